Background: an optimization exercise with open tools, aiming at small area. Do not read the settings as production practice.
Function was checked by simulation only, so behaviour that the tests miss may differ from the original.
Runs are listed by start time; runs that overlapped did not see each other's results, and the first one shown may already differ from the original design.
Some runs may be left out. An edit can pass the tests and still lose a function that they never use.
Power figures rest on the tool's default switching activity, not on a simulated workload.

[design.v]
package regfile_pkg;
  localparam int ROB_SIZE = 16;
  localparam int ROB_WIDTH = $clog2(ROB_SIZE);
  localparam int REG_NUM = 32;
  localparam logic [4:0] ZERO_REG = 5'd0;
endpackage
module regfile_rdport
(
  input  logic [4:0]           rs,
  input  logic [31:0]          reg_val,
  input  logic                 reg_busy,
  input  logic [regfile_pkg::ROB_WIDTH-1:0] reg_tag,
  input  logic                 commit_valid,
  input  logic [regfile_pkg::ROB_WIDTH-1:0] commit_rob_id,
  input  logic [31:0]          commit_val,
  input  logic                 search_ready,
  input  logic [31:0]          search_val,
  output logic [31:0]          val,
  output logic                 has_dep,
  output logic [regfile_pkg::ROB_WIDTH-1:0] dep
);
  logic hit;
  assign hit = commit_valid && commit_rob_id == reg_tag;
  always_comb begin
    val = rs == regfile_pkg::ZERO_REG ? '0 : !reg_busy ? reg_val : hit ? commit_val : search_val;
    has_dep = rs != regfile_pkg::ZERO_REG && reg_busy && !hit && !search_ready;
    dep = reg_tag;
  end
endmodule
module regfile
(
  input  logic                 clk_in,
  input  logic                 rst_in,
  input  logic                 rdy_in,
  input  logic                 clear,
  input  logic                 issue_valid,
  input  logic [4:0]           issue_rd,
  input  logic [regfile_pkg::ROB_WIDTH-1:0] issue_rob_id,
  input  logic [4:0]           rs1,
  input  logic [4:0]           rs2,
  output logic [31:0]          val1,
  output logic [31:0]          val2,
  output logic                 has_dep1,
  output logic                 has_dep2,
  output logic [regfile_pkg::ROB_WIDTH-1:0] dep1,
  output logic [regfile_pkg::ROB_WIDTH-1:0] dep2,
  output logic [regfile_pkg::ROB_WIDTH-1:0] search_rob_id_1,
  output logic [regfile_pkg::ROB_WIDTH-1:0] search_rob_id_2,
  input  logic                 search_ready_1,
  input  logic                 search_ready_2,
  input  logic [31:0]          search_val_1,
  input  logic [31:0]          search_val_2,
  input  logic                 commit_valid,
  input  logic [regfile_pkg::ROB_WIDTH-1:0] commit_rob_id,
  input  logic [4:0]           commit_reg_id,
  input  logic [31:0]          commit_val
);
  logic [31:0]          regs [regfile_pkg::REG_NUM];
  logic [regfile_pkg::ROB_WIDTH-1:0] tag  [regfile_pkg::REG_NUM];
  logic [regfile_pkg::REG_NUM-1:0]   busy;
  assign search_rob_id_1 = tag[rs1];
  assign search_rob_id_2 = tag[rs2];
  always_ff @(posedge clk_in) begin
    if (rst_in) begin
      for (int i = 0; i < regfile_pkg::REG_NUM; i++) begin
        regs[i] <= '0;
        tag[i] <= '0;
      end
      busy <= '0;
    end else if (rdy_in) begin
      if (commit_valid && commit_reg_id != regfile_pkg::ZERO_REG) begin
        regs[commit_reg_id] <= commit_val;
        if (busy[commit_reg_id] && tag[commit_reg_id] == commit_rob_id) busy[commit_reg_id] <= 1'b0;
      end
      if (clear) busy <= '0;
      else if (issue_valid && issue_rd != regfile_pkg::ZERO_REG) begin
        busy[issue_rd] <= 1'b1;
        tag[issue_rd] <= issue_rob_id;
      end
    end
  end
  regfile_rdport u_rd1 (
    .rs(rs1), .reg_val(regs[rs1]), .reg_busy(busy[rs1]), .reg_tag(tag[rs1]),
    .commit_valid(commit_valid), .commit_rob_id(commit_rob_id), .commit_val(commit_val),
    .search_ready(search_ready_1), .search_val(search_val_1),
    .val(val1), .has_dep(has_dep1), .dep(dep1)
  );
  regfile_rdport u_rd2 (
    .rs(rs2), .reg_val(regs[rs2]), .reg_busy(busy[rs2]), .reg_tag(tag[rs2]),
    .commit_valid(commit_valid), .commit_rob_id(commit_rob_id), .commit_val(commit_val),
    .search_ready(search_ready_2), .search_val(search_val_2),
    .val(val2), .has_dep(has_dep2), .dep(dep2)
  );
endmodule
[run.sh]
#!/bin/bash
# synth_recipe.tcl (not shown) runs the flow's synth.tcl, then flattens the netlist and writes it again
# the make line also repeats each setting of config.mk as NAME=value (left out here)
make -C /OpenROAD-flow-scripts/flow DESIGN_CONFIG=/design/flow/config.mk WORK_HOME=/design/flow/orfs CLKGATE_MAP_FILE= SYNTH_SCRIPT=/design/flow/synth_recipe.tcl finish
[config.mk]
export PLATFORM = sky130hd
export DESIGN_NAME = regfile
export DESIGN_NICKNAME = regfile
export VERILOG_FILES = /design/flow/design.v
export SDC_FILE = /design/flow/constraint.sdc
export NUM_CORES = 4
export LEC_CHECK = 0
export CAP_MARGIN = 20
export CORE_MARGIN = 2
export CORE_UTILIZATION = 45
export SLEW_MARGIN = 20
[constraint.sdc]
create_clock -name core_clock -period 8.0 [get_ports {clk_in}]
set_input_delay 1.6000 -clock core_clock [delete_from_list [all_inputs] [get_ports {clk_in}]]
set_output_delay 1.6000 -clock core_clock [all_outputs]
set_load 0.01 [all_outputs]
==> summary.md, run 1 <==
| Metric | Value |
|---|---|
| DR WL/cell | around 33 um |
| Placed Cells | slightly below 7,000 |
| # rows | between 100 and 150 |
| Register area share after synthesis | 0.522 |
| PortBufs | ~210 |
| First-pass GRT wire length | around 330,000 um |
| Crit-path max FO | 25 |
| Tot Pwr | approximately 16 mW |
| Top-level I/O count | 214 |
| Initial antenna violation count | 14 |
| Starting Density | 0.452 |
| Vias in the first global route | 45,500 |
| Final net count | 5,159 |
| Post-CTS setup buffer count | 0 |
| Final cell count without fillers | a little over 7,000 |
| Synthesized area | between 60,000 and 70,000 sq um |
| Max-slew violations | 0 |
| CTS sink cnt | 1,184 |
| CORE AREA | between 100,000 and 150,000 sq um |
| Worst-case clock buffer depth | 3 |
| Crit start category | input pin |
| # DRC | 0 |
| Synthesized instance count | about 5,000 |
| Dpl ws | ~0.87 ns |
| Cell variety after synth | 69 |
| Setup_tns | 0 ns |
| Pwr Density | ~210 nW/um^2 |
| Post-DP HPWL | 147,000 um |
| Die Width | just under 400 um |
| Number of synthesized register bits | 1,184 |
| CP endpoint kind | output port |
| Synth warn | 2 |
| Post-synth EDFFs | around 1,200 |
| Remaining global-route overflow | 0 |
| Synth Flop Type | edfxtp_1 |
| Util after Layout | 0.508 |
| Router iterations before antenna repair | 5 |
| Wirelength, routed | between 200,000 and 250,000 um |
| Total die area | 153,000 sq um |
| Via Count | 45,600 |
| Crit Path Class | in -> out |
| Synthesized area per cell | roughly 14 sq um |
| Clock latency (worst-skew pair) | 0.80 ns |
| Setup WS post-layout | a little over 0.7 ns |
| CP top delay family | simple AND/OR/NAND/NOR gates |
| Critical path's largest stage delay | between 0.7 and 0.8 ns |
| Crit share post-route | 0.911 |
| Root Buffer | clkbuf_16 |
| P_leak | about 27 nW |
| CP max stage cell | and4_2 |
| GRT met3 Usage | 0.0598 |
| Grt met2 use | 0.496 |
| Worst-Margin Slew | between 1 and 1.5 ns |
| Vias per inst | about 6.4 |
| Crit path DAT | about 5.7 ns |
| Die span in y | ~390 um |
| Setup Viol. Count Final | 0 |
| Post-route antenna net violation count | 0 |
| GRT Total Usage | 0.306 |
| Slew margin rel. | 0.191 |
| Clock Skew | roughly 0.017 ns |
| Max VDD drop | ~0.15 mV |
| Crit-path cells | buf_6, nor2b_1, a22o_1, a211oi_1, a31oi_1, xnor2_1, and4_2, buf_12, mux2i_1, a211oi_1, clkdlybuf4s50_1 |
| Reg clk slew, reported paths | around 0.060 ns |
| Status | timing/DRC/antenna clean |
| Final hold vios | 0 |
| Cell mode on critical path | a211oi_1 |
| Async S/R FF share, synth | 0 |
| Resized cells post-CTS | 0 |
| Largest net degree at the start of global routing | 96 |
| Filler Cell Count | roughly 13,000 |
| CTS Buf Count | about 140 |
| Hold_buf cts | 0 |
| CTS tree | done |
| Total of max-cap violations | 0 |
| Most frequent cells in the layout | 1,152 x edfxtp_1, 1,151 x and2_1, 488 x mux2i_1, 467 x mux4_2, 199 x clkdlybuf4s50_1 |
| CTS H-tree depth | 4 |
| Minimum clock period | about 7.3 ns |
| Buf/Inv on CP | 3 |
| Drt initial violations | about 5,300 |
| Share of post-route cells with drive strength above 1 | 0.194 |
| RSZ-0062 raised after global routing | false |
| M1 GR Usage | 0.402 |
| Max Freq | ~140 MHz |
| Most common cell after layout, fill and taps aside | edfxtp_1 |
| Hold/Removal Path Class | reg -> reg |
| Busiest grt layer | met2 |
| Syn nets | between 5,000 and 6,000 |
| Area grow syn2layout | 12.4% |
| Critical path required time | ~6.4 ns |
| Final RePlAce weighted congestion | around 0.94 |
[worst register-to-register path, cell delays in order (launching register included)]
cell and delay [ns]:
edfxtp_1 0.42, mux4_2 0.50, nor2b_1 0.15, nor3_1 0.29
nand3_1 0.14, xnor2_1 0.14, or3_1 0.60, nor3_4 0.86
a41oi_1 0.25
[synthesized netlist by cell type, types with 16 or more instances]
library cell | number | area (sq um)
edfxtp_1 | 1152 | 34600
nor2b_1 | 16 | 100
nor3_1 | 46 | 230
and3_1 | 17 | 106
mux2_2 | 20 | 225
mux2i_1 | 488 | 4880
buf_1 | 35 | 131
nand3_1 | 23 | 115
and2_1 | 1151 | 7200
buf_2 | 74 | 370
a21oi_1 | 191 | 956
dfxtp_1 | 32 | 641
mux4_2 | 467 | 10500
o22ai_1 | 20 | 125
nand2b_1 | 35 | 219
or2_2 | 61 | 382
o21ai_0 | 112 | 561
nor2_1 | 110 | 413
a31oi_1 | 37 | 231
a221oi_1 | 95 | 832
nand2_1 | 127 | 477
buf_6 | 25 | 282
a211oi_1 | 39 | 293
a22oi_1 | 57 | 428
buf_4 | 37 | 278
clkbuf_1 | 334 | 1250
[path summary, 6_finish.rpt]
kind	startpoint	end	slack, ns	cells after the start
max	rs1[3]	val1[0]	0.71	11
max reg2reg	tag[27][0]	busy[15]	4.46	8
min reg2reg	busy[9]	busy[9]	0.52	2
min	busy[9]	busy[9]	0.52	2
[sequential cells by signal, indices dropped and copies added (netlist names)]
signal / flops
busy: 32
regs: 1024
tag: 128
[report_power, final]
part | switching (mW) | internal, mW | total, mW
sequential | 0.178 | 7.12 | 7.29
combinational | 1.31 | 0.911 | 2.22
clock | 2.72 | 3.46 | 6.18
total | 4.21 | 11.5 | 15.7
[cell type report]
type / instances / area, sq um / area share
flip-flops and latches: 1184 / 35200 / 0.465
multi-input cells: 3280 / 30000 / 0.395
repair buffers: 397 / 3730 / 0.0492
clock buffers: 166 / 3540 / 0.0466
well taps: 1944 / 2430 / 0.0321
clock inverters: 82 / 826 / 0.0109
inverters: 15 / 56.3 / 0.000743
diodes: 12 / 30.0 / 0.000396
[metrics by stage]
step           instance area [sq um]  hold slack [ns]
2_1_floorplan                  67400            0.468
3_3_place_gp                   71400            0.512
3_5_place_dp                   71400            0.513
4_1_cts                        75800            0.521
5_1_grt                        75800            0.544
6_report                       75800            0.523
[kinds of logic (layout without fill, tap and decap cells)]
kind of cell    count (synthesis)  in the layout  share of synthesized area
fa+ha+maj                      12             12                    0.00223
buf+inv                       523            660                     0.0361
mux                           978            978                      0.233
simple gates                 1650           1650                      0.144
flops                        1184           1184                      0.522
compound gates                626            626                     0.0601
other cells                     0             12                          0
xor+xnor                       14             14                    0.00182
[metal layers]
layer / part of all wire / vias up / wire, um
met5: 0.00023 / - / 55
met2: 0.48 / 2459 / 112000
met3: 0.087 / 523 / 20300
li1: - / 19100 / -
met4: 0.047 / 8 / 11100
met1: 0.39 / 23500 / 91200
==> run 2: changes to the inputs <==
--- a/design.v
+++ b/design.v
@@ -9,5 +9,5 @@
   input  logic [4:0]           rs,
-  input  logic [31:0]          reg_val,
-  input  logic                 reg_busy,
-  input  logic [regfile_pkg::ROB_WIDTH-1:0] reg_tag,
+  input  logic [32*31-1:0]     regs_flat,    
+  input  logic [4*31-1:0]      tags_flat,    
+  input  logic [31:1]          busy,
   input  logic                 commit_valid,
@@ -21,8 +21,20 @@
 );
-  logic hit;
-  assign hit = commit_valid && commit_rob_id == reg_tag;
+  logic [31:1] dec, sel;
+  logic [3:0]  tag;
+  logic        reg_busy, hit, use_cv, use_sv;
   always_comb begin
-    val = rs == regfile_pkg::ZERO_REG ? '0 : !reg_busy ? reg_val : hit ? commit_val : search_val;
-    has_dep = rs != regfile_pkg::ZERO_REG && reg_busy && !hit && !search_ready;
-    dep = reg_tag;
+    for (int i = 1; i < 32; i++) begin
+      dec[i] = rs == 5'(i);
+      sel[i] = dec[i] && !busy[i];
+    end
+    tag = '0;
+    for (int i = 1; i < 32; i++) tag |= tags_flat[4*(i-1) +: 4] & {4{dec[i]}};
+    reg_busy = |(dec & busy);
+    hit = commit_valid && commit_rob_id == tag;
+    use_cv = reg_busy && hit;
+    use_sv = reg_busy && !hit;
+    val = (commit_val & {32{use_cv}}) | (search_val & {32{use_sv}});
+    for (int i = 1; i < 32; i++) val |= regs_flat[32*(i-1) +: 32] & {32{sel[i]}};
+    has_dep = reg_busy && !hit && !search_ready;
+    dep = tag;
   end
@@ -57,24 +69,33 @@
 );
-  logic [31:0]          regs [regfile_pkg::REG_NUM];
-  logic [regfile_pkg::ROB_WIDTH-1:0] tag  [regfile_pkg::REG_NUM];
-  logic [regfile_pkg::REG_NUM-1:0]   busy;
-  assign search_rob_id_1 = tag[rs1];
-  assign search_rob_id_2 = tag[rs2];
+  logic [32*31-1:0] regs_flat;
+  logic [4*31-1:0]  tags_flat;
+  logic [31:1]      busy;
+  logic [31:1]      cdec, idec, reg_we, tag_we, busy_set, busy_clr;
+  logic [31:0]      reg_wdata;
+  logic [3:0]       tag_wdata, ctag;
+  logic             cbusy, release_c, busy_kill;
+  always_comb begin
+    for (int i = 1; i < 32; i++) begin
+      cdec[i] = commit_reg_id == 5'(i);
+      idec[i] = issue_rd == 5'(i);
+    end
+    ctag = '0;
+    for (int i = 1; i < 32; i++) ctag |= tags_flat[4*(i-1) +: 4] & {4{cdec[i]}};
+    cbusy = |(cdec & busy);
+    release_c = cbusy && ctag == commit_rob_id;
+    reg_wdata = commit_val & {32{!rst_in}};
+    tag_wdata = issue_rob_id & {4{!rst_in}};
+    busy_kill = rst_in || (rdy_in && clear);
+    for (int i = 1; i < 32; i++) begin
+      reg_we[i]   = rst_in || (rdy_in && commit_valid && cdec[i]);
+      busy_set[i] = rdy_in && issue_valid && !clear && idec[i];
+      busy_clr[i] = rdy_in && commit_valid && release_c && cdec[i];
+      tag_we[i]   = rst_in || busy_set[i];
+    end
+  end
   always_ff @(posedge clk_in) begin
-    if (rst_in) begin
-      for (int i = 0; i < regfile_pkg::REG_NUM; i++) begin
-        regs[i] <= '0;
-        tag[i] <= '0;
-      end
-      busy <= '0;
-    end else if (rdy_in) begin
-      if (commit_valid && commit_reg_id != regfile_pkg::ZERO_REG) begin
-        regs[commit_reg_id] <= commit_val;
-        if (busy[commit_reg_id] && tag[commit_reg_id] == commit_rob_id) busy[commit_reg_id] <= 1'b0;
-      end
-      if (clear) busy <= '0;
-      else if (issue_valid && issue_rd != regfile_pkg::ZERO_REG) begin
-        busy[issue_rd] <= 1'b1;
-        tag[issue_rd] <= issue_rob_id;
-      end
+    for (int i = 1; i < 32; i++) begin
+      if (reg_we[i]) regs_flat[32*(i-1) +: 32] <= reg_wdata;
+      if (tag_we[i]) tags_flat[4*(i-1) +: 4] <= tag_wdata;
+      busy[i] <= !busy_kill && (busy_set[i] || (busy[i] && !busy_clr[i]));
     end
@@ -82,3 +103,3 @@
   regfile_rdport u_rd1 (
-    .rs(rs1), .reg_val(regs[rs1]), .reg_busy(busy[rs1]), .reg_tag(tag[rs1]),
+    .rs(rs1), .regs_flat(regs_flat), .tags_flat(tags_flat), .busy(busy),
     .commit_valid(commit_valid), .commit_rob_id(commit_rob_id), .commit_val(commit_val),
@@ -88,3 +109,3 @@
   regfile_rdport u_rd2 (
-    .rs(rs2), .reg_val(regs[rs2]), .reg_busy(busy[rs2]), .reg_tag(tag[rs2]),
+    .rs(rs2), .regs_flat(regs_flat), .tags_flat(tags_flat), .busy(busy),
     .commit_valid(commit_valid), .commit_rob_id(commit_rob_id), .commit_val(commit_val),
@@ -93,2 +114,4 @@
   );
+  assign search_rob_id_1 = dep1;
+  assign search_rob_id_2 = dep2;
 endmodule
==> run 2 against run 1 <==
  * Still clean on timing, DRC and antenna
  * Routed wire length grew 22%
  * Worst setup slack lost 0.46 ns
  * Power shrank 4.2%
  * Via count grew 5.3%
  * Sequential share of layout area grew 8.2 points
  * Worst hold slack gained 0.042 ns
  * Combinational power shrank 23%
  * Cell area shrank 18%
  * Clock skew grew 0.047 ns
==> summary.md, run 2 <==
| Metric | Value |
|---|---|
| Status | timing/DRC/antenna clean (unchanged) |
| GRT Total Usage | 0.460 (was 0.306) |
| R2R Path End | busy[2] (was busy[15]) |
| # DRC | 0 (unchanged) |
| Slew margin rel. | 0.0905 (was 0.191) |
| R2R Path Start | tags_flat[54] (was tag[27][0]) |
| Largest net degree at the start of global routing | 63 (was 96) |
| Final cell count without fillers | 5,825 (was 7,080) |
| Length of routed met2 wiring | 113,000 um (was 112,000 um) |
| PortBufs | 213 (unchanged) |
| Hold Startpoint | busy[26] (was busy[9]) |
| Synth warn | 2 (unchanged) |
| Setup Viol. Count Final | 0 (unchanged) |
| Critical path required time | 6.40 ns (about the same) |
| Final RePlAce weighted congestion | 1.17 (was 0.939) |
| Crit Path Class | in -> out (unchanged) |
| CTS tree | done (unchanged) |
| Top cell type's share of synthesized area | 0.630 (was 0.513) |
| Share of post-route cells with drive strength above 1 | 0.140 (was 0.194) |
| Reg clk slew, reported paths | 0.06 ns (about the same) |
| Most frequent cells in the layout | 1,116 x edfxtp_1, 642 x a22oi_1, 206 x clkdlybuf4s50_1, 202 x buf_4, 188 x nand4_1 (was 1,152 x edfxtp_1, 1,151 x and2_1, 488 x mux2i_1, 467 x mux4_2, 199 x clkdlybuf4s50_1) |
| Vias per inst | 8.25 (was 6.45) |
| Metal3 WL | 51,900 um (was 20,300 um) |
| Register area share after synthesis | 0.642 (was 0.522) |
| Top cells by area, synth | edfxtp_1 63%, a22oi_1 9.1%, nand4_1 2.2% (was edfxtp_1 51%, mux4_2 16%, and2_1 11%) |
| Max Freq | 129 MHz (was 137 MHz) |
| Max VDD drop | 0.216 mV (was 0.153 mV) |
| Most common cell after layout, fill and taps aside | edfxtp_1 (unchanged) |
| Post-CTS setup buffer count | 0 (unchanged) |
| Synthesized area per cell | 13.4 sq um (was 13.5 sq um) |
| Wirelength, routed | 286,000 um (was 235,000 um) |
| Root Buffer | clkbuf_16 (unchanged) |
| Top Metal Used | met5 (unchanged) |
| DR WL/cell | 49.1 um (was 33.1 um) |
| Die span in y | 348 um (was 391 um) |
| Placed Cells | 5,598 (was 6,819) |
| Tot Pwr | 15.0 mW (was 15.7 mW) |
| WHS Path Cells | 2 (unchanged) |
| Clock latency (worst-skew pair) | 0.77 ns (was 0.80 ns) |
| Initial antenna violation count | 12 (was 14) |
| Clock Skew | 0.0646 ns (was 0.0174 ns) |
| Drt initial violations | 12,900 (was 5,347) |
| Largest register by flop count | regs_flat (was regs) |
| Final hold vios | 0 (unchanged) |
| Setup_tns | 0 ns (unchanged) |
| Synthesized instance count | 3,963 (was 4,987) |
| Post-Route M1 WL | 96,800 um (was 91,200 um) |
| Synthesized area | 53,200 sq um (was 67,400 sq um) |
| Post-route antenna net violation count | 0 (unchanged) |
| Worst-case clock buffer depth | 3 (unchanged) |
| CTS Buf Count | 115 (was 137) |
| Top-level I/O count | 214 (unchanged) |
| Die Width | 348 um (was 391 um) |
| CORE AREA | 118,000 sq um (was 149,000 sq um) |
| Via Count | 48,100 (was 45,600) |
| Number of synthesized register bits | 1,147 (was 1,184) |
| Total of max-cap violations | 0 (unchanged) |
| Async S/R FF share, synth | 0 (unchanged) |
| P_leak | 20.5 nW (was 26.7 nW) |
| Hold/Removal Path Class | reg -> reg (unchanged) |
| Pwr Density | 241 nW/um^2 (was 207 nW/um^2) |
| R2R setup slack | 4.56 ns (was 4.46 ns) |
| Post-DP HPWL | 167,000 um (was 147,000 um) |
| # rows | 126 (was 142) |
| Resized cells post-CTS | 0 (unchanged) |
| Largest registers | regs_flat (992), tags_flat (124), busy (31) (was regs (1024), tag (128), busy (32)) |
| Cell taking the most area after synthesis | edfxtp_1 (unchanged) |
| Hold_buf cts | 0 (unchanged) |
| Crit start category | input pin (unchanged) |
| Starting Density | 0.452 (about the same) |
| Top-count cell post-synth | edfxtp_1 (unchanged) |
| RSZ-0062 raised after global routing | false (unchanged) |
| Remaining global-route overflow | 0 (unchanged) |
| Worst-Margin Slew | 1.36 ns (was 1.21 ns) |
| CTS H-tree depth | 3 (was 4) |
| Final net count | 4,313 (was 5,159) |
| CTS sink cnt | 1,147 (was 1,184) |
| Hold Path Sink | busy[26] (was busy[9]) |
| Max-slew violations | 0 (unchanged) |
| Crit-path max FO | 35 (was 25) |
| Minimum clock period | 7.75 ns (was 7.29 ns) |
| Crit share post-route | 0.969 (was 0.911) |
| Reg2Reg Depth | 9 (was 8) |
| Area grow syn2layout | 17.4% (was 12.4%) |
| Cell variety after synth | 95 (was 69) |
| Total die area | 121,000 sq um (was 153,000 sq um) |
| Router iterations before antenna repair | 9 (was 5) |
| CP endpoint kind | output port (unchanged) |
| Crit path DAT | 6.15 ns (was 5.69 ns) |
| Synth Flop Type | edfxtp_1 (unchanged) |
| First-pass GRT wire length | 380,000 um (was 334,000 um) |
| Synth cell count leaders | 1,116 x edfxtp_1, 642 x a22oi_1, 196 x clkbuf_1 (was 1,152 x edfxtp_1, 1,151 x and2_1, 488 x mux2i_1) |
| Largest register FFs | 992 (was 1,024) |
| Post-synth EDFFs | 1,116 (was 1,152) |
| Vias in the first global route | 44,400 (was 45,500) |
| Syn nets | 4,095 (was 5,131) |
run 2: kinds of logic (layout without fill, tap and decap cells):
group                  count (synthesis)  after routing  share of synthesized area
multiplexers                          71             71                     0.0137
XOR/XNOR                               5              5                   0.000965
buffers and inverters                370            682                     0.0320
AO/OA/AOI/OAI                       1343           1343                      0.201
other                                  0             14                          0
flip-flops                          1147           1147                      0.642
AND/OR/NAND/NOR                     1027           1027                      0.110
run 2: worst max path at each step:
stage / start / to / slack (ns)
after floorplan: rs2[0] / val2[10] / 2.43
after global placement: rs1[3] / val1[16] / 0.43
after detailed placement: rs1[2] / val1[3] / 0.50
after CTS: rs1[2] / val1[3] / 0.48
after global routing: rs2[0] / val2[8] / 0.16
final: rs1[3] / val1[17] / 0.25
run 2: worst max-delay path, stage by stage:
cell and delay [ns]:
buf_2 0.58, nor3b_1 0.89, buf_4 0.28, and2_2 0.84, buf_4 0.38, a22oi_1 0.09
and4_1 0.27, nand4_1 0.27, nor2_1 0.07, a31oi_1 0.18, a41o_1 0.11, clkdlybuf4s50_1 0.54
run 2: metrics by stage:
| step | hold slack, ns | area [sq um] | worst slack [ns] | utilization |
|---|---|---|---|---|
| floorplan | 0.550 | 53200 | 2.43 | - |
| global placement | 0.546 | 58300 | 0.425 | 0.496 |
| detailed placement | 0.549 | 58400 | 0.502 | 0.496 |
| CTS | 0.555 | 62300 | 0.478 | 0.530 |
| global route | 0.575 | 62400 | 0.164 | 0.530 |
| finish | 0.564 | 62400 | 0.250 | 0.531 |
run 2: final cells by class:
class | instances | area [sq um]
well taps | 1536 | 1920
diodes | 14 | 35.0
flip-flops and latches | 1147 | 34100
clock buffers | 133 | 2950
clock inverters | 78 | 1010
repair buffers | 447 | 4260
fillers | 9759 | 55200
multi-input cells | 2446 | 18000
inverters | 24 | 90.1
run 2: power by group:
part | total [mW] | leakage (nW) | internal, mW | switching, mW
clock | 5.74 | 1.92 | 3.27 | 2.47
combinational | 1.72 | 7.55 | 0.556 | 1.17
sequential | 7.57 | 11.0 | 7.15 | 0.414
run 2: metal layers:
layer,vias up,track usage
li1,17300,-
met1,23300,0.593
met2,5889,0.631
met3,1558,0.197
met4,14,0.293
met5,-,0.00800
==> run 3: changes to the inputs <==
==> flow/run.sh (new file) <==
#!/bin/bash
# Own layout flow: the standard synthesis, then its logic between the flip-flops
# is replaced by a hand-mapped netlist (flow/gen_netlist.py) holding the very same
# flip-flops (names and cell types, checked by flow/check_regs.py); the rest of the
# layout is the standard one. Each tool's output goes to a log file here.
set -euo pipefail
R=orfs/results/${FLOW_PLATFORM}/regfile/base
bash standard.sh synth > log_synth_standard.txt 2>&1
python3 flow/gen_netlist.py hand_netlist.v > log_gen_netlist.txt 2>&1
if python3 flow/check_regs.py $R/1_2_yosys.v hand_netlist.v > log_check_regs.txt 2>&1; then
  cp $R/1_2_yosys.v standard_1_2_yosys.v
  cp hand_netlist.v $R/1_2_yosys.v
  rm -f $R/1_synth.odb $R/1_synth.sdc
  bash standard.sh synth > log_synth_odb.txt 2>&1
else
  echo "flip-flops differ; keeping the standard netlist" >> log_check_regs.txt
fi
bash standard.sh > log_layout.txt 2>&1
==> flow/check_regs.py (new file) <==
#!/usr/bin/env python3
"""usage: check_regs.py STANDARD.v HAND.v
Exits 0 when both netlists hold the same flip-flops: same instance names, same cell types."""
import re, sys


def regs(path):
    txt = open(path).read()
    return {m.group(2): m.group(1) for m in
            re.finditer(r'\b(sky130_fd_sc_hd__\w*df\w*)\s+(\\\S+|\w+)\s*\(', txt)}


a, b = regs(sys.argv[1]), regs(sys.argv[2])
if a != b:
    print('flip-flops differ: %d standard, %d hand' % (len(a), len(b)))
    for k in sorted(set(a) ^ set(b))[:20]:
        print('  only in one:', k)
    for k in sorted(set(a) & set(b)):
        if a[k] != b[k]:
            print('  cell differs:', k, a[k], b[k])
    sys.exit(1)
print('flip-flops match: %d' % len(a))
==> flow/gen_netlist.py (new file) <==
#!/usr/bin/env python3
"""Writes a hand-mapped sky130hd gate netlist of regfile (the RTL in rtl/).

The flip-flops are the ones the standard synthesis makes from the RTL, with the
same instance names and cell types; only the logic between them is mapped by
hand: one-hot AND-OR read ports built from a222oi gates, predecoded addresses,
and the reset folded into the write enables and write data.
usage: gen_netlist.py OUT.v
"""
import sys

P = 'sky130_fd_sc_hd__'
cells = []
nets = set()
cnt = [0]


def net(name=None):
    if name is None:
        cnt[0] += 1
        name = 'n%d' % cnt[0]
    nets.add(name)
    return name


def cell(kind, pins, inst=None):
    cnt[0] += 1
    if inst is None:
        inst = 'g%d' % cnt[0]
    cells.append((P + kind, inst, pins))


def g(kind, out_pin, **ins):
    y = net()
    pins = dict(ins)
    pins[out_pin] = y
    cell(kind, pins)
    return y


def inv(a): return g('inv_1', 'Y', A=a)
def nand2(a, b): return g('nand2_1', 'Y', A=a, B=b)
def nand3(a, b, c): return g('nand3_1', 'Y', A=a, B=b, C=c)
def nand4(a, b, c, d): return g('nand4_1', 'Y', A=a, B=b, C=c, D=d)
def nor2(a, b): return g('nor2_1', 'Y', A=a, B=b)
def nor3(a, b, c): return g('nor3_1', 'Y', A=a, B=b, C=c)
def nor4(a, b, c, d): return g('nor4_1', 'Y', A=a, B=b, C=c, D=d)
def and2(a, b): return g('and2_1', 'X', A=a, B=b)
def or2(a, b): return g('or2_1', 'X', A=a, B=b)
def or3(a, b, c): return g('or3_1', 'X', A=a, B=b, C=c)
def xnor2(a, b): return g('xnor2_1', 'Y', A=a, B=b)
def o21ai(a1, a2, b1): return g('o21ai_1', 'Y', A1=a1, A2=a2, B1=b1)
def a21oi(a1, a2, b1): return g('a21oi_1', 'Y', A1=a1, A2=a2, B1=b1)
def a21o(a1, a2, b1): return g('a21o_1', 'X', A1=a1, A2=a2, B1=b1)
def a22oi(a1, a2, b1, b2): return g('a22oi_1', 'Y', A1=a1, A2=a2, B1=b1, B2=b2)
def a222oi(a1, a2, b1, b2, c1, c2):
    return g('a222oi_1', 'Y', A1=a1, A2=a2, B1=b1, B2=b2, C1=c1, C2=c2)


def and_nlow(lows):
    """OR of the active-low terms' complements: given active-low signals y_k
    (y_k = !t_k), returns OR(t_k) = !AND(y_k)."""
    lows = list(lows)
    if len(lows) == 1:
        return inv(lows[0])
    groups = [lows[i:i + 4] for i in range(0, len(lows), 4)]
    # balance: avoid a group of 1
    if len(groups) > 1 and len(groups[-1]) == 1:
        groups[-1].insert(0, groups[-2].pop())
    parts = []
    for gr in groups:
        if len(gr) == 4: parts.append(nand4(*gr))
        elif len(gr) == 3: parts.append(nand3(*gr))
        elif len(gr) == 2: parts.append(nand2(*gr))
        else: parts.append(inv(gr[0]))
    if len(parts) == 1:
        return parts[0]
    if len(parts) == 2:
        return or2(*parts)
    if len(parts) == 3:
        return or3(*parts)
    raise ValueError('too many terms')


def and_or(pairs):
    """OR over (a & b) for the given pairs."""
    pairs = list(pairs)
    lows = []
    i = 0
    while i < len(pairs):
        rest = len(pairs) - i
        if rest >= 3 or rest == 0:
            (a1, a2), (b1, b2), (c1, c2) = pairs[i:i + 3]
            lows.append(a222oi(a1, a2, b1, b2, c1, c2))
            i += 3
        elif rest == 2:
            (a1, a2), (b1, b2) = pairs[i:i + 2]
            lows.append(a22oi(a1, a2, b1, b2))
            i += 2
        else:
            a1, a2 = pairs[i]
            lows.append(nand2(a1, a2))
            i += 1
    return and_nlow(lows)


def bit(name, i):
    return '%s[%d]' % (name, i)


def predecode(addr, en=None):
    """Active-low predecode lines of a 5-bit address: nlo[j] low when
    addr[1:0] == j (and en high, if en is given), nhi[k] low when addr[4:2] == k."""
    a = [bit(addr, i) for i in range(5)]
    na = [inv(x) for x in a]
    lit = lambda i, v: a[i] if v else na[i]
    nlo = []
    for j in range(4):
        ins = [lit(0, j & 1), lit(1, (j >> 1) & 1)]
        nlo.append(nand3(en, *ins) if en else nand2(*ins))
    nhi = [nand3(lit(2, k & 1), lit(3, (k >> 1) & 1), lit(4, (k >> 2) & 1)) for k in range(8)]
    return nlo, nhi


def eq4(a, b):
    """Active-low 4-bit equality: low when a == b."""
    return nand4(*[xnor2(a[j], b[j]) for j in range(4)])


R = range(1, 32)
regq = {i: ['regs_flat[%d]' % (32 * (i - 1) + b) for b in range(32)] for i in R}
tagq = {i: ['tags_flat[%d]' % (4 * (i - 1) + j) for j in range(4)] for i in R}
busyq = {i: 'busy[%d]' % i for i in R}
for i in R:
    for x in regq[i] + tagq[i] + [busyq[i]]:
        net(x)

# ---- write side ----
nrst = inv('rst_in')
wd = [and2(bit('commit_val', b), nrst) for b in range(32)]
tw = [and2(bit('issue_rob_id', j), nrst) for j in range(4)]
ce = and2('rdy_in', 'commit_valid')
nclear = inv('clear')
ie = g('and3_1', 'X', A='rdy_in', B='issue_valid', C=nclear)
kill = a21o('rdy_in', 'clear', 'rst_in')
cnlo, cnhi = predecode('commit_reg_id', ce)
inlo, inhi = predecode('issue_rd', ie)
we = {i: o21ai(cnlo[i & 3], cnhi[i >> 2], nrst) for i in R}
twe = {i: o21ai(inlo[i & 3], inhi[i >> 2], nrst) for i in R}
# tag and busy of the committing register (only used when we[i] comes from a commit)
ctag = [and_or((we[i], tagq[i][j]) for i in R) for j in range(4)]
cbusy = and_or((we[i], busyq[i]) for i in R)
nmatch = eq4(ctag, [bit('commit_rob_id', j) for j in range(4)])
release = nor2(nmatch, inv(cbusy))
for i in R:
    for b in range(32):
        cell('edfxtp_1', dict(CLK='clk_in', D=wd[b], DE=we[i], Q=regq[i][b]),
             inst='\\regs_flat[%d]$_DFFE_PP_ ' % (32 * (i - 1) + b))
    for j in range(4):
        cell('edfxtp_1', dict(CLK='clk_in', D=tw[j], DE=twe[i], Q=tagq[i][j]),
             inst='\\tags_flat[%d]$_DFFE_PP_ ' % (4 * (i - 1) + j))
    nclr = nand2(we[i], release)
    bd = nor2(a21oi(busyq[i], nclr, twe[i]), kill)
    cell('dfxtp_1', dict(CLK='clk_in', D=bd, Q=busyq[i]), inst='\\busy[%d]$_DFF_P_ ' % i)

# ---- read ports ----
ncv = inv('commit_valid')
crob = [bit('commit_rob_id', j) for j in range(4)]
for k in (1, 2):
    rs = 'rs%d' % k
    nlo, nhi = predecode(rs)
    sel = {i: nor3(nlo[i & 3], nhi[i >> 2], busyq[i]) for i in R}
    dec = {i: nor2(nlo[i & 3], nhi[i >> 2]) for i in R}
    tag = [and_or((dec[i], tagq[i][j]) for i in R) for j in range(4)]
    # any register selected and not busy
    sl = [sel[i] for i in R]
    lows = [nor4(*sl[x:x + 4]) if len(sl[x:x + 4]) == 4 else nor3(*sl[x:x + 3]) for x in range(0, 31, 4)]
    anysel = and_nlow(lows)
    rsz = nor2(nlo[0], nhi[0])
    reg_busy = nor2(anysel, rsz)
    nbusy = inv(reg_busy)
    hit = nor2(eq4(crob, tag), ncv)
    use_cv = and2(reg_busy, hit)
    use_sv = nor2(nbusy, hit)
    hd = nor3(nbusy, hit, 'search_ready_%d' % k)
    cell('buf_1', dict(A=hd, X='has_dep%d' % k))
    for j in range(4):
        cell('buf_1', dict(A=tag[j], X='dep%d[%d]' % (k, j)))
        cell('buf_1', dict(A=tag[j], X='search_rob_id_%d[%d]' % (k, j)))
    for b in range(32):
        pairs = [(sel[i], regq[i][b]) for i in R]
        pairs += [(use_cv, bit('commit_val', b)), (use_sv, bit('search_val_%d' % k, b))]
        v = and_or(pairs)
        cell('buf_1', dict(A=v, X='val%d[%d]' % (k, b)))

ports = [
    ('input', 'clk_in', 1), ('input', 'rst_in', 1), ('input', 'rdy_in', 1), ('input', 'clear', 1),
    ('input', 'issue_valid', 1), ('input', 'issue_rd', 5), ('input', 'issue_rob_id', 4),
    ('input', 'rs1', 5), ('input', 'rs2', 5), ('output', 'val1', 32), ('output', 'val2', 32),
    ('output', 'has_dep1', 1), ('output', 'has_dep2', 1), ('output', 'dep1', 4), ('output', 'dep2', 4),
    ('output', 'search_rob_id_1', 4), ('output', 'search_rob_id_2', 4),
    ('input', 'search_ready_1', 1), ('input', 'search_ready_2', 1),
    ('input', 'search_val_1', 32), ('input', 'search_val_2', 32),
    ('input', 'commit_valid', 1), ('input', 'commit_rob_id', 4), ('input', 'commit_reg_id', 5),
    ('input', 'commit_val', 32),
]


def ref(n):
    """Verilog reference of a net name."""
    if '[' in n:
        base, idx = n[:-1].split('[')
        if base in portw or base in ('regs_flat', 'tags_flat', 'busy'):
            return '%s[%s]' % (base, idx)
    return n


portw = {n: w for _, n, w in ports}
out = []
out.append('module regfile(%s);' % ', '.join(n for _, n, _ in ports))
for d, n, w in ports:
    out.append('  %s %s%s;' % (d, '' if w == 1 else '[%d:0] ' % (w - 1), n))
out.append('  wire [991:0] regs_flat;')
out.append('  wire [123:0] tags_flat;')
out.append('  wire [31:1] busy;')
for n in sorted(nets):
    if '[' not in n:
        out.append('  wire %s;' % n)
for kind, inst, pins in cells:
    if not inst.startswith('\\'):
        inst = inst
    out.append('  %s %s (%s);' % (kind, inst, ', '.join('.%s(%s)' % (p, ref(v)) for p, v in pins.items())))
out.append('endmodule')
open(sys.argv[1], 'w').write('\n'.join(out) + '\n')
==> standard.sh (new file) <==
#!/bin/bash
# synth_recipe.tcl (not shown) runs the flow's synth.tcl, then flattens the netlist and writes it again
# the make line also repeats each setting of config.mk as NAME=value (left out here)
make -C /OpenROAD-flow-scripts/flow DESIGN_CONFIG=/design/flow/config.mk WORK_HOME=/design/flow/orfs CLKGATE_MAP_FILE= SYNTH_SCRIPT=/design/flow/synth_recipe.tcl "${@:-finish}"
removed: run.sh
==> run 3 against run 2 <==
  * Now fails the layout checks on negative setup slack
  * Critical path type unchanged
  * Highest routed layer unchanged
  * Synthesized cell count fell by 29%
  * Power fell by 5.4%
  * Clock power fell by 9.8%
  * Die area fell by 12%
  * Cell count fell by 19%
==> summary.md, run 3 <==
| Metric | Value |
|---|---|
| Status | failed layout checks (was timing/DRC/antenna clean) |
| SO Faults | negative setup slack |
| # DRC | 0 (unchanged) |
| Pwr Density | 253 nW/um^2 (was 241 nW/um^2) |
| Setup WS post-layout | -0.0797 ns (was 0.250 ns) |
| Crit start category | input pin (unchanged) |
| Hold_buf cts | 0 (unchanged) |
| Synth warn | 2 (unchanged) |
| Max-slew violations | 0 (unchanged) |
| # rows | 118 (was 126) |
| Most frequent cells in the layout | 1,116 x edfxtp_1, 834 x a222oi_1, 207 x clkdlybuf4s50_1, 181 x buf_4, 161 x nand4_1 (was 1,116 x edfxtp_1, 642 x a22oi_1, 206 x clkdlybuf4s50_1, 202 x buf_4, 188 x nand4_1) |
| Max VDD drop | 0.202 mV (was 0.216 mV) |
| Initial antenna violation count | 10 (was 12) |
| Metal3 WL | 36,500 um (was 51,900 um) |
| CTS Buf Count | 112 (was 115) |
| Largest net degree at the start of global routing | 40 (was 63) |
| Wirelength, routed | 211,000 um (was 286,000 um) |
| Top-level I/O count | 214 (unchanged) |
| CTS sink cnt | 1,147 (unchanged) |
| CP top delay family | simple AND/OR/NAND/NOR gates (unchanged) |
| Router iterations before antenna repair | 17 (was 9) |
| Remaining global-route overflow | 0 (unchanged) |
| CORE AREA | 103,000 sq um (was 118,000 sq um) |
| Total die area | 107,000 sq um (was 121,000 sq um) |
| Post-route antenna net violation count | 0 (unchanged) |
| Slew margin rel. | 0.261 (was 0.0905) |
| Starting Density | 0.453 (was 0.452) |
| Synthesized area per cell | 16.6 sq um (was 13.4 sq um) |
| WHS Path Cells | 2 (unchanged) |
| CP max stage cell | nor4_1 (was nor3b_1) |
| Area grow syn2layout | 20.2% (was 17.4%) |
| Drt initial violations | 12,600 (was 12,900) |
| Worst-Margin Slew | 1.11 ns (was 1.36 ns) |
| Reg2Reg Depth | 10 (was 9) |
| Worst-case clock buffer depth | 3 (unchanged) |
| Crit Path Class | in -> out (unchanged) |
| Share of post-route cells with drive strength above 1 | 0.144 (was 0.140) |
| Hold/Removal Path Class | reg -> reg (unchanged) |
| Crit-path cells | clkdlybuf4s50_1, inv_1, nand2_1, buf_4, buf_4, nor3_2, nor4_1, buf_4, nand4_1, or2_1, nor2_1, and2_4, buf_4, a222oi_1, nand3_1, or3_1, clkdlybuf4s50_1 (was buf_2, nor3b_1, buf_4, and2_2, buf_4, a22oi_1, and4_1, nand4_1, nor2_1, a31oi_1, a41o_1, clkdlybuf4s50_1) |
| Clock latency (worst-skew pair) | 0.72 ns (was 0.77 ns) |
| Root Buffer | clkbuf_16 (unchanged) |
| Die span in y | 326 um (was 348 um) |
| Reg clk slew, reported paths | 0.06 ns (about the same) |
| Area of the multi-input gates | 13,100 sq um (was 18,000 sq um) |
| Critical path required time | 6.40 ns (about the same) |
| Vias per inst | 8.23 (was 8.25) |
| Crit. path cell count | 17 (was 12) |
| Final net count | 3,393 (was 4,313) |
| Cell mode on critical path | buf_4 (unchanged) |
| Final RePlAce weighted congestion | 0.997 (was 1.17) |
| Synthesized area | 46,800 sq um (was 53,200 sq um) |
| CTS H-tree depth | 3 (unchanged) |
| Length of routed met2 wiring | 89,900 um (was 113,000 um) |
| Minimum clock period | 8.08 ns (was 7.75 ns) |
| Total of max-cap violations | 0 (unchanged) |
| P_leak | 18.3 nW (was 20.5 nW) |
| Crit path DAT | 6.48 ns (was 6.15 ns) |
| Post-DP HPWL | 123,000 um (was 167,000 um) |
| Via Count | 39,000 (was 48,100) |
| Buf/Inv on CP | 7 (was 4) |
| Post-Route M1 WL | 70,900 um (was 96,800 um) |
| Setup Viol. Count Final | 6 (was 0) |
| Crit-path max FO | 8 (was 35) |
| CTS tree | done (unchanged) |
| First-pass GRT wire length | 286,000 um (was 380,000 um) |
| Critical path's largest stage delay | 0.69 ns (was 0.89 ns) |
| RSZ-0062 raised after global routing | true (was false) |
| Largest register by flop count | regs_flat (unchanged) |
| Dpl ws | -0.733 ns (was 0.502 ns) |
| GRT Total Usage | 0.382 (was 0.460) |
| Largest register FFs | 992 (unchanged) |
| PortBufs | 213 (unchanged) |
| Vias in the first global route | 37,900 (was 44,400) |
| Final hold vios | 0 (unchanged) |
| Filler Cell Count | 8,253 (was 9,759) |
| Clock Skew | 0.0130 ns (was 0.0646 ns) |
| Die Width | 326 um (was 348 um) |
| CP endpoint kind | output port (unchanged) |
| FF/Latch Area | 34,100 sq um (unchanged) |
| Crit share post-route | 1.01 (was 0.969) |
| Setup_tns | -0.177 ns (was 0 ns) |
| DR WL/cell | 44.6 um (was 49.1 um) |
| Synthesized instance count | 2,826 (was 3,963) |
| Syn nets | 2,958 (was 4,095) |
| Most common cell after layout, fill and taps aside | edfxtp_1 (unchanged) |
| Max Freq | 124 MHz (was 129 MHz) |
| Largest registers | regs_flat (992), tags_flat (124), busy (31) (unchanged) |
| Top Metal Used | met5 (unchanged) |
[run 3: routing by layer]
| metal | vias to the layer above | GRT usage |
|---|---|---|
| li1 | 14600 | - |
| met4 | 8 | 0.213 |
| met3 | 859 | 0.135 |
| met1 | 19300 | 0.497 |
| met5 | - | 0 |
| met2 | 4287 | 0.559 |
[run 3: through the flow]
step | total power, mW | area [sq um] | utilization | instances | hold slack, ns
4_1_cts | 14.1 | 56100 | 0.543 | 4732 | 0.570
6_report | 14.2 | 56300 | 0.544 | 4739 | 0.569
5_1_grt | 14.5 | 56300 | 0.544 | 4734 | 0.594
3_5_place_dp | 9.05 | 52500 | 0.508 | 4522 | 0.562
2_1_floorplan | 8.11 | 46800 | - | 2826 | 0.517
3_3_place_gp | 9.00 | 52500 | 0.508 | 4522 | 0.562
[run 3: where the power goes]
part | switching (mW) | internal [mW]
clock | 2.30 | 2.88
combinational | 1.03 | 0.538
sequential | 0.312 | 7.16
[run 3: what timing repair did]
action	CTS	global route
setup endpoints to repair	57	32
gates resized for setup	30	21
pin swaps	12	19
setup buffers	3	0
[run 3: final cells by class]
cell class | count | share of cell area
sequential | 1147 | 0.607
multi-input combinational | 1571 | 0.233
timing repair buffer | 403 | 0.0647
clock buffer | 147 | 0.0531
tap | 1380 | 0.0307
clock inverter | 60 | 0.00952
inverter | 26 | 0.00178
antenna | 5 | 0.000222
[run 3: worst min-delay path, cell delays in order (launching register included)]
cell and delay (ns):
dfxtp_1 0.34, a21oi_1 0.13, nor2_1 0.05
[run 3: worst paths after layout]
check                                    from       end  slack (ns)
worst max-delay path                   rs1[1]   val1[1]       -0.08
worst min-delay path                 busy[25]  busy[25]        0.57
worst max register to register  tags_flat[38]   busy[2]        4.33
worst min register to register       busy[25]  busy[25]        0.57
==> run 4: changes to the inputs <==
--- a/flow/run.sh
+++ b/flow/run.sh
@@ -17,2 +17,7 @@
 fi
-bash standard.sh > log_layout.txt 2>&1
+# Port buffers: a plain buffer (the standard flow picks a delay cell); clock
+# tree: larger sink clusters and no dummy loads.
+bash standard.sh finish \
+  "BUFFER_PORTS_ARGS=-buffer_cell sky130_fd_sc_hd__buf_1" \
+  "CTS_ARGS=-sink_clustering_enable -repair_clock_nets -dont_use_dummy_load -buf_list {sky130_fd_sc_hd__clkbuf_4 sky130_fd_sc_hd__clkbuf_8 sky130_fd_sc_hd__clkbuf_16} -sink_clustering_size 25 -sink_clustering_max_diameter 80" \
+  > log_layout.txt 2>&1
==> run 4 against run 3 <==
  * Still fails the layout checks on negative setup slack
  * Critical path depth rose by 1
  * Sequential cell count did not move
  * Maximum frequency rose by 0.50%
  * Largest power group unchanged
  * Global-route usage rose by 0.12 points
  * Die area did not move
  * Combinational power fell by 12%
  * Synthesized cell count did not move
  * Via count fell by 1.1%
==> summary.md, run 4 <==
| Metric | Value |
|---|---|
| Die span in y | 326 um (unchanged) |
| CP endpoint kind | output port (unchanged) |
| Crit-path max FO | 16 (was 8) |
| Max Freq | 124 MHz (about the same) |
| Share of post-route cells with drive strength above 1 | 0.103 (was 0.144) |
| Max-slew violations | 0 (unchanged) |
| Final RePlAce weighted congestion | 1.00 (was 0.997) |
| Slew margin rel. | 0.239 (was 0.261) |
| Final net count | 3,303 (was 3,393) |
| Status | failed layout checks (unchanged) |
| Crit start category | input pin (unchanged) |
| Critical path required time | 6.40 ns (about the same) |
| # DRC | 0 (unchanged) |
| Max VDD drop | 0.178 mV (was 0.202 mV) |
| CTS tree | done (unchanged) |
| # rows | 118 (unchanged) |
| Vias in the first global route | 37,000 (was 37,900) |
| CTS H-tree depth | 2 (was 3) |
| Syn nets | 2,958 (unchanged) |
| RSZ-0062 raised after global routing | false (was true) |
| Final hold vios | 0 (unchanged) |
| Total die area | 107,000 sq um (unchanged) |
| Top-level I/O count | 214 (unchanged) |
| Area grow syn2layout | 12.0% (was 20.2%) |
| Largest registers | regs_flat (992), tags_flat (124), busy (31) (unchanged) |
| Clock Skew | 0.0544 ns (was 0.0130 ns) |
| Most common cell after layout, fill and taps aside | edfxtp_1 (unchanged) |
| Minimum clock period | 8.04 ns (was 8.08 ns) |
| Root Buffer | clkbuf_16 (unchanged) |
| Filler Cell Count | 8,604 (was 8,253) |
| Starting Density | 0.453 (unchanged) |
| First-pass GRT wire length | 286,000 um (about the same) |
| CORE AREA | 103,000 sq um (unchanged) |
| Remaining global-route overflow | 0 (unchanged) |
| Router iterations before antenna repair | 17 (unchanged) |
| CTS Buf Count | 56 (was 112) |
| Largest register FFs | 992 (unchanged) |
| Worst-case clock buffer depth | 3 (unchanged) |
| Crit share post-route | 1.00 (was 1.01) |
| Synthesized instance count | 2,826 (unchanged) |
| Synth warn | 2 (unchanged) |
| Post-route antenna net violation count | 0 (unchanged) |
| P_leak | 16.4 nW (was 18.3 nW) |
| Reg clk slew, reported paths | 0.06 ns (about the same) |
| Pwr Density | 227 nW/um^2 (was 253 nW/um^2) |
| Total of max-cap violations | 0 (unchanged) |
| Wirelength, routed | 212,000 um (was 211,000 um) |
| Worst-Margin Slew | 1.14 ns (was 1.11 ns) |
| Hold/Removal Path Class | reg -> reg (unchanged) |
| Synthesized area per cell | 16.6 sq um (unchanged) |
| Die Width | 326 um (unchanged) |
| Tot Pwr | 11.9 mW (was 14.2 mW) |
| Crit path DAT | 6.44 ns (was 6.48 ns) |
| Via Count | 38,600 (was 39,000) |
| Final cell count without fillers | 4,555 (was 4,739) |
| Placed Cells | 4,489 (was 4,522) |
| Vias per inst | 8.47 (was 8.23) |
| Setup WS post-layout | -0.0398 ns (was -0.0797 ns) |
| Drt initial violations | 12,500 (was 12,600) |
| Synthesized area | 46,800 sq um (unchanged) |
| DR WL/cell | 46.5 um (was 44.6 um) |
| GRT Total Usage | 0.383 (was 0.382) |
| Largest net degree at the start of global routing | 45 (was 40) |
| PortBufs | 213 (unchanged) |
| Critical path's largest stage delay | 0.62 ns (was 0.69 ns) |
| Largest register by flop count | regs_flat (unchanged) |
| Most frequent cells in the layout | 1,116 x edfxtp_1, 834 x a222oi_1, 213 x buf_1, 161 x nand4_1, 147 x buf_4 (was 1,116 x edfxtp_1, 834 x a222oi_1, 207 x clkdlybuf4s50_1, 181 x buf_4, 161 x nand4_1) |
| Clock latency (worst-skew pair) | 0.71 ns (was 0.72 ns) |
| CP max stage cell | or3_1 (was nor4_1) |
| Post-DP HPWL | 122,000 um (was 123,000 um) |
| Setup Viol. Count Final | 3 (was 6) |
| CTS sink cnt | 1,147 (unchanged) |
| Hold_buf cts | 0 (unchanged) |
| SO Faults | negative setup slack (unchanged) |
| Initial antenna violation count | 17 (was 10) |
| Crit-path cells | buf_1, inv_1, nand2_1, buf_4, nor2_1, a222oi_1, nand4_1, or3_1, xnor2_1, nand4_1, nor2_2, nor2_4, buf_12, buf_4, a222oi_1, nand3_1, or3_1, buf_1 (was clkdlybuf4s50_1, inv_1, nand2_1, buf_4, buf_4, nor3_2, nor4_1, buf_4, nand4_1, or2_1, nor2_1, and2_4, buf_4, a222oi_1, nand3_1, or3_1, clkdlybuf4s50_1) |
| Crit Path Class | in -> out (unchanged) |
run 4: cell types whose count changed in the layout (fill, tap and decap cells not counted), moves of 13 or more:
cell | previous run | this run
clkbuf_16 | 114 | 56
clkdlybuf4s50_1 | 207 | 0
buf_4 | 181 | 147
clkinv_1 | 28 | 0
clkinv_2 | 13 | 0
buf_1 | 0 | 213
clkbuf_1 | 32 | 0
run 4: area by class of cell:
type	instances	area (sq um)	area share
sequential	1147	34100	0.651
timing repair buffer	369	2060	0.0393
clock buffer	56	1400	0.0267
inverter	26	100	0.00191
tap	1380	1730	0.0329
multi-input combinational	1571	13000	0.248
antenna	6	15.0	0.000286
run 4: routing by layer:
| metal | vias to the layer above | GRT usage | part of all wire |
|---|---|---|---|
| li1 | 14300 | - | - |
| met5 | - | 0 | 0.00054 |
| met3 | 883 | 0.140 | 0.18 |
| met4 | 16 | 0.235 | 0.074 |
| met1 | 18900 | 0.487 | 0.33 |
| met2 | 4467 | 0.560 | 0.42 |
run 4: final timing paths:
path	startpoint	to	slack [ns]	cells after the start
hold reg to reg	busy[25]	busy[25]	0.58	2
setup / recovery	rs2[1]	val2[23]	-0.04	18
setup reg to reg	tags_flat[50]	busy[20]	4.56	10
hold / removal	busy[25]	busy[25]	0.58	2
run 4: metrics by stage:
| stage | setup TNS [ns] | util | setup WS (ns) | hold slack (ns) | cell area [sq um] |
|---|---|---|---|---|---|
| after floorplan | 0 | - | 1.04 | 0.517 | 46800 |
| after global placement | 0 | 0.493 | 0.0135 | 0.552 | 50900 |
| after detailed placement | -0.00893 | 0.493 | -0.00893 | 0.563 | 50900 |
| after CTS | 0 | 0.506 | 0.122 | 0.574 | 52300 |
| after global routing | 0 | 0.507 | 0.0171 | 0.601 | 52400 |
| final | -0.0732 | 0.507 | -0.0398 | 0.581 | 52400 |
run 4: report_power, final:
group	internal, mW	total [mW]	switching, mW
clock	1.24	3.08	1.84
combinational	0.340	1.38	1.04
sequential	7.15	7.45	0.304
run 4: repair_timing:
| item | 4_1_cts | 5_1_grt |
|---|---|---|
| gates cloned | 0 | 0 |
| endpoints found under the setup margin | 1 | 5 |
| setup buffers | 0 | 0 |
| resized for setup | 1 | 3 |
run 4: worst max-delay path: cells and delay by family:
| family | cells | cell delay (ns) |
|---|---|---|
| buffers and inverters | 6 | 1.08 |
| AOI/OAI and AO/OA | 2 | 0.84 |
| and+or+nand+nor | 9 | 2.69 |
| xor gates and xnor gates | 1 | 0.19 |
==> run 5: changes to the inputs <==
--- a/flow/gen_netlist.py
+++ b/flow/gen_netlist.py
@@ -104,2 +104,34 @@
     return and_nlow(lows)
+
+
+def nand_or(pairs):
+    """NOR over (a & b) for the given pairs (the complement of and_or)."""
+    pairs = list(pairs)
+    lows = []
+    i = 0
+    while i < len(pairs):
+        rest = len(pairs) - i
+        if rest >= 3:
+            (a1, a2), (b1, b2), (c1, c2) = pairs[i:i + 3]
+            lows.append(a222oi(a1, a2, b1, b2, c1, c2))
+            i += 3
+        elif rest == 2:
+            (a1, a2), (b1, b2) = pairs[i:i + 2]
+            lows.append(a22oi(a1, a2, b1, b2))
+            i += 2
+        else:
+            lows.append(nand2(*pairs[i]))
+            i += 1
+    groups = [lows[x:x + 4] for x in range(0, len(lows), 4)]
+    if len(groups) > 1 and len(groups[-1]) == 1:
+        groups[-1].insert(0, groups[-2].pop())
+    parts = []
+    for gr in groups:
+        parts.append({4: nand4, 3: nand3, 2: nand2}[len(gr)](*gr))
+    return {3: nor3, 2: nor2}[len(parts)](*parts)
+
+
+def neq4_inv(a, nb):
+    """Active-low 4-bit equality of a and the complement of nb."""
+    return nand4(*[g('xor2_1', 'X', A=a[j], B=nb[j]) for j in range(4)])
 
@@ -173,3 +205,4 @@
     dec = {i: nor2(nlo[i & 3], nhi[i >> 2]) for i in R}
-    tag = [and_or((dec[i], tagq[i][j]) for i in R) for j in range(4)]
+    ntag = [nand_or((dec[i], tagq[i][j]) for i in R) for j in range(4)]
+    tag = [inv(x) for x in ntag]
     # any register selected and not busy
@@ -181,3 +214,3 @@
     nbusy = inv(reg_busy)
-    hit = nor2(eq4(crob, tag), ncv)
+    hit = nor2(neq4_inv(crob, ntag), ncv)
     use_cv = and2(reg_busy, hit)
@@ -190,5 +223,5 @@
     for b in range(32):
-        pairs = [(sel[i], regq[i][b]) for i in R]
-        pairs += [(use_cv, bit('commit_val', b)), (use_sv, bit('search_val_%d' % k, b))]
-        v = and_or(pairs)
+        q = nand_or((sel[i], regq[i][b]) for i in R)
+        byp = a22oi(use_cv, bit('commit_val', b), use_sv, bit('search_val_%d' % k, b))
+        v = nand2(q, byp)
         cell('buf_1', dict(A=v, X='val%d[%d]' % (k, b)))
--- a/config.mk
+++ b/config.mk
@@ -10,2 +10,3 @@
 export CORE_UTILIZATION = 45
+export SETUP_SLACK_MARGIN = 0.4
 export SLEW_MARGIN = 20
==> run 5 against run 4 <==
  * The run now finishes clean
  * Critical path depth down 4
  * Highest routed layer unchanged
  * Die area is 0.55% higher
  * Critical endpoint is now val2[15]
  * Count of clock-buffer cells in the layout is the same
==> summary.md, run 5 <==
| Metric | Value |
|---|---|
| Final RePlAce weighted congestion | 1.01 (was 1.00) |
| Total die area | 107,000 sq um (about the same) |
| Synthesized area | 47,100 sq um (was 46,800 sq um) |
| Max Freq | 134 MHz (was 124 MHz) |
| Post-CTS setup buffer count | 0 (unchanged) |
| Max-slew violations | 0 (unchanged) |
| Post-route antenna net violation count | 0 (unchanged) |
| Crit path DAT | 5.88 ns (was 6.44 ns) |
| Root Buffer | clkbuf_16 (unchanged) |
| Via Count | 38,100 (was 38,600) |
| Util after Layout | 0.505 (was 0.507) |
| CTS Buf Count | 56 (unchanged) |
| Vias per inst | 8.19 (was 8.47) |
| RSZ-0062 raised after global routing | false (unchanged) |
| PortBufs | 213 (unchanged) |
| Largest net degree at the start of global routing | 57 (was 45) |
| Crit-path cells | buf_1, nand2_1, nor2_1, a222oi_1, nand4_1, nor3_1, xor2_1, nand4_1, nor2_1, and2_4, buf_4, a22oi_1, nand2_1, buf_1 (was buf_1, inv_1, nand2_1, buf_4, nor2_1, a222oi_1, nand4_1, or3_1, xnor2_1, nand4_1, nor2_2, nor2_4, buf_12, buf_4, a222oi_1, nand3_1, or3_1, buf_1) |
| # rows | 118 (unchanged) |
| Final net count | 3,404 (was 3,303) |
| R2R setup slack | 4.73 ns (was 4.56 ns) |
| Worst-case clock buffer depth | 3 (unchanged) |
| Initial antenna violation count | 8 (was 17) |
| First-pass GRT wire length | 282,000 um (was 286,000 um) |
| Share of post-route cells with drive strength above 1 | 0.0872 (was 0.103) |
| Remaining global-route overflow | 0 (unchanged) |
| Crit share post-route | 0.935 (was 1.00) |
| Vias in the first global route | 37,000 (about the same) |
| Clock latency (worst-skew pair) | 0.70 ns (was 0.71 ns) |
| CP endpoint kind | output port (unchanged) |
| Die span in y | 327 um (was 326 um) |
| DR WL/cell | 44.8 um (was 46.5 um) |
| Synth warn | 2 (unchanged) |
| Post-DP HPWL | 119,000 um (was 122,000 um) |
| Synthesized instance count | 2,962 (was 2,826) |
| Drt initial violations | 12,300 (was 12,500) |
| Clock Skew | 0.0451 ns (was 0.0544 ns) |
| CP top delay family | simple AND/OR/NAND/NOR gates (unchanged) |
| P_leak | 16.5 nW (was 16.4 nW) |
| Router iterations before antenna repair | 13 (was 17) |
| Final hold vios | 0 (unchanged) |
| Die Width | 327 um (was 326 um) |
| Most frequent cells in the layout | 1,116 x edfxtp_1, 770 x a222oi_1, 213 x buf_1, 180 x nand2_1, 161 x nand4_1 (was 1,116 x edfxtp_1, 834 x a222oi_1, 213 x buf_1, 161 x nand4_1, 147 x buf_4) |
| Syn nets | 3,094 (was 2,958) |
| Largest register FFs | 992 (unchanged) |
| CTS sink cnt | 1,147 (unchanged) |
| Largest register by flop count | regs_flat (unchanged) |
| Reg clk slew, reported paths | 0.05 ns (was 0.06 ns) |
| Max VDD drop | 0.178 mV (about the same) |
| Total of max-cap violations | 0 (unchanged) |
| Crit Path Class | in -> out (unchanged) |
| Status | timing/DRC/antenna clean (was failed layout checks) |
| # DRC | 0 (unchanged) |
| Synthesized area per cell | 15.9 sq um (was 16.6 sq um) |
| Wirelength, routed | 209,000 um (was 212,000 um) |
| Critical path required time | 6.40 ns (about the same) |
| Buf/Inv on CP | 3 (was 6) |
| Most common cell after layout, fill and taps aside | edfxtp_1 (unchanged) |
| Critical path's largest stage delay | 0.78 ns (was 0.62 ns) |
| CP max stage cell | nand2_1 (was or3_1) |
| CTS tree | done (unchanged) |
| CORE AREA | 104,000 sq um (was 103,000 sq um) |
| GRT Total Usage | 0.377 (was 0.383) |
| Setup_tns | 0 ns (was -0.0732 ns) |
| Setup Viol. Count Final | 0 (was 3) |
| Top-level I/O count | 214 (unchanged) |
| Minimum clock period | 7.48 ns (was 8.04 ns) |
| Crit-path max FO | 24 (was 16) |
| Hold/Removal Path Class | reg -> reg (unchanged) |
| Slew margin rel. | 0.174 (was 0.239) |
| Pwr Density | 226 nW/um^2 (was 227 nW/um^2) |
| Starting Density | 0.454 (was 0.453) |
| Crit start category | input pin (unchanged) |
| Largest registers | regs_flat (992), tags_flat (124), busy (31) (unchanged) |
| Area grow syn2layout | 11.2% (was 12.0%) |
| CTS H-tree depth | 2 (unchanged) |
| Worst-Margin Slew | 1.23 ns (was 1.14 ns) |
run 5: cell types whose count changed in the layout (fill, tap and decap cells not counted), sizes merged, moves of 8 or more:
cell    previous run  this run
a222oi           834       770
a22oi              0        64
xor2               0         8
nor3              66       138
inv               26        34
or3               77         5
nand2             52       180
buf              369       334
xnor2             12         4
run 5: cell type report:
| class | instances | area [sq um] |
|---|---|---|
| inverters | 34 | 130 |
| diodes | 4 | 10.0 |
| clock buffers | 56 | 1400 |
| flip-flops and latches | 1147 | 34100 |
| multi-input cells | 1699 | 13200 |
| repair buffers | 334 | 1730 |
| fillers | 8691 | 51300 |
| well taps | 1380 | 1730 |
run 5: power by group:
group	total (mW)	switching, mW	internal, mW
Combinational	1.30	1.01	0.291
Sequential	7.46	0.307	7.15
Clock	3.08	1.84	1.24
Total	11.8	3.15	8.68
run 5: timing repair:
item | in CTS | in global routing
gates resized for setup | 0 | 1
setup endpoints to repair | 0 | 27
endpoints found under the hold margin | 0 | 0
hold buffers | 0 | 0
run 5: per-layer routing:
| layer | vias up | wire [um] | GRT usage |
|---|---|---|---|
| met5 | - | 73 | 0 |
| met1 | 18900 | 71100 | 0.492 |
| met4 | 10 | 13500 | 0.218 |
| li1 | 14500 | - | - |
| met2 | 4095 | 89600 | 0.556 |
| met3 | 690 | 34300 | 0.117 |
run 5: tightest hold or removal path, stage by stage (launching register included):
cell     delay [ns]
dfxtp_1        0.36
a21oi_1        0.14
nor2_1         0.05
run 5: final timing paths:
check / start / depth (start not counted) / to
hold / removal: busy[14] / 2 / busy[14]
setup reg to reg: tags_flat[15] / 10 / busy[31]
setup / recovery: rs2[1] / 14 / val2[15]
hold reg to reg: busy[14] / 2 / busy[14]
run 5: through the flow:
step                      cells  setup WS [ns]  instance area [sq um]  power, mW  hold slack, ns
after floorplan            2962           1.27                  47100       8.10           0.517
after global placement     4593          0.492                  50900       8.76           0.563
after detailed placement   4593          0.458                  50900       8.81           0.569
after CTS                  4649          0.436                  52300       11.8           0.584
after global routing       4651          0.470                  52300       12.1           0.609
final                      4654          0.523                  52300       11.8           0.596
==> run 6: changes to the inputs <==
--- a/flow/run.sh
+++ b/flow/run.sh
@@ -21,3 +21,3 @@
   "BUFFER_PORTS_ARGS=-buffer_cell sky130_fd_sc_hd__buf_1" \
-  "CTS_ARGS=-sink_clustering_enable -repair_clock_nets -dont_use_dummy_load -buf_list {sky130_fd_sc_hd__clkbuf_4 sky130_fd_sc_hd__clkbuf_8 sky130_fd_sc_hd__clkbuf_16} -sink_clustering_size 25 -sink_clustering_max_diameter 80" \
+  "CTS_ARGS=-sink_clustering_enable -repair_clock_nets -dont_use_dummy_load -buf_list {sky130_fd_sc_hd__clkbuf_4 sky130_fd_sc_hd__clkbuf_8 sky130_fd_sc_hd__clkbuf_16} -sink_clustering_size 30 -sink_clustering_max_diameter 80" \
   > log_layout.txt 2>&1
--- a/config.mk
+++ b/config.mk
@@ -9,3 +9,3 @@
 export CORE_MARGIN = 2
-export CORE_UTILIZATION = 45
+export CORE_UTILIZATION = 50
 export SETUP_SLACK_MARGIN = 0.4
==> run 6 against run 5 <==
  * Critical path depth up 2
  * Clock power down 6%
  * Sequential power about the same
  * Sequential share of layout area about the same
  * Routed wire length up 2.1%
  * Die area down 9.9%
  * Count of clock-buffer cells in the layout down 6
  * Register-to-register slack worse by 0.28 ns
  * Power down 1.4%
  * Worst hold slack worse by 0.0046 ns
  * Via count up 1.5%
  * Critical path type unchanged
==> summary.md, run 6 <==
| Metric | Value |
|---|---|
| Share of post-route cells with drive strength above 1 | 0.0919 (was 0.0872) |
| Final net count | 3,420 (was 3,404) |
| Hold_buf cts | 0 (unchanged) |
| Slew margin rel. | 0.223 (was 0.174) |
| Dpl ws | 0.442 ns (was 0.458 ns) |
| Hold/Removal Path Class | reg -> reg (unchanged) |
| First-pass GRT wire length | 287,000 um (was 282,000 um) |
| P_leak | 16.5 nW (about the same) |
| DR WL/cell | 46.9 um (was 44.8 um) |
| Crit start category | input pin (unchanged) |
| Status | timing/DRC/antenna clean (unchanged) |
| Initial antenna violation count | 10 (was 8) |
| Crit Path Class | in -> out (unchanged) |
| Final cell count without fillers | 4,545 (was 4,654) |
| Crit-path cells | buf_1, inv_1, nand2_1, buf_4, nor2_1, a222oi_1, nand4_1, nor3_1, xor2_1, nand4_1, nor2_1, nor2_4, buf_4, a22oi_1, nand2_1, buf_1 (was buf_1, nand2_1, nor2_1, a222oi_1, nand4_1, nor3_1, xor2_1, nand4_1, nor2_1, and2_4, buf_4, a22oi_1, nand2_1, buf_1) |
| Largest net degree at the start of global routing | 66 (was 57) |
| CTS sink cnt | 1,147 (unchanged) |
| Most frequent cells in the layout | 1,116 x edfxtp_1, 770 x a222oi_1, 213 x buf_1, 178 x nand2_1, 161 x nand4_1 (was 1,116 x edfxtp_1, 770 x a222oi_1, 213 x buf_1, 180 x nand2_1, 161 x nand4_1) |
| Crit-path max FO | 20 (was 24) |
| CP max stage cell | nor2_4 (was nand2_1) |
| Vias per inst | 8.51 (was 8.19) |
| CP endpoint kind | output port (unchanged) |
| Starting Density | 0.504 (was 0.454) |
| Design area | 52,300 sq um (about the same) |
| Largest registers | regs_flat (992), tags_flat (124), busy (31) (unchanged) |
| Max Freq | 133 MHz (was 134 MHz) |
| Post-CTS setup buffer count | 0 (unchanged) |
| Crit path DAT | 5.91 ns (was 5.88 ns) |
| Worst-Margin Slew | 1.16 ns (was 1.23 ns) |
| Filler Cell Count | 7,441 (was 8,691) |
| GRT Total Usage | 0.426 (was 0.377) |
| Largest register FFs | 992 (unchanged) |
| Clock Skew | 0.0759 ns (was 0.0451 ns) |
| Reg clk slew, reported paths | 0.11 ns (was 0.05 ns) |
| Syn nets | 3,094 (unchanged) |
| CORE AREA | 93,300 sq um (was 104,000 sq um) |
| # rows | 112 (was 118) |
| Largest register by flop count | regs_flat (unchanged) |
| Max-slew violations | 0 (unchanged) |
| Total die area | 96,600 sq um (was 107,000 sq um) |
| Critical path required time | 6.40 ns (about the same) |
| Post-DP HPWL | 121,000 um (was 119,000 um) |
| PortBufs | 213 (unchanged) |
| Synthesized area | 47,100 sq um (unchanged) |
| Top-level I/O count | 214 (unchanged) |
| CP top delay family | simple AND/OR/NAND/NOR gates (unchanged) |
| Setup_tns | 0 ns (unchanged) |
| Die span in y | 311 um (was 327 um) |
| Worst-case clock buffer depth | 3 (unchanged) |
| Synth warn | 2 (unchanged) |
| Most common cell after layout, fill and taps aside | edfxtp_1 (unchanged) |
| Pwr Density | 223 nW/um^2 (was 226 nW/um^2) |
| Via Count | 38,700 (was 38,100) |
| Clock latency (worst-skew pair) | 0.69 ns (was 0.70 ns) |
| Placed Cells | 4,483 (was 4,593) |
| Total of max-cap violations | 0 (unchanged) |
| CTS H-tree depth | 2 (unchanged) |
| # DRC | 0 (unchanged) |
| Synthesized instance count | 2,962 (unchanged) |
| Synthesized area per cell | 15.9 sq um (unchanged) |
| Setup Viol. Count Final | 0 (unchanged) |
| RSZ-0062 raised after global routing | false (unchanged) |
| Crit share post-route | 0.939 (was 0.935) |
| Setup WS post-layout | 0.491 ns (was 0.523 ns) |
| Router iterations before antenna repair | 13 (unchanged) |
| Remaining global-route overflow | 0 (unchanged) |
| Area grow syn2layout | 11.1% (was 11.2%) |
| Vias in the first global route | 36,900 (was 37,000) |
| DP Area | 50,900 sq um (about the same) |
| Buf/Inv on CP | 5 (was 3) |
| Wirelength, routed | 213,000 um (was 209,000 um) |
| CTS Buf Count | 50 (was 56) |
| Die Width | 311 um (was 327 um) |
| Critical path's largest stage delay | 0.63 ns (was 0.78 ns) |
| Final RePlAce weighted congestion | 1.07 (was 1.01) |
| Root Buffer | clkbuf_16 (unchanged) |
| Drt initial violations | 11,500 (was 12,300) |
| CTS tree | done (unchanged) |
| Final hold vios | 0 (unchanged) |
| Max VDD drop | 0.233 mV (was 0.178 mV) |
| Post-route antenna net violation count | 0 (unchanged) |
| Minimum clock period | 7.51 ns (was 7.48 ns) |
-- run 6: cell count changes in the layout (fill, tap and decap cells not counted) --
cell	delta
nor3_2	+1
clkbuf_16	-6
buf_12	+3
buf_4	+14
buf_16	+4
nand2_1	-2
buf_6	+1
nor2_2	-1
nor2_4	+1
and2_1	+2
nor3_1	-1
diode_2	+1
nand2_2	+2
and2_2	-2
-- run 6: cell type report --
class / instances / area [sq um] / area share
Antenna cell: 5 / 12.5 / 0.000239
Multi-Input combinational cell: 1699 / 13200 / 0.252
Clock buffer: 50 / 1250 / 0.0239
Timing Repair Buffer: 356 / 2010 / 0.0385
Sequential cell: 1147 / 34100 / 0.653
Inverter: 34 / 130 / 0.00249
Tap cell: 1254 / 1570 / 0.0300
-- run 6: report_power, final --
group	switching [mW]	internal, mW	leakage, nW	total, mW
registers	0.300	7.15	11.0	7.45
logic	1.02	0.304	4.88	1.32
clock network	1.78	1.12	0.616	2.90
total	3.10	8.57	16.5	11.7
-- run 6: worst paths after layout --
path                 start        to  slack [ns]  cells past startpoint
min reg2reg        busy[6]   busy[6]        0.59                      2
min                busy[6]   busy[6]        0.59                      2
max reg2reg  tags_flat[63]  busy[15]        4.45                      9
max                 rs1[1]   val1[7]        0.49                     16
-- run 6: what timing repair did --
item                                    in CTS  in global routing
resized for setup                            0                  3
hold endpoints to repair                     0                  0
endpoints found under the setup margin       0                 28
-- run 6: metal layers --
metal / track usage / vias up / routed length, um
li1: - / 14500 / -
met1: 0.544 / 19000 / 70400
met2: 0.623 / 4325 / 90900
met3: 0.154 / 821 / 36300
met4: 0.262 / 12 / 15200
met5: 0.00593 / - / 153
-- run 6: tightest hold or removal path, delay by kind of cell (launching register included) --
kind / cells / cell delay (ns)
AO/OA/AOI/OAI: 1 / 0.14
flip-flops: 1 / 0.36
AND/OR/NAND/NOR: 1 / 0.05
-- run 6: stage by stage --
step	util	total power, mW	hold slack (ns)
6_report	0.560	11.7	0.591
5_1_grt	0.560	11.9	0.620
4_1_cts	0.558	11.6	0.584
3_5_place_dp	0.545	8.80	0.575
3_3_place_gp	0.545	8.76	0.563
2_1_floorplan	-	8.10	0.517

-- what the ideal ports hide --
The flow's constraints put no driver on any port. The routed layouts listed below were extracted and timed again, unchanged, in two steps. Step 1 (the two cells are an assumption about what drives the block):
set clk [get_ports {clk_in}]
set_driving_cell -lib_cell sky130_fd_sc_hd__clkbuf_16 $clk
set_driving_cell -lib_cell sky130_fd_sc_hd__buf_2 [delete_from_list [all_inputs] $clk]
Step 2, shift: input delay + t, output delay - t, t = (earliest + latest rising clock arrival at the registers) / 2. This alone moves slack from input paths to output paths. Three values: ideal, step 1, step 2; two values: the first two.
run	shift t [ns]	setup WS [ns]	worst hold slack (ns)	worst setup path after step 2	pins driven straight from the clock port
run 1	0.863	0.710 / 0.668 / 0.668	0.523 / 0.523 / 0.523	input to output	1
run 2	0.823	0.250 / 0.220 / 0.220	0.564 / 0.564 / 0.564	input to output	1
run 3	0.779	-0.080 / -0.107 / -0.107	0.569 / 0.569 / 0.569	input to output	1
run 4	0.762	-0.040 / -0.074 / -0.074	0.581 / 0.581 / 0.581	input to output	1
run 5	0.762	0.523 / 0.495 / 0.495	0.596 / 0.596 / 0.596	input to output	1
run 6	0.732	0.491 / 0.466 / 0.466	0.591 / 0.591 / 0.591	input to output	1
For run 1, which loses most, drivers alone change the setup slack by -0.042 ns; drivers and shift together by -0.042 ns.
